Background: an optimization exercise with open tools, aiming at small area and few clock cycles per item. Do not read the settings as production practice.
Where RTL was checked, it was by simulation tests only, not by an equivalence proof against the original.
Runs are listed by start time; runs that overlapped did not see each other's results, and the first one shown may already differ from the original design.
The series may have gaps, and a smaller design here may also do less where the tests do not look.
The RTL of run 9 was laid out without a check of its function.
Power and IR drop assume default switching activity. The clock port is modelled as an ideal driver; clocking choices that lean on that would not hold on a real chip.

**design/flow/config.mk**
```make
export PLATFORM = sky130hd
export DESIGN_NAME = accum_table_drain
export DESIGN_NICKNAME = accum_table_drain
export VERILOG_FILES = /design/flow/design.v
export SDC_FILE = /design/flow/constraint.sdc
export NUM_CORES = 4
export LEC_CHECK = 0
export CAP_MARGIN = 20
export CORE_AREA = 5 5 375 375
export DIE_AREA = 0 0 380 380
export SLEW_MARGIN = 20
```
**design/flow/design.v**
```verilog
package accum_pkg;
  localparam int unsigned ACC_MAX_OUT_ROWS   = 128;
  localparam int unsigned ACC_MAX_OUT_COLS   = 128;
  localparam int unsigned ACC_SYS_ARR_COLS   = 16;
  localparam int unsigned ACC_DATA_WIDTH     = 32;
  localparam int unsigned ACC_NUM_SUBMATS_N  = ACC_MAX_OUT_COLS / ACC_SYS_ARR_COLS;
  localparam int unsigned ACC_NUM_ACCUM_ROWS = ACC_MAX_OUT_ROWS * ACC_NUM_SUBMATS_N;
  localparam int unsigned ACC_ADDR_WIDTH     = $clog2(ACC_NUM_ACCUM_ROWS);
  typedef enum logic [1:0] {IDLE, READ, FLUSH, DONE} drain_state_e;
  function automatic integer idx_w(input integer n);
    idx_w = (n > 1) ? $clog2(n) : 1;
  endfunction
  function automatic integer accum_addr(input integer blk, input integer row,
                                        input integer max_rows);
    accum_addr = blk * max_rows + row;
  endfunction
endpackage
module accum_drain_skid #(
  parameter int unsigned W = 8
) (
  input  logic         clk,
  input  logic         i_hold,
  input  logic [W-1:0] i_data,
  output logic [W-1:0] o_data
);
  logic [W-1:0] r_d;
  assign o_data = i_hold ? r_d : i_data;
  always_ff @(posedge clk) r_d <= o_data;
endmodule
module accum_table_drain
#(
  parameter int unsigned MAX_OUT_ROWS = accum_pkg::ACC_MAX_OUT_ROWS,
  parameter int unsigned MAX_OUT_COLS = accum_pkg::ACC_MAX_OUT_COLS,
  parameter int unsigned SYS_ARR_COLS = accum_pkg::ACC_SYS_ARR_COLS,
  parameter int unsigned DATA_WIDTH   = accum_pkg::ACC_DATA_WIDTH,
  localparam int unsigned NUM_SUBMATS_N  = MAX_OUT_COLS / SYS_ARR_COLS,
  localparam int unsigned NUM_ACCUM_ROWS = MAX_OUT_ROWS * NUM_SUBMATS_N,
  localparam int unsigned ADDR_WIDTH     = $clog2(NUM_ACCUM_ROWS),
  localparam int unsigned ROWS_W         = $clog2(MAX_OUT_ROWS) + 1,
  localparam int unsigned BLKS_W         = $clog2(NUM_SUBMATS_N) + 1,
  localparam int unsigned ROW_W          = accum_pkg::idx_w(MAX_OUT_ROWS),
  localparam int unsigned BLK_W          = accum_pkg::idx_w(NUM_SUBMATS_N),
  localparam int unsigned ROW_BITS       = DATA_WIDTH * SYS_ARR_COLS
) (
  input  logic                  clk,
  input  logic                  reset,
  input  logic                  start,
  input  logic [ROWS_W-1:0]     num_rows,
  input  logic [BLKS_W-1:0]     num_col_blks,
  output logic                  busy,
  output logic                  done,
  output logic                  rd_en,
  output logic [ADDR_WIDTH-1:0] rd_addr,
  input  logic [ROW_BITS-1:0]   rd_data,
  output logic                  out_valid,
  input  logic                  out_ready,
  output logic [ROW_BITS-1:0]   out_data,
  output logic [ROW_W-1:0]      out_row,
  output logic [BLK_W-1:0]      out_col_blk,
  output logic                  out_last
);
  logic              r_busy, r_done, r_hold;
  logic [ROW_W-1:0]  r_rows_m1, r_row;
  logic [BLK_W-1:0]  r_blks_m1, r_blk;
  logic [ROWS_W-1:0] w_rows_clamp;
  logic [BLKS_W-1:0] w_blks_clamp;
  logic              w_nonzero, w_row_end, w_last, w_pop;
  logic [ROW_W-1:0]  w_row_nx;
  logic [BLK_W-1:0]  w_blk_nx;
  assign w_rows_clamp = (num_rows > ROWS_W'(MAX_OUT_ROWS)) ? ROWS_W'(MAX_OUT_ROWS) : num_rows;
  assign w_blks_clamp = (num_col_blks > BLKS_W'(NUM_SUBMATS_N)) ? BLKS_W'(NUM_SUBMATS_N) : num_col_blks;
  assign w_nonzero    = (w_rows_clamp != '0) && (w_blks_clamp != '0);
  assign w_row_end = (r_row == r_rows_m1);
  assign w_last    = w_row_end & (r_blk == r_blks_m1);
  assign w_pop     = r_busy & out_ready;
  always_comb begin
    w_row_nx = r_row;
    w_blk_nx = r_blk;
    if (!r_busy) begin
      w_row_nx = '0;
      w_blk_nx = '0;
    end else if (out_ready) begin
      if (w_row_end) begin
        w_row_nx = '0;
        w_blk_nx = r_blk + BLK_W'(1);
      end else begin
        w_row_nx = r_row + ROW_W'(1);
      end
    end
  end
  assign rd_en   = reset & (r_busy ? (out_ready & ~w_last) : (start & w_nonzero));
  assign rd_addr = ADDR_WIDTH'(accum_pkg::accum_addr(32'(w_blk_nx), 32'(w_row_nx), MAX_OUT_ROWS));
  assign busy    = r_busy;
  assign done    = r_done;
  always_ff @(posedge clk) begin
    r_row  <= w_row_nx;
    r_blk  <= w_blk_nx;
    r_hold <= r_busy & ~out_ready;
    if (!r_busy) begin
      r_rows_m1 <= ROW_W'(w_rows_clamp - ROWS_W'(1));
      r_blks_m1 <= BLK_W'(w_blks_clamp - BLKS_W'(1));
    end
    if (!reset) begin
      r_busy <= 1'b0;
      r_done <= 1'b0;
    end else if (r_busy) begin
      if (out_ready & w_last) begin
        r_busy <= 1'b0;
        r_done <= 1'b1;
      end
    end else begin
      r_done <= start & ~w_nonzero;
      r_busy <= start & w_nonzero;
    end
  end
  accum_drain_skid #(.W(ROW_BITS)) u_hold (
    .clk    (clk),
    .i_hold (r_hold),
    .i_data (rd_data),
    .o_data (out_data)
  );
  assign out_valid   = r_busy;
  assign out_row     = r_row;
  assign out_col_blk = r_blk;
  assign out_last    = w_last;
endmodule
```
**design/flow/constraint.sdc**
```tcl
create_clock -name core_clock -period 5.0 [get_ports {clk}]
set_input_delay 1.0000 -clock core_clock [delete_from_list [all_inputs] [get_ports {clk}]]
set_output_delay 1.0000 -clock core_clock [all_outputs]
set_load 0.01 [all_outputs]
```
**design/flow/run.sh**
```bash
#!/bin/bash
# synth_recipe.tcl (not shown) runs the flow's synth.tcl, then flattens the netlist and writes it again
# the make line also repeats each setting of config.mk as NAME=value (left out here)
make -C /OpenROAD-flow-scripts/flow DESIGN_CONFIG=/design/flow/config.mk WORK_HOME=/design/flow/orfs CLKGATE_MAP_FILE= SYNTH_SCRIPT=/design/flow/synth_recipe.tcl finish
```
==> metrics.yaml, run 1 <==
critical_path:
  path_class: "in -> out"
  r2r_end: "u_hold.r_d[262]"
  crit_top_cell: "clkdlybuf4s50_1"
  r2r-start: "r_hold"
  r2r_cells: 2
  crit_family: "buffers and inverters"
  worstPathMaxFanout: 4
  ff2ff_setup_slack_ps: 2990
  arrival_ps: 3210
  cpPeakStageDelay_ps: 580
  critPathRequiredTime_ps: 4000
  path_cells: "clkdlybuf4s50_1, nand2b_1, ha_1, nor3b_1, a31oi_1, nand3_1, a21boi_0, clkdlybuf4s50_1"
  critical_path.endpoint_type: "primary output"
  cp.buffers_inverters: 2
  start_kind: "input port"
  crit_start: "num_col_blks[3]"
  path_depth: 8
  crit_path_end: "rd_en"
  cp_slowest_cell: "clkdlybuf4s50_1"
cts:
  clock_tree.buffer_depth: 3
  cts_tree: "done"
  cts_resized: 0
  worst_skew_pair.late_latency_ps: 650
  cts_buffers: 70
  cts-hold-fix-buffers: 0
  path_clk_slew_ps: 50
  cts_sinks: 535
  clockRootBuffer: "clkbuf_16"
  htreeDepth: 3
  post-cts-setup-buffer-count: 0
timing:
  hold_viol_final: 0
  post-route-period-util: 0.841
  max_freq_mhz: 238
  rsz0062_at_grt: "no"
  slew_headroom: 0.295
  layout_setup_ws_ps: 794
  fin_tns_setup_ps: 0
  worst_pin_slew_ps: 1060
  setup-violations-final: 0
  final.setup_skew_ps: 16.4
  drv_slew: 0
  period_minus_slack_ps: 4210
floorplan:
  core-area_um2: 136000
  die_width_um: 380
  dieArea_um2: 144000
  io_pins: 1065
  fp-row-count: 135
  start_util: 0.129
  die_h_um: 380
final_layout:
  seqCellArea_um2: 10800
  final_nets: 2824
  multi_input_area_um2: 6390
  fin_area_um2: 32600
  final_util: 0.240
  fillers: 14400
  syn2layout_area_growth_pct: 86.0
  drive_above_1_share: 0.275
drt:
  firstDrtPassIters: 5
  totalWireLength_um: 103000
  detail-route-antenna-nets: 0
  viasPerCell: 3.47
  drt_iter0_drc: 532
  wl_per_cell_um: 25.0
  vias: 14300
  drc: 0
placed_design:
  post_dp_cell_area_um2: 30300
  place_congestion: 0.885
  place_ws_ps: 811
  hpwl_um: 87400
  numPortBuffers: 1064
yosys:
  synthXorXnorAreaFrac: 0.00943
  ys_warn_count: 2
  synth_fp_nets: 1737
  synth_top_flop_cell: "dfxtp_1"
  synth-simple-area-share: 0.0146
  avgSynthCellArea_um2: 14.5
  yosysTopAreaCellShare: 0.600
  async_flop_share: 0
  synth_compound_area_frac: 0.00707
  synth-edff-count: 10
  ys_seq_elements: 535
  yosysTopAreaCell: "dfxtp_1"
  synth_area_leaders: "dfxtp_1 (60%), mux2_2 (33%), edfxtp_1 (1.7%)"
  postSynthCellCount: 1204
  synth_mux_area_frac: 0.330
  syn-cell-area_um2: 17500
  yosysUniqueCellTypes: 38
  ys_seq_area_frac: 0.617
  synth_comb_area_leader: "multiplexers"
  synthAdderAreaFrac: 0.00357
global_route:
  grt_max_degree: 150
  antenna_found_initial: 108
  grt_pass1_wl_um: 135000
  grt_util_all_layers: 0.137
  grt.overflow.total: 0
  grt_pass1_vias: 14500
min_path:
  min_path_type: "reg -> reg"
  whs_path_depth: 1
power_and_ir_drop:
  totalPowerFinal_w: 0.0120
  power.density_nw_per_um2: 368
  irDropWorstVdd_uv: 214
  p_leak_nw: 12.0
job:
  maxCapViolations: 0
run_status:
  status: "no timing/DRC/antenna violations"
## where the power goes
part | total, W | internal [W] | leakage (nW) | switching [W]
combinational | 0.00217 | 0.00128 | 6.29 | 0.000884
sequential | 0.00473 | 0.00464 | 4.52 | 0.0000850
clock | 0.00510 | 0.00298 | 1.14 | 0.00212
## per-layer routing
metal | share of wire | up-vias | global-route usage
met3 | 0.085 | 268 | 0.0539
met5 | 0.00013 | - | 0
met1 | 0.41 | 6865 | 0.162
met4 | 0.030 | 2 | 0.0321
li1 | - | 6398 | -
met2 | 0.48 | 781 | 0.234
## metrics by stage
step / instances / hold slack [ps]
after global routing: 4125 / 481
final: 4127 / 469
after CTS: 4123 / 472
after global placement: 4000 / 454
after detailed placement: 4000 / 457
after floorplan: 1204 / 491
## worst min path at each step
stage | to | startpoint | slack, ps
4_1_cts | u_hold.r_d[502] | u_hold.r_d[502] | 470
2_1_floorplan | u_hold.r_d[100] | u_hold.r_d[100] | 490
3_3_place_gp | u_hold.r_d[268] | u_hold.r_d[268] | 450
6_report | u_hold.r_d[50] | u_hold.r_d[50] | 470
5_1_grt | u_hold.r_d[60] | u_hold.r_d[60] | 480
3_5_place_dp | u_hold.r_d[10] | u_hold.r_d[10] | 460
## synthesized netlist by cell type, types with 2 or more instances
cell type / instances
ha_1: 5
nand4_1: 3
nand3_1: 3
clkbuf_1: 12
inv_1: 4
edfxtp_1: 10
nor3_1: 2
buf_2: 48
o21ai_0: 2
nand2b_1: 8
nand2_1: 11
mux2i_1: 2
mux2_2: 512
nor2_1: 13
a21oi_1: 3
xnor2_1: 14
dfxtp_1: 525
o31ai_1: 3
xor2_1: 3
nand3b_1: 2
a21boi_0: 2
## state kept, by name (all words and copies together), names as in the netlist
register	flops
u_hold.r_d	512
r_hold	1
r_blk	3
r_rows_m1	7
r_row	7
r_busy	1
r_done	1
r_blks_m1	3
## cells by family after synthesis
logic type	Yosys count
adders and majority gates	5
muxes	514
DFF	535
buffers and inverters	65
AOI/OAI and AO/OA	18
xor gates and xnor gates	18
and+or+nand+nor	49
## final cells by class
cell class / count / area share
Multi-Input combinational cell: 604 / 0.196
Clock buffer: 96 / 0.0623
Sequential cell: 535 / 0.332
Inverter: 4 / 0.000461
Clock inverter: 27 / 0.00872
Tap cell: 1781 / 0.0684
Timing Repair Buffer: 1076 / 0.332
Antenna cell: 4 / 0.000307
## cells in the final DEF, fill, tap and decap left out, types with 2 or more instances in the layout
master	instances
a21boi_0	2
a21oi_1	3
buf_12	5
buf_4	7
bufinv_16	2
clkbuf_1	8
clkbuf_16	70
clkbuf_8	18
clkdlybuf4s50_1	1064
clkinv_2	9
clkinv_4	2
clkinvlp_4	4
dfxtp_1	524
diode_2	4
edfxtp_1	10
ha_1	5
inv_1	4
inv_16	3
inv_6	5
mux2_2	512
mux2i_1	2
nand2_1	11
nand2b_1	8
nand3_1	3
nand3b_1	2
nand4_1	3
nor2_1	13
nor3_1	2
o21ai_0	2
o31ai_1	3
xnor2_1	14
xor2_1	3
Testbench counts, summed over its fixed seeds: cycles 87,815, beats 76,753.
==> run 2: changes to the inputs <==
==> design/flow/flow/run.sh (new file) <==
#!/bin/bash
# The standard layout, with the smallest buffer on every input and output port.
set -euo pipefail
export BUFFER_PORTS_ARGS="-buffer_cell sky130_fd_sc_hd__buf_1"
bash standard.sh > standard_make.log 2>&1
==> design/flow/standard.sh (new file) <==
#!/bin/bash
# synth_recipe.tcl (not shown) runs the flow's synth.tcl, then flattens the netlist and writes it again
# the make line also repeats each setting of config.mk as NAME=value (left out here)
make -C /OpenROAD-flow-scripts/flow DESIGN_CONFIG=/design/flow/config.mk WORK_HOME=/design/flow/orfs CLKGATE_MAP_FILE= SYNTH_SCRIPT=/design/flow/synth_recipe.tcl "${@:-finish}"
--- a/design/flow/config.mk
+++ b/design/flow/config.mk
@@ -7,5 +7,7 @@
 export LEC_CHECK = 0
 export CAP_MARGIN = 20
-export CORE_AREA = 5 5 375 375
-export DIE_AREA = 0 0 380 380
+export CORE_AREA = 2 2 458 78
+export CTS_BUF_LIST = sky130_fd_sc_hd__clkbuf_4 sky130_fd_sc_hd__clkbuf_8
+export CTS_CLUSTER_SIZE = 30
+export DIE_AREA = 0 0 460 80
 export SLEW_MARGIN = 20
removed: design/flow/run.sh
==> run 2 against run 1 <==
Still clean. Via count decreased by 7.8%. Sequential power about the same. Clock-buffer cell count decreased by 4. Clock skew increased by 2.6 ps. Core utilization increased by 45 points. Maximum frequency increased by 14%. Non-clock buffer count increased by 3. Critical path depth decreased by 5. Setup slack improved by 530 ps. Sequential share of layout area increased by 14 points. Critical endpoint is now out_data[18]. Largest power group is now registers. Highest routed layer is now met4.
==> metrics.yaml, run 2 <==
final_layout:
  top_regs: "u_hold.r_d (512), r_row (7), r_rows_m1 (7)"
  final_nets: 2812
  layout_common_cells: "buf_1 (1,064), dfxtp_1 (524), mux2_2 (512)"
  layout_commonest_cell: "buf_1"
  largest_reg_flops: 512
  drive_above_1_share: 0.270
  regMostFlops: "u_hold.r_d"
  syn2layout_area_growth_pct: 32.2
critical_path:
  cpPeakStageDelay_ps: 880
  crit_start: "r_hold"
  r2r_end: "u_hold.r_d[209]"
  critPathRequiredTime_ps: 4000
  ff2ff_setup_slack_ps: 2980
  cp.buffers_inverters: 2
  worstPathMaxFanout: 51
  r2r-start: "r_hold"
  arrival_ps: 2680
  cp_slowest_cell: "dfxtp_4"
  start_kind: "register"
  path_cells: "buf_4, mux2_2, buf_1"
  crit_family: "flip-flops"
  path_class: "reg -> out"
  critical_path.endpoint_type: "primary output"
  r2r_cells: 2
yosys:
  postSynthCellCount: 1204
  yosysUniqueCellTypes: 38
  yosysTopAreaCell: "dfxtp_1"
  synth-edff-count: 10
  yosysTopAreaCellShare: 0.600
  synth_fp_nets: 1737
  ys_warn_count: 2
  synth_area_leaders: "dfxtp_1 (60%), mux2_2 (33%), edfxtp_1 (1.7%)"
  yosysMostFrequentCell: "dfxtp_1"
  async_flop_share: 0
  ys_seq_elements: 535
  ys_seq_area_frac: 0.617
  avgSynthCellArea_um2: 14.5
  syn-cell-area_um2: 17500
  synth_top_flop_cell: "dfxtp_1"
  synth_common_cells: "dfxtp_1 (525), mux2_2 (512), buf_2 (48)"
power_and_ir_drop:
  p_leak_nw: 8.57
  power.density_nw_per_um2: 392
  irDropWorstVdd_uv: 226
cts:
  cts_buffers: 55
  path_clk_slew_ps: 80
  clock_tree.buffer_depth: 3
  post-cts-setup-buffer-count: 0
  cts_tree: "done"
  clockRootBuffer: "clkbuf_8"
  cts_resized: 0
  htreeDepth: 2
  cts_sinks: 535
  cts-hold-fix-buffers: 0
  worst_skew_pair.late_latency_ps: 640
timing:
  slew_headroom: 0.434
  max_freq_mhz: 272
  drv_slew: 0
  period_minus_slack_ps: 3680
  final.setup_skew_ps: 19.0
  setup-violations-final: 0
  rsz0062_at_grt: "no"
  worst_pin_slew_ps: 849
  fin_tns_setup_ps: 0
  hold_viol_final: 0
  post-route-period-util: 0.735
  holdWs_ps: 474
floorplan:
  fp-row-count: 27
  die_width_um: 460
  dieArea_um2: 36800
  io_pins: 1065
  start_util: 0.524
  die_h_um: 80
  core-area_um2: 33400
min_path:
  whs_path_depth: 1
  hp-start: "u_hold.r_d[116]"
  min_to: "u_hold.r_d[116]"
  min_path_type: "reg -> reg"
job:
  maxCapViolations: 0
drt:
  firstDrtPassIters: 4
  drt_iter0_drc: 600
  vias: 13200
  drc: 0
  detail-route-antenna-nets: 0
  wl_per_cell_um: 19.9
  totalWireLength_um: 55400
  viasPerCell: 4.74
placed_design:
  place_congestion: 0.886
  numPortBuffers: 1064
  hpwl_um: 44200
global_route:
  grt_pass1_wl_um: 77100
  grt_pass1_vias: 12700
  grt_max_degree: 76
  antenna_found_initial: 1
  grt_util_all_layers: 0.281
  grt.overflow.total: 0
run_status:
  status: "no timing/DRC/antenna violations"
## run 2: report_power, final
| group | internal [W] | switching, W |
|---|---|---|
| combinational | 0.000583 | 0.000724 |
| sequential | 0.00464 | 0.0000951 |
| clock | 0.00146 | 0.00158 |
## run 2: worst max-delay path by stage
stage                        end  cells after the start
floorplan                  rd_en                      6
global route        out_data[21]                      3
finish              out_data[18]                      3
global placement           rd_en                      8
detailed placement         rd_en                      8
CTS                 out_data[18]                      3
## run 2: metrics by stage
| stage | utilization | power [W] | worst slack [ps] | cell area, um^2 | cells |
|---|---|---|---|---|---|
| 6_report | 0.692 | 0.00908 | 1320 | 23200 | 2783 |
| 5_1_grt | 0.692 | 0.00947 | 1140 | 23200 | 2782 |
| 4_1_cts | 0.692 | 0.00915 | 1260 | 23100 | 2781 |
| 3_5_place_dp | 0.657 | 0.00614 | 1510 | 22000 | 2686 |
| 3_3_place_gp | 0.657 | 0.00610 | 1590 | 22000 | 2686 |
| 2_1_floorplan | - | 0.00556 | 1910 | 17500 | 1204 |
## run 2: layout make-up
class	instances	area, um^2
fill	2716	10300
clock inverter	3	18.8
antenna	2	5.00
inverter	4	15.0
timing repair buffer	1079	4170
sequential	535	10800
clock buffer	92	1160
multi-input combinational	604	6390
tap	464	581
## run 2: kinds of logic after synthesis
logic type	Yosys count	synth area share
xor+xnor	18	0.00943
fa+ha+maj	5	0.00357
simple gates	49	0.0146
compound gates	18	0.00707
flops	535	0.617
buf+inv	65	0.0176
mux	514	0.330
## run 2: per-layer routing
layer / track usage / vias to the layer above / wire, um
met5: 0 / - / 0
met4: 0.0625 / 0 / 966
met3: 0.0824 / 86 / 3390
met2: 0.485 / 314 / 27600
met1: 0.353 / 6446 / 23500
li1: - / 6346 / -
==> run 3: changes to the inputs <==
==> design/flow/flow/run.sh (replaced) <==
#!/bin/bash
# The standard layout, with the smallest buffer on every input and output port and a
# clock tree of fewer, larger sink clusters without dummy loads.
set -euo pipefail
export BUFFER_PORTS_ARGS="-buffer_cell sky130_fd_sc_hd__buf_1"
export CTS_ARGS="-sink_clustering_enable -repair_clock_nets -dont_use_dummy_load -buf_list {sky130_fd_sc_hd__clkbuf_8} -sink_clustering_size 16 -sink_clustering_max_diameter 50"
bash standard.sh > standard_make.log 2>&1
--- a/design/flow/config.mk
+++ b/design/flow/config.mk
@@ -8,6 +8,4 @@
 export CAP_MARGIN = 20
 export CORE_AREA = 2 2 458 78
-export CTS_BUF_LIST = sky130_fd_sc_hd__clkbuf_4 sky130_fd_sc_hd__clkbuf_8
-export CTS_CLUSTER_SIZE = 30
 export DIE_AREA = 0 0 460 80
 export SLEW_MARGIN = 20
==> run 3 against run 2 <==
Cell area is 2.8% lower. Critical endpoint unchanged. Power is 11% lower. Critical path depth stayed put. First-iteration DRC count is 8.2% lower. Flip-flop and latch count stayed put. Clock-buffer cell count is 53 lower. Via count is 1.6% lower. Sequential power hardly changed. Largest power group unchanged.
==> metrics.yaml, run 3 <==
timing:
  rsz0062_at_grt: "no"
  hold_viol_final: 0
  drv_slew: 0
  max_freq_mhz: 273
  final.setup_skew_ps: 30.8
  worst_pin_slew_ps: 842
  fin_tns_setup_ps: 0
  setup-violations-final: 0
  period_minus_slack_ps: 3670
  post-route-period-util: 0.733
  slew_headroom: 0.439
drt:
  totalWireLength_um: 54400
  detail-route-antenna-nets: 0
  drc: 0
  firstDrtPassIters: 4
  vias: 13000
  drt_iter0_drc: 551
  viasPerCell: 4.76
  wl_per_cell_um: 20.0
yosys:
  ys_seq_area_frac: 0.617
  synth_common_cells: "dfxtp_1 (525), mux2_2 (512), buf_2 (48)"
  postSynthCellCount: 1204
  synth_area_leaders: "dfxtp_1 (60%), mux2_2 (33%), edfxtp_1 (1.7%)"
  synth-edff-count: 10
  synth_top_flop_cell: "dfxtp_1"
  yosysTopAreaCellShare: 0.600
  async_flop_share: 0
  ys_warn_count: 2
  yosysTopAreaCell: "dfxtp_1"
  yosysUniqueCellTypes: 38
  synth_fp_nets: 1737
  ys_seq_elements: 535
  yosysMostFrequentCell: "dfxtp_1"
  avgSynthCellArea_um2: 14.5
  syn-cell-area_um2: 17500
power_and_ir_drop:
  clock_power_share: 0.256
  power.density_nw_per_um2: 360
  totalPowerFinal_w: 0.00811
  intPower_w: 0.00593
  p_leak_nw: 8.22
  irDropWorstVdd_uv: 172
  switchingPower_w: 0.00218
  sw_frac_of_total: 0.269
  combinationalPowerShare: 0.161
  seqPwrFrac: 0.583
floorplan:
  die_h_um: 80
  fp-row-count: 27
  dieArea_um2: 36800
  start_util: 0.524
  io_pins: 1065
  core-area_um2: 33400
  die_width_um: 460
cts:
  worst_skew_pair.late_latency_ps: 600
  post-cts-setup-buffer-count: 0
  path_clk_slew_ps: 90
  cts-hold-fix-buffers: 0
  cts_tree: "done"
  cts_sinks: 535
  htreeDepth: 2
  cts_buffers: 39
  cts_resized: 0
  clock_tree.buffer_depth: 3
  clockRootBuffer: "clkbuf_8"
global_route:
  grt.overflow.total: 0
  grt_pass1_wl_um: 75900
  grt_pass1_vias: 12600
  grt_util_all_layers: 0.277
  grt_max_degree: 76
  antenna_found_initial: 1
placed_design:
  post_dp_cell_area_um2: 22000
  place_congestion: 0.886
  numPortBuffers: 1064
  hpwl_um: 44200
final_layout:
  final_nets: 2796
  multi_input_area_um2: 6390
  regMostFlops: "u_hold.r_d"
  fillers: 2796
  drive_above_1_share: 0.252
  layout_common_cells: "buf_1 (1,064), dfxtp_1 (524), mux2_2 (512)"
  fin_area_um2: 22500
  largest_reg_flops: 512
  diodes: 0
  syn2layout_area_growth_pct: 28.5
  seqCellArea_um2: 10800
  top_regs: "u_hold.r_d (512), r_row (7), r_rows_m1 (7)"
  layout_commonest_cell: "buf_1"
critical_path:
  path_class: "reg -> out"
  start_kind: "register"
  critPathRequiredTime_ps: 4000
  critical_path.endpoint_type: "primary output"
  worstPathMaxFanout: 51
  arrival_ps: 2670
run_status:
  status: "no timing/DRC/antenna violations"
min_path:
  min_path_type: "reg -> reg"
job:
  maxCapViolations: 0
[run 3: cell counts after synthesis]
No cell type changed its count.
[run 3: cell families (layout without fill, tap and decap cells)]
| family | after synthesis | in the layout | synth area share |
|---|---|---|---|
| flops | 535 | 535 | 0.617 |
| mux | 514 | 514 | 0.330 |
| buf+inv | 65 | 1122 | 0.0176 |
| simple gates | 49 | 49 | 0.0146 |
| compound gates | 18 | 18 | 0.00707 |
| xor+xnor | 18 | 18 | 0.00943 |
| fa+ha+maj | 5 | 5 | 0.00357 |
[run 3: final cells by class]
cell class | count | area share
Sequential cell | 535 | 0.480
Multi-Input combinational cell | 604 | 0.284
Timing Repair Buffer | 1079 | 0.185
Tap cell | 464 | 0.0258
Clock buffer | 39 | 0.0238
Inverter | 4 | 0.000667
[run 3: path summary, 6_finish.rpt]
kind                  start         endpoint  slack [ps]  depth (start not counted)
min          u_hold.r_d[23]   u_hold.r_d[23]         470                          1
min reg2reg  u_hold.r_d[23]   u_hold.r_d[23]         470                          1
max                  r_hold     out_data[18]        1330                          3
max reg2reg          r_hold  u_hold.r_d[209]        2970                          2
[run 3: critical path, cell delays in order (launching register included)]
cell and delay [ps]:
dfxtp_4 880, buf_4 560, mux2_2 440, buf_1 160
[run 3: power groups by stage]
stage | registers, W | clock network [W] | logic, W
final | 0.00473 | 0.00208 | 0.00131
after global routing | 0.00477 | 0.00230 | 0.00140
after CTS | 0.00473 | 0.00213 | 0.00131
after detailed placement | 0.00483 | 0 | 0.00131
after global placement | 0.00481 | 0 | 0.00129
after floorplan | 0.00479 | 0 | 0.000771
[run 3: per-stage QoR]
| stage | hold WS (ps) | setup slack (ps) | util | std cells |
|---|---|---|---|---|
| 6_report | 473 | 1330 | 0.673 | 2725 |
| 5_1_grt | 487 | 1170 | 0.673 | 2725 |
| 3_5_place_dp | 457 | 1510 | 0.657 | 2686 |
| 3_3_place_gp | 453 | 1590 | 0.657 | 2686 |
| 4_1_cts | 472 | 1280 | 0.673 | 2725 |
| 2_1_floorplan | 491 | 1910 | - | 1204 |
[run 3: metal layers]
layer  GRT usage  share of wire
met5           0        0.00024
met4      0.0526          0.015
met3      0.0810          0.055
met2       0.485           0.50
met1       0.345           0.43
==> run 4: changes to the inputs <==
==> design/flow/flow/run.sh (replaced) <==
#!/bin/bash
# The standard layout, with the smallest buffer on every input and output port and a
# clock tree of fewer, larger sink clusters without dummy loads.
set -euo pipefail
export BUFFER_PORTS_ARGS="-buffer_cell sky130_fd_sc_hd__buf_1"
export CTS_ARGS="-sink_clustering_enable -repair_clock_nets -dont_use_dummy_load -buf_list {sky130_fd_sc_hd__clkbuf_16} -sink_clustering_size 30 -sink_clustering_max_diameter 60"
bash standard.sh > standard_make.log 2>&1
==> run 4 against run 3 <==
Sequential share of layout area about the same. Clock-buffer cell count shrank 18. Wire length shrank 1.2%. Synthesized cell count stayed put. Register-to-register slack gained 20 ps. Critical endpoint is now out_data[4]. Critical path depth stayed put. Core utilization is essentially flat. Combinational power is essentially flat. Flip-flop and latch count unchanged. Still clean. Cell area about the same. First-iteration DRC count shrank 2.5%. Die area unchanged.
==> metrics.yaml, run 4 <==
timing:
  fin_tns_setup_ps: 0
  setup-violations-final: 0
  holdWs_ps: 481
  period_minus_slack_ps: 3610
  drv_slew: 0
  layout_setup_ws_ps: 1390
  final.setup_skew_ps: 10.7
  post-route-period-util: 0.721
  max_freq_mhz: 277
  hold_viol_final: 0
  rsz0062_at_grt: "no"
  worst_pin_slew_ps: 832
  slew_headroom: 0.446
drt:
  drt_iter0_drc: 537
  vias: 12900
  firstDrtPassIters: 4
  wl_per_cell_um: 19.9
  detail-route-antenna-nets: 0
  viasPerCell: 4.77
  drc: 0
  totalWireLength_um: 53800
final_layout:
  largest_reg_flops: 512
  finalNonFillerCells: 2709
  layout_commonest_cell: "buf_1"
  fin_area_um2: 22500
  fillers: 2787
  regMostFlops: "u_hold.r_d"
  top_regs: "u_hold.r_d (512), r_row (7), r_rows_m1 (7)"
  final_nets: 2778
  syn2layout_area_growth_pct: 28.5
  drive_above_1_share: 0.246
  layout_common_cells: "buf_1 (1,064), dfxtp_1 (524), mux2_2 (512)"
global_route:
  grt.overflow.total: 0
  grt_max_degree: 76
  grt_pass1_vias: 12500
  grt_pass1_wl_um: 75100
  antenna_found_initial: 1
  grt_util_all_layers: 0.272
critical_path:
  ff2ff_setup_slack_ps: 2990
  path_class: "reg -> out"
  r2r_end: "u_hold.r_d[209]"
  worstPathMaxFanout: 51
  r2r-start: "r_hold"
  critical_path.endpoint_type: "primary output"
  start_kind: "register"
  cp_slowest_cell: "dfxtp_4"
  arrival_ps: 2610
  path_cells: "buf_4, mux2_2, buf_1"
  cpPeakStageDelay_ps: 880
  r2r_cells: 2
  critPathRequiredTime_ps: 4000
yosys:
  postSynthCellCount: 1204
  ys_seq_elements: 535
  synth_fp_nets: 1737
  yosysTopAreaCell: "dfxtp_1"
  synth_common_cells: "dfxtp_1 (525), mux2_2 (512), buf_2 (48)"
  yosysTopAreaCellShare: 0.600
  avgSynthCellArea_um2: 14.5
  yosysMostFrequentCell: "dfxtp_1"
  ys_warn_count: 2
  synth_area_leaders: "dfxtp_1 (60%), mux2_2 (33%), edfxtp_1 (1.7%)"
  async_flop_share: 0
  syn-cell-area_um2: 17500
  yosysUniqueCellTypes: 38
  ys_seq_area_frac: 0.617
  synth_top_flop_cell: "dfxtp_1"
  synth-edff-count: 10
power_and_ir_drop:
  power.density_nw_per_um2: 360
  p_leak_nw: 8.19
  irDropWorstVdd_uv: 299
placed_design:
  place_inst: 2686
  place_congestion: 0.886
  hpwl_um: 44200
  place_ws_ps: 1510
  post_dp_cell_area_um2: 22000
  numPortBuffers: 1064
cts:
  cts_resized: 0
  clockRootBuffer: "clkbuf_16"
  post-cts-setup-buffer-count: 0
  clock_tree.buffer_depth: 3
  cts-hold-fix-buffers: 0
  htreeDepth: 1
  worst_skew_pair.late_latency_ps: 560
  path_clk_slew_ps: 110
  cts_sinks: 535
  cts_buffers: 21
  cts_tree: "done"
job:
  maxCapViolations: 0
run_status:
  status: "no timing/DRC/antenna violations"
floorplan:
  dieArea_um2: 36800
  core-area_um2: 33400
  die_h_um: 80
  io_pins: 1065
  die_width_um: 460
  fp-row-count: 27
  start_util: 0.524
min_path:
  whs_path_depth: 1
  hp-start: "u_hold.r_d[36]"
  min_to: "u_hold.r_d[36]"
  min_path_type: "reg -> reg"
run 4: cell counts after synthesis:
Identical to the previous run, type by type.
run 4: cells by family (layout without fill, tap and decap cells):
family	after synthesis	after routing	share of synthesized area
flip-flops	535	535	0.617
multiplexers	514	514	0.330
AND/OR/NAND/NOR	49	49	0.0146
buffers and inverters	65	1104	0.0176
other	0	2	0
AO/OA/AOI/OAI	18	18	0.00707
adder cells (fa/ha/maj)	5	5	0.00357
XOR/XNOR	18	18	0.00943
run 4: worst max-delay path by stage:
stage                    start            to
2_1_floorplan      num_rows[7]         rd_en
3_5_place_dp   num_col_blks[3]         rd_en
6_report                r_hold   out_data[4]
3_3_place_gp   num_col_blks[3]         rd_en
4_1_cts                 r_hold  out_data[18]
5_1_grt                 r_hold  out_data[18]
run 4: per-layer routing:
layer,vias up,part of all wire,track usage
li1,6235,-,-
met1,6351,0.42,0.338
met2,253,0.51,0.487
met3,76,0.052,0.0690
met4,2,0.017,0.0530
met5,-,0.00024,0
run 4: area by class of cell:
type / count / area (um^2) / area share
Timing Repair Buffer: 1079 / 4170 / 0.185
Inverter: 4 / 15.0 / 0.000667
Tap cell: 464 / 581 / 0.0258
Multi-Input combinational cell: 604 / 6390 / 0.284
Antenna cell: 2 / 5.00 / 0.000222
Sequential cell: 535 / 10800 / 0.481
Clock buffer: 21 / 526 / 0.0234
run 4: power breakdown:
group | switching [W] | internal (W) | leakage [nW]
sequential | 0.0000947 | 0.00464 | 4.52
combinational | 0.000722 | 0.000583 | 3.41
clock | 0.00129 | 0.000766 | 0.259
run 4: critical path: cells and delay by family, from the launching register on:
family / cells / cell delay [ps]
DFF: 1 / 880
muxes: 1 / 420
buffers and inverters: 2 / 700
run 4: metrics by stage:
| stage | total power (W) | utilization |
|---|---|---|
| finish | 0.00810 | 0.673 |
| global route | 0.00842 | 0.673 |
| CTS | 0.00815 | 0.673 |
| detailed placement | 0.00614 | 0.657 |
| global placement | 0.00610 | 0.657 |
| floorplan | 0.00556 | - |
==> run 5: changes to the inputs <==
==> design/flow/flow/run.sh (replaced) <==
#!/bin/bash
# The standard layout, with the smallest buffer on every input and output port and a
# clock tree of fewer, larger sink clusters without dummy loads.
set -euo pipefail
export BUFFER_PORTS_ARGS="-buffer_cell sky130_fd_sc_hd__buf_1"
export CTS_ARGS="-sink_clustering_enable -repair_clock_nets -dont_use_dummy_load -buf_list {sky130_fd_sc_hd__clkbuf_8 sky130_fd_sc_hd__clkbuf_16} -sink_clustering_size 24 -sink_clustering_max_diameter 50"
bash standard.sh > standard_make.log 2>&1
==> run 5 against run 4 <==
Synthesized cell count is the same. Hold slack worse by 5.9 ps. Setup slack lost 67 ps. Register-to-register slack worse by 40 ps. Sequential power barely moved. Cell area is 0.53% higher. Critical endpoint is now out_data[209]. Largest power group unchanged.
==> metrics.yaml, run 5 <==
run_status:
  status: "no timing/DRC/antenna violations"
timing:
  setup-violations-final: 0
  worst_pin_slew_ps: 839
  rsz0062_at_grt: "no"
  max_freq_mhz: 272
  slew_headroom: 0.441
  hold_viol_final: 0
  holdWs_ps: 476
  drv_slew: 0
  post-route-period-util: 0.735
  final.setup_skew_ps: 35.7
  layout_setup_ws_ps: 1330
  fin_tns_setup_ps: 0
  period_minus_slack_ps: 3670
drt:
  vias: 13000
  wl_per_cell_um: 20.0
  totalWireLength_um: 54200
  firstDrtPassIters: 5
  drc: 0
  viasPerCell: 4.78
  detail-route-antenna-nets: 0
  drt_iter0_drc: 537
yosys:
  syn-cell-area_um2: 17500
  yosysTopAreaCell: "dfxtp_1"
  yosysTopAreaCellShare: 0.600
  ys_warn_count: 2
  yosysUniqueCellTypes: 38
  synth_common_cells: "dfxtp_1 (525), mux2_2 (512), buf_2 (48)"
  synth-edff-count: 10
  avgSynthCellArea_um2: 14.5
  synth_fp_nets: 1737
  postSynthCellCount: 1204
  synth_top_flop_cell: "dfxtp_1"
  ys_seq_area_frac: 0.617
  ys_seq_elements: 535
  yosysMostFrequentCell: "dfxtp_1"
  synth_area_leaders: "dfxtp_1 (60%), mux2_2 (33%), edfxtp_1 (1.7%)"
  async_flop_share: 0
critical_path:
  cp_slowest_cell: "dfxtp_4"
  path_class: "reg -> out"
  path_cells: "buf_4, mux2_2, buf_1"
  arrival_ps: 2670
  start_kind: "register"
  cpPeakStageDelay_ps: 880
  worstPathMaxFanout: 51
  critical_path.endpoint_type: "primary output"
  critPathRequiredTime_ps: 4000
final_layout:
  final_util: 0.676
  seqCellArea_um2: 10800
  final_nets: 2783
  fillers: 2775
  largest_reg_flops: 512
  syn2layout_area_growth_pct: 29.2
  layout_commonest_cell: "buf_1"
  multi_input_area_um2: 6390
  top_regs: "u_hold.r_d (512), r_row (7), r_rows_m1 (7)"
  drive_above_1_share: 0.248
  layout_common_cells: "buf_1 (1,064), dfxtp_1 (524), mux2_2 (512)"
  regMostFlops: "u_hold.r_d"
  diodes: 0
cts:
  cts_tree: "done"
  cts-hold-fix-buffers: 0
  worst_skew_pair.late_latency_ps: 590
  post-cts-setup-buffer-count: 0
  clockRootBuffer: "clkbuf_16"
  cts_resized: 0
  cts_buffers: 26
  path_clk_slew_ps: 90
  clock_tree.buffer_depth: 3
  cts_sinks: 535
  htreeDepth: 1
global_route:
  grt.overflow.total: 0
  grt_util_all_layers: 0.275
  grt_pass1_wl_um: 75600
  antenna_found_initial: 1
  grt_max_degree: 76
  grt_pass1_vias: 12600
power_and_ir_drop:
  intPower_w: 0.00615
  switchingPower_w: 0.00218
  irDropWorstVdd_uv: 216
  clock_power_share: 0.275
  sw_frac_of_total: 0.261
  p_leak_nw: 8.26
  totalPowerFinal_w: 0.00833
  seqPwrFrac: 0.568
  combinationalPowerShare: 0.157
  power.density_nw_per_um2: 368
floorplan:
  die_h_um: 80
  dieArea_um2: 36800
  die_width_um: 460
  core-area_um2: 33400
  io_pins: 1065
  fp-row-count: 27
  start_util: 0.524
placed_design:
  hpwl_um: 44200
  place_ws_ps: 1510
  place_congestion: 0.886
  numPortBuffers: 1064
job:
  maxCapViolations: 0
min_path:
  min_path_type: "reg -> reg"
[run 5: changes by cell type in the layout (fill, tap and decap cells not counted)]
cell       delta
diode_2       -2
clkbuf_16     +5
[run 5: power by group through the flow]
| stage | clock [W] | combinational [W] | sequential (W) |
|---|---|---|---|
| final | 0.00229 | 0.00131 | 0.00473 |
| after detailed placement | 0 | 0.00131 | 0.00483 |
| after floorplan | 0 | 0.000771 | 0.00479 |
| after global placement | 0 | 0.00129 | 0.00481 |
| after CTS | 0.00233 | 0.00131 | 0.00473 |
| after global routing | 0.00250 | 0.00140 | 0.00477 |
[run 5: worst max-delay path, delay by kind of cell (launching register included)]
| kind | cells | cell delay (ps) |
|---|---|---|
| mux | 1 | 450 |
| flops | 1 | 880 |
| buf+inv | 2 | 710 |
[run 5: per-stage QoR]
step	instances	cell area, um^2
4_1_cts	2712	22600
3_5_place_dp	2686	22000
5_1_grt	2712	22600
2_1_floorplan	1204	17500
3_3_place_gp	2686	22000
6_report	2712	22600
[run 5: final timing paths]
check,startpoint,end,slack (ps),cells after the start
setup reg to reg,r_hold,u_hold.r_d[209],2950,2
hold reg to reg,u_hold.r_d[88],u_hold.r_d[88],480,1
hold / removal,u_hold.r_d[88],u_hold.r_d[88],480,1
setup / recovery,r_hold,out_data[209],1330,3
[run 5: cell type report]
cell class                      instances  share of cell area
Sequential cell                       535               0.478
Tap cell                              464              0.0257
Clock buffer                           26              0.0288
Multi-Input combinational cell        604               0.283
Inverter                                4            0.000664
Timing Repair Buffer                 1079               0.184
[run 5: metal layers]
layer	up-vias	part of all wire	wire (um)	global-route usage
li1	6245	-	-	-
met1	6351	0.42	22900	0.341
met2	284	0.51	27500	0.489
met3	74	0.054	2940	0.0752
met4	2	0.016	862	0.0507
met5	-	0.00024	13	0
[run 5: logic make-up (layout without fill, tap and decap cells)]
family,count (synthesis),in the layout,share of synthesized area
compound gates,18,18,0.00707
xor+xnor,18,18,0.00943
flops,535,535,0.617
buf+inv,65,1109,0.0176
simple gates,49,49,0.0146
fa+ha+maj,5,5,0.00357
mux,514,514,0.330
==> run 6: changes to the inputs <==
--- a/design/flow/design.v
+++ b/design/flow/design.v
@@ -61,16 +61,18 @@
 );
   logic              r_busy, r_done, r_hold;
-  logic [ROW_W-1:0]  r_rows_m1, r_row;
-  logic [BLK_W-1:0]  r_blks_m1, r_blk;
+  logic [ROW_W-1:0]  r_rows, r_row;
+  logic [BLK_W-1:0]  r_blks, r_blk;
   logic [ROWS_W-1:0] w_rows_clamp;
   logic [BLKS_W-1:0] w_blks_clamp;
   logic              w_nonzero, w_row_end, w_last, w_pop;
-  logic [ROW_W-1:0]  w_row_nx;
-  logic [BLK_W-1:0]  w_blk_nx;
+  logic [ROW_W-1:0]  w_row_nx, w_row_inc;
+  logic [BLK_W-1:0]  w_blk_nx, w_blk_inc;
   assign w_rows_clamp = (num_rows > ROWS_W'(MAX_OUT_ROWS)) ? ROWS_W'(MAX_OUT_ROWS) : num_rows;
   assign w_blks_clamp = (num_col_blks > BLKS_W'(NUM_SUBMATS_N)) ? BLKS_W'(NUM_SUBMATS_N) : num_col_blks;
   assign w_nonzero    = (w_rows_clamp != '0) && (w_blks_clamp != '0);
-  assign w_row_end = (r_row == r_rows_m1);
-  assign w_last    = w_row_end & (r_blk == r_blks_m1);
+  assign w_row_inc = r_row + ROW_W'(1);
+  assign w_blk_inc = r_blk + BLK_W'(1);
+  assign w_row_end = (w_row_inc == r_rows);
+  assign w_last    = w_row_end & (w_blk_inc == r_blks);
   assign w_pop     = r_busy & out_ready;
   always_comb begin
@@ -83,7 +85,7 @@
       if (w_row_end) begin
         w_row_nx = '0;
-        w_blk_nx = r_blk + BLK_W'(1);
+        w_blk_nx = w_blk_inc;
       end else begin
-        w_row_nx = r_row + ROW_W'(1);
+        w_row_nx = w_row_inc;
       end
     end
@@ -98,6 +100,6 @@
     r_hold <= r_busy & ~out_ready;
     if (!r_busy) begin
-      r_rows_m1 <= ROW_W'(w_rows_clamp - ROWS_W'(1));
-      r_blks_m1 <= BLK_W'(w_blks_clamp - BLKS_W'(1));
+      r_rows <= ROW_W'(w_rows_clamp);
+      r_blks <= BLK_W'(w_blks_clamp);
     end
     if (!reset) begin
==> design/flow/flow/run.sh (replaced) <==
#!/bin/bash
# The standard layout, with the smallest buffer on every input and output port and a
# clock tree of fewer, larger sink clusters without dummy loads.
set -euo pipefail
export BUFFER_PORTS_ARGS="-buffer_cell sky130_fd_sc_hd__buf_1"
export CTS_ARGS="-sink_clustering_enable -repair_clock_nets -dont_use_dummy_load -buf_list {sky130_fd_sc_hd__clkbuf_16} -sink_clustering_size 30 -sink_clustering_max_diameter 60"
bash standard.sh > standard_make.log 2>&1
--- a/design/flow/config.mk
+++ b/design/flow/config.mk
@@ -9,3 +9,4 @@
 export CORE_AREA = 2 2 458 78
 export DIE_AREA = 0 0 460 80
+export PLACE_DENSITY = 0.85
 export SLEW_MARGIN = 20
==> run 6 against run 5 <==
Still clean. Sequential share of layout area grew 0.16 points. Non-clock buffer count fell by 2. Via count is 12% higher. Clock-buffer cell count shrank 5. Cell area shrank 0.33%. Global-route usage grew 13 points. Register-to-register slack got worse by 460 ps. Sequential power hardly changed. Clock skew down 14 ps. Critical path type unchanged. Largest power group unchanged.
==> metrics.yaml, run 6 <==
drt:
  vias: 14500
  viasPerCell: 5.31
  wl_per_cell_um: 29.0
  totalWireLength_um: 79000
  detail-route-antenna-nets: 0
  drc: 0
  firstDrtPassIters: 5
  drt_iter0_drc: 1592
yosys:
  synth_area_leaders: "dfxtp_1 (60%), mux2_2 (33%), edfxtp_1 (1.7%)"
  yosysTopAreaCell: "dfxtp_1"
  synth_fp_nets: 1734
  yosysUniqueCellTypes: 33
  ys_seq_area_frac: 0.619
  ys_seq_elements: 535
  ys_warn_count: 2
  async_flop_share: 0
  synth-edff-count: 10
  synth_top_flop_cell: "dfxtp_1"
  synth_common_cells: "dfxtp_1 (525), mux2_2 (512), clkbuf_1 (62)"
  syn-cell-area_um2: 17500
  postSynthCellCount: 1204
  yosysTopAreaCellShare: 0.602
  yosysMostFrequentCell: "dfxtp_1"
  avgSynthCellArea_um2: 14.5
power_and_ir_drop:
  intPower_w: 0.00599
  irDropWorstVdd_uv: 223
  seqPwrFrac: 0.572
  power.density_nw_per_um2: 368
  sw_frac_of_total: 0.279
  switchingPower_w: 0.00231
  p_leak_nw: 8.19
  clock_power_share: 0.256
  combinationalPowerShare: 0.172
timing:
  max_freq_mhz: 241
  post-route-period-util: 0.831
  setup-violations-final: 0
  period_minus_slack_ps: 4160
  hold_viol_final: 0
  fin_tns_setup_ps: 0
  slew_headroom: 0.400
  rsz0062_at_grt: "no"
  worst_pin_slew_ps: 900
  holdWs_ps: 483
  drv_slew: 0
  final.setup_skew_ps: 22.2
final_layout:
  final_util: 0.674
  fillers: 2638
  largest_reg_flops: 512
  final_nets: 2770
  syn2layout_area_growth_pct: 29.2
  regMostFlops: "u_hold.r_d"
  top_regs: "u_hold.r_d (512), r_row (7), r_rows (7)"
  fin_area_um2: 22500
  drive_above_1_share: 0.246
  layout_common_cells: "buf_1 (1,064), dfxtp_1 (524), mux2_2 (512)"
  layout_commonest_cell: "buf_1"
critical_path:
  r2r-start: "r_row[0]"
  cpPeakStageDelay_ps: 560
  path_depth: 7
  path_cells: "ha_1, nand2b_1, a21o_1, a31oi_1, nor4_4, nor3_1, buf_1"
  crit_family: "simple AND/OR/NAND/NOR gates"
  crit_start: "r_row[0]"
  arrival_ps: 3160
  path_class: "reg -> out"
  r2r_end: "r_row[6]"
  r2r_cells: 6
  ff2ff_setup_slack_ps: 2490
  critPathRequiredTime_ps: 4000
  start_kind: "register"
  critical_path.endpoint_type: "primary output"
  cp.buffers_inverters: 1
  crit_path_end: "rd_addr[6]"
  cp_slowest_cell: "a31oi_1"
  worstPathMaxFanout: 9
floorplan:
  start_util: 0.522
  dieArea_um2: 36800
  die_width_um: 460
  io_pins: 1065
  die_h_um: 80
  fp-row-count: 27
  core-area_um2: 33400
placed_design:
  hpwl_um: 66800
  place_congestion: 1.05
  post_dp_cell_area_um2: 22000
  numPortBuffers: 1064
global_route:
  grt_util_all_layers: 0.410
  grt_max_degree: 76
  grt_pass1_vias: 13800
  grt.overflow.total: 0
  antenna_found_initial: 46
  grt_pass1_wl_um: 104000
cts:
  path_clk_slew_ps: 120
  cts_tree: "done"
  cts-hold-fix-buffers: 0
  cts_resized: 0
  clockRootBuffer: "clkbuf_16"
  cts_buffers: 21
  worst_skew_pair.late_latency_ps: 590
  cts_sinks: 535
  htreeDepth: 1
  clock_tree.buffer_depth: 3
  post-cts-setup-buffer-count: 0
job:
  maxCapViolations: 0
run_status:
  status: "no timing/DRC/antenna violations"
min_path:
  min_path_type: "reg -> reg"
  whs_path_depth: 1
run 6: cell families (layout without fill, tap and decap cells):
group                      after synthesis  after routing  share of synthesized area
other                                    0             25                          0
buffers and inverters                   68           1102                     0.0149
and+or+nand+nor                         54             54                     0.0182
adders and majority gates                2              2                    0.00143
xor gates and xnor gates                17             17                    0.00853
AOI/OAI and AO/OA                       13             13                    0.00545
DFF                                    535            535                      0.619
muxes                                  515            515                      0.332
run 6: worst min path at each step:
| stage | from | endpoint |
|---|---|---|
| 2_1_floorplan | u_hold.r_d[0] | u_hold.r_d[0] |
| 3_3_place_gp | u_hold.r_d[238] | u_hold.r_d[238] |
| 3_5_place_dp | u_hold.r_d[130] | u_hold.r_d[130] |
| 4_1_cts | u_hold.r_d[70] | u_hold.r_d[70] |
| 5_1_grt | u_hold.r_d[266] | u_hold.r_d[266] |
| 6_report | u_hold.r_d[202] | u_hold.r_d[202] |
run 6: metrics by stage:
| step | setup slack [ps] | total power, W | cells |
|---|---|---|---|
| final | 843 | 0.00830 | 2727 |
| after floorplan | 1770 | 0.00555 | 1204 |
| after global routing | 764 | 0.00853 | 2711 |
| after global placement | 1520 | 0.00618 | 2681 |
| after CTS | 963 | 0.00825 | 2702 |
| after detailed placement | 1450 | 0.00623 | 2681 |
run 6: per-layer routing:
| layer | global-route usage | vias up | wire length [um] |
|---|---|---|---|
| met2 | 0.640 | 711 | 35300 |
| met3 | 0.177 | 137 | 9390 |
| met4 | 0.0694 | 18 | 1390 |
| li1 | - | 6272 | - |
| met1 | 0.529 | 7346 | 32700 |
| met5 | 0.0629 | - | 195 |
run 6: cell type report:
class	instances	area, um^2	area share
well taps	464	581	0.0257
clock buffers	21	526	0.0233
flip-flops and latches	535	10800	0.480
diodes	25	62.6	0.00277
multi-input cells	601	6380	0.283
repair buffers	1077	4170	0.185
inverters	4	15.0	0.000666
run 6: power by group through the flow:
stage / sequential (W) / combinational (W) / clock [W]
global placement: 0.00481 / 0.00137 / 0
floorplan: 0.00479 / 0.000767 / 0
global route: 0.00477 / 0.00148 / 0.00227
CTS: 0.00474 / 0.00140 / 0.00211
detailed placement: 0.00484 / 0.00139 / 0
finish: 0.00475 / 0.00143 / 0.00213
run 6: worst reg2reg max path, delay by kind of cell, from the launching register on:
family | cells | cell delay [ps]
AND/OR/NAND/NOR | 3 | 770
adder cells (fa/ha/maj) | 1 | 300
flip-flops | 1 | 550
AO/OA/AOI/OAI | 2 | 730
Testbench counts for the RTL of run 6, summed over its fixed seeds: cycles 87,815, beats 76,753.
==> run 7: changes to the inputs <==
==> design/flow/flow/run.sh (replaced) <==
#!/bin/bash
# The standard layout, with the smallest buffer on every input and output port and a
# clock tree of fewer, larger sink clusters without dummy loads.
set -euo pipefail
export BUFFER_PORTS_ARGS="-buffer_cell sky130_fd_sc_hd__buf_1"
export CTS_ARGS="-sink_clustering_enable -repair_clock_nets -dont_use_dummy_load -buf_list {sky130_fd_sc_hd__clkbuf_16} -sink_clustering_size 28 -sink_clustering_max_diameter 90"
bash standard.sh > standard_make.log 2>&1
--- a/design/flow/config.mk
+++ b/design/flow/config.mk
@@ -9,4 +9,3 @@
 export CORE_AREA = 2 2 458 78
 export DIE_AREA = 0 0 460 80
-export PLACE_DENSITY = 0.85
 export SLEW_MARGIN = 20
==> run 7 against run 6 <==
Combinational power shrank 8%. Global-route usage shrank 13 points. Clock-buffer cell count grew 2. Clock power about the same. Critical path type unchanged. Largest cell class unchanged. Largest power group unchanged.
==> metrics.yaml, run 7 <==
final_layout:
  final_nets: 2771
  layout_common_cells: "buf_1 (1,064), dfxtp_1 (524), mux2_2 (512)"
  regMostFlops: "u_hold.r_d"
  drive_above_1_share: 0.247
  largest_reg_flops: 512
  layout_commonest_cell: "buf_1"
  top_regs: "u_hold.r_d (512), r_row (7), r_rows (7)"
  syn2layout_area_growth_pct: 29.0
min_path:
  hp-start: "u_hold.r_d[32]"
  min_path_type: "reg -> reg"
yosys:
  synth_fp_nets: 1734
  ys_warn_count: 2
  synth_common_cells: "dfxtp_1 (525), mux2_2 (512), clkbuf_1 (62)"
  avgSynthCellArea_um2: 14.5
  ys_seq_area_frac: 0.619
  yosysTopAreaCellShare: 0.602
  synth-edff-count: 10
  yosysMostFrequentCell: "dfxtp_1"
  yosysTopAreaCell: "dfxtp_1"
  synth_top_flop_cell: "dfxtp_1"
  postSynthCellCount: 1204
  ys_seq_elements: 535
  async_flop_share: 0
  syn-cell-area_um2: 17500
  synth_area_leaders: "dfxtp_1 (60%), mux2_2 (33%), edfxtp_1 (1.7%)"
  yosysUniqueCellTypes: 33
global_route:
  grt_pass1_vias: 12700
  grt.overflow.total: 0
  antenna_found_initial: 7
  grt_pass1_wl_um: 77400
  grt_max_degree: 86
  grt_util_all_layers: 0.284
critical_path:
  r2r-start: "r_row[0]"
  arrival_ps: 2930
  critPathRequiredTime_ps: 4000
  critical_path.endpoint_type: "primary output"
  worstPathMaxFanout: 9
  crit_start: "r_row[0]"
  start_kind: "register"
  path_cells: "ha_1, nand2b_1, o211ai_1, a31oi_1, nor4_4, mux2i_1, buf_1"
  cp_slowest_cell: "dfxtp_1"
  path_class: "reg -> out"
  cpPeakStageDelay_ps: 530
job:
  maxCapViolations: 0
timing:
  final.setup_skew_ps: 62.3
  post-route-period-util: 0.786
  setup-violations-final: 0
  fin_tns_setup_ps: 0
  period_minus_slack_ps: 3930
  hold_viol_final: 0
  rsz0062_at_grt: "no"
  max_freq_mhz: 255
  holdWs_ps: 469
  worst_pin_slew_ps: 681
  slew_headroom: 0.545
  drv_slew: 0
drt:
  drt_iter0_drc: 565
  viasPerCell: 4.82
  detail-route-antenna-nets: 0
  wl_per_cell_um: 20.5
  drc: 0
  totalWireLength_um: 55400
  vias: 13100
  firstDrtPassIters: 5
power_and_ir_drop:
  intPower_w: 0.00605
  irDropWorstVdd_uv: 203
  seqPwrFrac: 0.577
  sw_frac_of_total: 0.262
  switchingPower_w: 0.00215
  power.density_nw_per_um2: 364
  combinationalPowerShare: 0.160
  p_leak_nw: 8.21
  clock_power_share: 0.263
cts:
  cts_resized: 0
  clock_tree.buffer_depth: 3
  post-cts-setup-buffer-count: 0
  clockRootBuffer: "clkbuf_16"
  cts_buffers: 23
  htreeDepth: 1
  path_clk_slew_ps: 100
  cts_sinks: 535
  cts-hold-fix-buffers: 0
  worst_skew_pair.late_latency_ps: 570
  cts_tree: "done"
placed_design:
  numPortBuffers: 1064
  place_congestion: 0.942
  hpwl_um: 45400
floorplan:
  die_width_um: 460
  core-area_um2: 33400
  fp-row-count: 27
  start_util: 0.522
  dieArea_um2: 36800
  die_h_um: 80
  io_pins: 1065
run_status:
  status: "no timing/DRC/antenna violations"
## run 7: critical path: cells and delay by family (launching register included)
family,cells,cell delay [ps]
AO/OA/AOI/OAI,2,440
flip-flops,1,530
buffers and inverters,1,170
multiplexers,1,290
AND/OR/NAND/NOR,2,600
adder cells (fa/ha/maj),1,320
## run 7: kinds of logic after synthesis
kind of cell / count (synthesis) / share of synthesized area
flops: 535 / 0.619
xor+xnor: 17 / 0.00853
mux: 515 / 0.332
compound gates: 13 / 0.00545
buf+inv: 68 / 0.0149
fa+ha+maj: 2 / 0.00143
simple gates: 54 / 0.0182
## run 7: path summary, 6_finish.rpt
path | end | slack, ps | cells after the start
setup / recovery | rd_addr[7] | 1070 | 7
hold / removal | u_hold.r_d[32] | 470 | 1
setup reg to reg | r_blk[0] | 2760 | 6
hold reg to reg | u_hold.r_d[32] | 470 | 1
## run 7: cell type report
type	instances	area, um^2
Tap cell	464	581
Clock buffer	23	576
Inverter	4	15.0
Timing Repair Buffer	1076	4150
Multi-Input combinational cell	601	6380
Antenna cell	3	7.51
Sequential cell	535	10800
Fill cell	2794	10900
## run 7: power by group through the flow
stage	Combinational (W)	Sequential (W)	Clock, W
4_1_cts	0.00132	0.00473	0.00221
5_1_grt	0.00140	0.00477	0.00238
2_1_floorplan	0.000767	0.00479	0
3_3_place_gp	0.00129	0.00481	0
6_report	0.00131	0.00473	0.00216
3_5_place_dp	0.00131	0.00483	0
## run 7: through the flow
| stage | total power [W] | utilization | instance area [um^2] | instances | setup slack (ps) |
|---|---|---|---|---|---|
| finish | 0.00820 | 0.673 | 22500 | 2706 | 1070 |
| floorplan | 0.00555 | - | 17500 | 1204 | 1770 |
| CTS | 0.00826 | 0.673 | 22500 | 2703 | 1060 |
| global route | 0.00856 | 0.673 | 22500 | 2704 | 851 |
| detailed placement | 0.00614 | 0.656 | 21900 | 2680 | 1420 |
| global placement | 0.00610 | 0.656 | 21900 | 2680 | 1480 |
## run 7: metal layers
layer	share of wire	wire length, um	global-route usage
met1	0.42	23100	0.351
met4	0.019	1070	0.0589
met2	0.50	27800	0.495
met3	0.061	3360	0.0870
met5	0.0018	100	0
==> run 8: changes to the inputs <==
==> design/flow/flow/run.sh (replaced) <==
#!/bin/bash
# The standard layout, with the smallest buffer on every input and output port and a
# clock tree of fewer, larger sink clusters without dummy loads.
set -euo pipefail
export BUFFER_PORTS_ARGS="-buffer_cell sky130_fd_sc_hd__buf_1"
export CTS_ARGS="-sink_clustering_enable -repair_clock_nets -dont_use_dummy_load -buf_list {sky130_fd_sc_hd__clkbuf_16} -sink_clustering_size 30 -sink_clustering_max_diameter 60"
bash standard.sh > standard_make.log 2>&1
==> run 8 against run 7 <==
Synthesized cell count is the same. Hold slack better by 12 ps. Clock-buffer cell count shrank 2. Critical path type unchanged. Largest cell class unchanged. Highest routed layer unchanged.
==> metrics.yaml, run 8 <==
run_status:
  status: "no timing/DRC/antenna violations"
yosys:
  yosysUniqueCellTypes: 33
  ys_seq_area_frac: 0.619
  synth-edff-count: 10
  avgSynthCellArea_um2: 14.5
  synth_area_leaders: "dfxtp_1 (60%), mux2_2 (33%), edfxtp_1 (1.7%)"
  synth_fp_nets: 1734
  syn-cell-area_um2: 17500
  ys_warn_count: 2
  ys_seq_elements: 535
  synth_common_cells: "dfxtp_1 (525), mux2_2 (512), clkbuf_1 (62)"
  synth_top_flop_cell: "dfxtp_1"
  yosysTopAreaCell: "dfxtp_1"
  yosysTopAreaCellShare: 0.602
  yosysMostFrequentCell: "dfxtp_1"
  postSynthCellCount: 1204
  async_flop_share: 0
timing:
  drv_slew: 0
  hold_viol_final: 0
  layout_setup_ws_ps: 1090
  setup-violations-final: 0
  final.setup_skew_ps: 39.6
  worst_pin_slew_ps: 685
  period_minus_slack_ps: 3910
  post-route-period-util: 0.782
  slew_headroom: 0.543
  fin_tns_setup_ps: 0
  rsz0062_at_grt: "no"
  max_freq_mhz: 256
critical_path:
  cpPeakStageDelay_ps: 540
  ff2ff_setup_slack_ps: 2740
  r2r_cells: 6
  r2r_end: "r_blk[0]"
  critical_path.endpoint_type: "primary output"
  path_cells: "ha_1, nand2b_1, o211ai_1, a31oi_1, nor4_4, mux2i_1, buf_1"
  cp_slowest_cell: "dfxtp_1"
  worstPathMaxFanout: 9
  critPathRequiredTime_ps: 4000
  path_class: "reg -> out"
  start_kind: "register"
  arrival_ps: 2910
  r2r-start: "r_row[0]"
  crit_start: "r_row[0]"
min_path:
  min_path_type: "reg -> reg"
  min_to: "u_hold.r_d[152]"
  whs_path_depth: 1
  hp-start: "u_hold.r_d[152]"
cts:
  post-cts-setup-buffer-count: 0
  clock_tree.buffer_depth: 3
  cts_buffers: 21
  worst_skew_pair.late_latency_ps: 580
  cts_tree: "done"
  cts_sinks: 535
  path_clk_slew_ps: 110
  cts-hold-fix-buffers: 0
  htreeDepth: 1
  clockRootBuffer: "clkbuf_16"
  cts_resized: 0
global_route:
  grt_pass1_vias: 12800
  grt.overflow.total: 0
  grt_max_degree: 86
  grt_util_all_layers: 0.283
  grt_pass1_wl_um: 77600
  antenna_found_initial: 7
drt:
  detail-route-antenna-nets: 0
  firstDrtPassIters: 4
  drc: 0
  viasPerCell: 4.83
  drt_iter0_drc: 578
  vias: 13100
  totalWireLength_um: 55300
  wl_per_cell_um: 20.5
placed_design:
  hpwl_um: 45400
  numPortBuffers: 1064
  place_ws_ps: 1420
  place_congestion: 0.942
power_and_ir_drop:
  p_leak_nw: 8.18
  power.density_nw_per_um2: 360
  irDropWorstVdd_uv: 212
final_layout:
  top_regs: "u_hold.r_d (512), r_row (7), r_rows (7)"
  layout_common_cells: "buf_1 (1,064), dfxtp_1 (524), mux2_2 (512)"
  largest_reg_flops: 512
  final_nets: 2769
  syn2layout_area_growth_pct: 28.7
  drive_above_1_share: 0.246
  regMostFlops: "u_hold.r_d"
  final_util: 0.672
  fillers: 2793
  layout_commonest_cell: "buf_1"
job:
  maxCapViolations: 0
floorplan:
  start_util: 0.522
  fp-row-count: 27
  die_width_um: 460
  die_h_um: 80
  io_pins: 1065
  dieArea_um2: 36800
  core-area_um2: 33400
## run 8: cell counts after synthesis
No cell type changed its count.
## run 8: metrics by stage
| step | area (um^2) | hold slack [ps] | cells | power (W) |
|---|---|---|---|---|
| after floorplan | 17500 | 491 | 1204 | 0.00555 |
| after global placement | 21900 | 453 | 2680 | 0.00610 |
| after detailed placement | 21900 | 457 | 2680 | 0.00614 |
| after CTS | 22500 | 482 | 2701 | 0.00816 |
| after global routing | 22500 | 494 | 2702 | 0.00844 |
| final | 22500 | 481 | 2703 | 0.00810 |
## run 8: layer usage
layer  share of wire  wire, um  track usage
met4           0.016       901       0.0536
met1            0.41     22800        0.348
met5          0.0017        92            0
met3           0.063      3470       0.0838
met2            0.51     28100        0.502
## run 8: cells by family (layout without fill, tap and decap cells)
group,Yosys count,count (layout),share of synthesized area
fa+ha+maj,2,2,0.00143
simple gates,54,54,0.0182
buf+inv,68,1101,0.0149
flops,535,535,0.619
compound gates,13,13,0.00545
xor+xnor,17,17,0.00853
mux,515,515,0.332
other cells,0,2,0
## run 8: cell type report
type	instances	area, um^2	share of cell area
Sequential cell	535	10800	0.481
Multi-Input combinational cell	601	6380	0.284
Timing Repair Buffer	1076	4150	0.185
Tap cell	464	581	0.0258
Clock buffer	21	526	0.0234
Inverter	4	15.0	0.000668
Antenna cell	2	5.00	0.000223
## run 8: worst max-delay path: cells and delay by family, from the launching register on
kind | cells | cell delay (ps)
compound gates | 2 | 440
fa+ha+maj | 1 | 320
simple gates | 2 | 610
flops | 1 | 540
mux | 1 | 290
buf+inv | 1 | 170
## run 8: worst max path at each step
stage	end	slack [ps]	cells after the start
2_1_floorplan	rd_addr[5]	1770	5
3_3_place_gp	rd_addr[5]	1480	6
3_5_place_dp	rd_addr[8]	1420	5
4_1_cts	rd_addr[7]	1100	6
5_1_grt	rd_addr[7]	890	7
6_report	rd_addr[7]	1090	7
## run 8: power by group
part / switching [W] / internal [W]
combinational: 0.000731 / 0.000580
clock: 0.00129 / 0.000766
sequential: 0.0000943 / 0.00464
==> run 9: changes to the inputs <==
--- a/design/flow/design.v
+++ b/design/flow/design.v
@@ -77,15 +77,12 @@
   assign w_pop     = r_busy & out_ready;
   always_comb begin
-    w_row_nx = r_row;
-    w_blk_nx = r_blk;
-    if (!r_busy) begin
-      w_row_nx = '0;
-      w_blk_nx = '0;
-    end else if (out_ready) begin
+    w_row_nx = '0;
+    w_blk_nx = '0;
+    if (r_busy) begin
       if (w_row_end) begin
-        w_row_nx = '0;
         w_blk_nx = w_blk_inc;
       end else begin
         w_row_nx = w_row_inc;
+        w_blk_nx = r_blk;
       end
     end
@@ -96,6 +93,8 @@
   assign done    = r_done;
   always_ff @(posedge clk) begin
-    r_row  <= w_row_nx;
-    r_blk  <= w_blk_nx;
+    if (!r_busy || out_ready) begin
+      r_row <= w_row_nx;
+      r_blk <= w_blk_nx;
+    end
     r_hold <= r_busy & ~out_ready;
     if (!r_busy) begin
==> run 9 against run 8 <==
Highest routed layer is now met4. First-iteration DRC count rose by 23%. Still clean. Flip-flop and latch count unchanged. Hold slack improved by 1.3 ps. Sequential share of layout area up 0.39 points. Register-to-register slack got worse by 140 ps.
==> metrics.yaml, run 9 <==
placed_design:
  numPortBuffers: 1064
  hpwl_um: 47100
  place_ws_ps: 1660
  place_congestion: 1.01
global_route:
  grtUsageMet1: 0.379
  grt_max_degree: 106
  grt.met2_usage: 0.497
  grt_util_all_layers: 0.290
  grt_pass1_wl_um: 78800
  antenna_found_initial: 8
  grt.busiest_layer: "met2"
  grt.overflow.total: 0
  grt_pass1_vias: 12600
  met3_usage: 0.0803
yosys:
  synthXorXnorAreaFrac: 0.00954
  synth_comb_area_leader: "multiplexers"
  yosysTopAreaCell: "dfxtp_1"
  synth-simple-area-share: 0.0133
  yosysTopAreaCellShare: 0.591
  avgSynthCellArea_um2: 14.7
  synth-edff-count: 20
  synthAdderAreaFrac: 0.00143
  yosysUniqueCellTypes: 30
  synth_compound_area_frac: 0.00452
  yosysMostFrequentCell: "dfxtp_1"
  async_flop_share: 0
  synth_top_flop_cell: "dfxtp_1"
  synth_fp_nets: 1719
  synth_mux_area_frac: 0.332
  ys_seq_elements: 535
  syn-cell-area_um2: 17400
  synth_area_leaders: "dfxtp_1 (59%), mux2_2 (33%), edfxtp_1 (3.4%)"
  ys_seq_area_frac: 0.626
  ys_warn_count: 2
  postSynthCellCount: 1189
  synth_common_cells: "dfxtp_1 (515), mux2_2 (512), clkbuf_1 (58)"
critical_path:
  arrival_ps: 2900
  crit_family: "simple AND/OR/NAND/NOR gates"
  cp_slowest_cell: "edfxtp_1"
  cp.buffers_inverters: 1
  cpPeakStageDelay_ps: 470
  start_kind: "register"
  critPathRequiredTime_ps: 4000
  critical_path.endpoint_type: "primary output"
  path_cells: "ha_1, nand3_1, or3_1, a22o_1, or4_1, a21oi_1, buf_1"
  path_class: "reg -> out"
  worstPathMaxFanout: 6
timing:
  rsz0062_at_grt: "no"
  worst_pin_slew_ps: 719
  final.setup_skew_ps: 40.0
  slew_headroom: 0.520
  setup-violations-final: 0
  fin_tns_setup_ps: 0
  post-route-period-util: 0.780
  drv_slew: 0
  hold_viol_final: 0
  max_freq_mhz: 257
  layout_setup_ws_ps: 1100
  period_minus_slack_ps: 3900
final_layout:
  drive_above_1_share: 0.247
  top_regs: "u_hold.r_d (512), r_row (7), r_rows (7)"
  final_nets: 2761
  regMostFlops: "u_hold.r_d"
  layout_common_cells: "buf_1 (1,064), dfxtp_1 (514), mux2_2 (512)"
  layout_commonest_cell: "buf_1"
  syn2layout_area_growth_pct: 29.0
  largest_reg_flops: 512
cts:
  clock_tree.buffer_depth: 3
  cts_buffers: 21
  cts_tree: "done"
  cts_sinks: 535
  post-cts-setup-buffer-count: 0
  cts-hold-fix-buffers: 0
  cts_resized: 0
  path_clk_slew_ps: 110
  worst_skew_pair.late_latency_ps: 580
  clockRootBuffer: "clkbuf_16"
  htreeDepth: 1
min_path:
  min_path_type: "reg -> reg"
floorplan:
  core-area_um2: 33400
  dieArea_um2: 36800
  io_pins: 1065
  fp-row-count: 27
  die_width_um: 460
  die_h_um: 80
  start_util: 0.522
drt:
  drt_iter0_drc: 710
  wl_per_cell_um: 21.1
  drc: 0
  detail-route-antenna-nets: 0
  totalWireLength_um: 56900
  viasPerCell: 4.85
  firstDrtPassIters: 5
  vias: 13100
power_and_ir_drop:
  p_leak_nw: 8.23
  irDropWorstVdd_uv: 221
  power.density_nw_per_um2: 363
job:
  maxCapViolations: 0
run_status:
  status: "no timing/DRC/antenna violations"
## run 9: cell types whose count changed after synthesis, sizes merged, moves of 2 or more
cell	change
edfxtp	+10
nor4	-4
a21oi	+3
nand3	-4
xnor2	+3
nand2	-3
nor2	+9
nor3	-6
xor2	-4
a31oi	-2
clkbuf	-5
dfxtp	-10
## run 9: logic make-up after synthesis
logic type,count (synthesis)
compound gates,13
mux,514
fa+ha+maj,2
simple gates,44
xor+xnor,17
flops,535
buf+inv,64
## run 9: final cells by class
type,count,area [um^2]
clock buffers,21,526
fillers,2793,10900
well taps,464,581
multi-input cells,590,6290
flip-flops and latches,535,10900
diodes,3,7.51
inverters,5,18.8
repair buffers,1078,4160
## run 9: metal layers
metal / vias up / wire length, um
li1: 6210 / -
met1: 6460 / 24500
met2: 352 / 27800
met3: 60 / 3930
met4: 0 / 626
met5: - / 0
## run 9: path summary, 6_finish.rpt
path | from | cells past startpoint | slack [ps] | to
min reg2reg | u_hold.r_d[128] | 1 | 480 | u_hold.r_d[128]
min | u_hold.r_d[128] | 1 | 480 | u_hold.r_d[128]
max reg2reg | r_row[0] | 6 | 2600 | r_row[0]
max | r_row[0] | 7 | 1100 | rd_addr[9]
## run 9: worst reg2reg max path: stages (launching register included)
cell	delay, ps
edfxtp_1	470
ha_1	240
nand3_1	120
or3_1	410
a22o_1	270
o21ai_1	450
nor2_1	170
## run 9: stage by stage
stage	instance area (um^2)	hold slack, ps	std cells	total power [W]	util
floorplan	17400	491	1189	0.00558	-
global placement	22000	453	2672	0.00614	0.657
detailed placement	22000	457	2672	0.00618	0.657
CTS	22500	483	2693	0.00820	0.672
global route	22500	493	2693	0.00849	0.672
finish	22500	482	2696	0.00816	0.673
## run 9: power by group
part           switching [W]  leakage (nW)  total (W)  internal [W]
clock network        0.00131         0.259    0.00207      0.000766
registers           0.000105          4.57    0.00476       0.00466
logic               0.000738          3.41    0.00133      0.000587
==> run 10: changes to the inputs <==
--- a/design/flow/design.v
+++ b/design/flow/design.v
@@ -77,12 +77,15 @@
   assign w_pop     = r_busy & out_ready;
   always_comb begin
-    w_row_nx = '0;
-    w_blk_nx = '0;
-    if (r_busy) begin
+    w_row_nx = r_row;
+    w_blk_nx = r_blk;
+    if (!r_busy) begin
+      w_row_nx = '0;
+      w_blk_nx = '0;
+    end else if (out_ready) begin
       if (w_row_end) begin
+        w_row_nx = '0;
         w_blk_nx = w_blk_inc;
       end else begin
         w_row_nx = w_row_inc;
-        w_blk_nx = r_blk;
       end
     end
@@ -93,8 +96,6 @@
   assign done    = r_done;
   always_ff @(posedge clk) begin
-    if (!r_busy || out_ready) begin
-      r_row <= w_row_nx;
-      r_blk <= w_blk_nx;
-    end
+    r_row  <= w_row_nx;
+    r_blk  <= w_blk_nx;
     r_hold <= r_busy & ~out_ready;
     if (!r_busy) begin
==> design/flow/flow/run.sh (replaced) <==
#!/bin/bash
# The standard layout, with the smallest buffer on every input and output port and a
# clock tree of fewer, larger sink clusters without dummy loads.
set -euo pipefail
export BUFFER_PORTS_ARGS="-buffer_cell sky130_fd_sc_hd__buf_1"
export CTS_ARGS="-sink_clustering_enable -repair_clock_nets -dont_use_dummy_load -buf_list {sky130_fd_sc_hd__clkbuf_16} -sink_clustering_size 26 -sink_clustering_max_diameter 60"
bash standard.sh > standard_make.log 2>&1
==> run 10 against run 9 <==
Non-clock buffer count down 2. Critical endpoint is now rd_addr[7]. Cell area up 0.21%. Via count down 0.30%.
==> metrics.yaml, run 10 <==
global_route:
  grt_pass1_vias: 12700
  grt.overflow.total: 0
  grt_util_all_layers: 0.284
  grt_pass1_wl_um: 77500
  antenna_found_initial: 7
  grt_max_degree: 86
critical_path:
  critPathRequiredTime_ps: 4000
  ff2ff_setup_slack_ps: 2750
  path_class: "reg -> out"
  critical_path.endpoint_type: "primary output"
  start_kind: "register"
  arrival_ps: 2910
  worstPathMaxFanout: 9
  r2r_cells: 6
power_and_ir_drop:
  irDropWorstVdd_uv: 286
  switchingPower_w: 0.00216
  sw_frac_of_total: 0.262
  power.density_nw_per_um2: 366
  clock_power_share: 0.267
  intPower_w: 0.00608
  totalPowerFinal_w: 0.00824
  p_leak_nw: 8.22
  combinationalPowerShare: 0.159
  seqPwrFrac: 0.574
drt:
  drc: 0
  drt_iter0_drc: 584
  wl_per_cell_um: 20.5
  vias: 13000
  detail-route-antenna-nets: 0
  firstDrtPassIters: 5
  totalWireLength_um: 55400
  viasPerCell: 4.82
final_layout:
  layout_common_cells: "buf_1 (1,064), dfxtp_1 (524), mux2_2 (512)"
  final_nets: 2772
  drive_above_1_share: 0.247
  fillers: 2782
  top_regs: "u_hold.r_d (512), r_row (7), r_rows (7)"
  largest_reg_flops: 512
  regMostFlops: "u_hold.r_d"
  syn2layout_area_growth_pct: 29.2
  layout_commonest_cell: "buf_1"
floorplan:
  die_width_um: 460
  start_util: 0.522
  fp-row-count: 27
  dieArea_um2: 36800
  die_h_um: 80
  io_pins: 1065
  core-area_um2: 33400
cts:
  cts_buffers: 24
  clock_tree.buffer_depth: 3
  cts_sinks: 535
  cts_tree: "done"
  worst_skew_pair.late_latency_ps: 600
  cts_resized: 0
  htreeDepth: 1
  clockRootBuffer: "clkbuf_16"
  cts-hold-fix-buffers: 0
  post-cts-setup-buffer-count: 0
  path_clk_slew_ps: 100
job:
  maxCapViolations: 0
yosys:
  synth_fp_nets: 1734
  ys_warn_count: 2
  async_flop_share: 0
  yosysMostFrequentCell: "dfxtp_1"
  yosysUniqueCellTypes: 33
  ys_seq_area_frac: 0.619
  synth_top_flop_cell: "dfxtp_1"
  yosysTopAreaCell: "dfxtp_1"
  synth_common_cells: "dfxtp_1 (525), mux2_2 (512), clkbuf_1 (62)"
  synth_area_leaders: "dfxtp_1 (60%), mux2_2 (33%), edfxtp_1 (1.7%)"
  postSynthCellCount: 1204
  ys_seq_elements: 535
  avgSynthCellArea_um2: 14.5
  synth-edff-count: 10
  yosysTopAreaCellShare: 0.602
  syn-cell-area_um2: 17500
timing:
  fin_tns_setup_ps: 0
  worst_pin_slew_ps: 682
  final.setup_skew_ps: 36.9
  drv_slew: 0
  hold_viol_final: 0
  max_freq_mhz: 256
  rsz0062_at_grt: "no"
  slew_headroom: 0.545
  post-route-period-util: 0.782
  period_minus_slack_ps: 3910
  holdWs_ps: 475
  setup-violations-final: 0
placed_design:
  hpwl_um: 45400
  place_congestion: 0.942
  numPortBuffers: 1064
min_path:
  min_path_type: "reg -> reg"
  whs_path_depth: 1
run_status:
  status: "no timing/DRC/antenna violations"
==> run 10: worst paths after layout <==
path	startpoint	end
worst max-delay path	r_row[0]	rd_addr[7]
worst min-delay path	u_hold.r_d[34]	u_hold.r_d[34]
worst max register to register	r_row[0]	r_blk[0]
worst min register to register	u_hold.r_d[34]	u_hold.r_d[34]
==> run 10: metal layers <==
layer / global-route usage / wire (um)
met5: 0 / 70
met2: 0.499 / 27800
met4: 0.0536 / 956
met1: 0.349 / 23300
met3: 0.0877 / 3220
==> run 10: area by class of cell <==
| class | count | area [um^2] | area share |
|---|---|---|---|
| Antenna cell | 1 | 2.50 | 0.000111 |
| Clock buffer | 24 | 601 | 0.0266 |
| Inverter | 4 | 15.0 | 0.000666 |
| Multi-Input combinational cell | 601 | 6380 | 0.283 |
| Sequential cell | 535 | 10800 | 0.480 |
| Tap cell | 464 | 581 | 0.0258 |
| Timing Repair Buffer | 1076 | 4150 | 0.184 |
==> run 10: cells by family after synthesis <==
kind of cell / Yosys count / share of synthesized area
flip-flops: 535 / 0.619
XOR/XNOR: 17 / 0.00853
AO/OA/AOI/OAI: 13 / 0.00545
AND/OR/NAND/NOR: 54 / 0.0182
buffers and inverters: 68 / 0.0149
multiplexers: 515 / 0.332
adder cells (fa/ha/maj): 2 / 0.00143
==> run 10: worst max-delay path, stage by stage, from the launching register on <==
cell and delay (ps):
dfxtp_1 530, ha_1 320, nand2b_1 120, o211ai_1 190, a31oi_1 240, nor4_4 480, mux2i_1 290, buf_1 170
==> run 10: power groups by stage <==
stage	sequential [W]	clock [W]	combinational, W
6_report	0.00473	0.00220	0.00131
5_1_grt	0.00477	0.00241	0.00140
4_1_cts	0.00473	0.00224	0.00132
3_5_place_dp	0.00483	0	0.00131
3_3_place_gp	0.00481	0	0.00129
2_1_floorplan	0.00479	0	0.000767
==> run 10: metrics by stage <==
step | utilization | cell area [um^2] | setup slack, ps | std cells
global placement | 0.656 | 21900 | 1480 | 2680
detailed placement | 0.656 | 21900 | 1420 | 2680
global route | 0.674 | 22500 | 875 | 2705
floorplan | - | 17500 | 1770 | 1204
CTS | 0.674 | 22500 | 1080 | 2704
finish | 0.674 | 22500 | 1090 | 2705
Testbench counts for the RTL of run 10, summed over its fixed seeds: cycles 87,815, beats 76,753.
==> run 11: changes to the inputs <==
==> design/flow/flow/run.sh (replaced) <==
#!/bin/bash
# The standard layout, with the smallest buffer on every input and output port and a
# clock tree of fewer, larger sink clusters without dummy loads.
set -euo pipefail
export BUFFER_PORTS_ARGS="-buffer_cell sky130_fd_sc_hd__buf_1"
export CTS_ARGS="-sink_clustering_enable -repair_clock_nets -dont_use_dummy_load -buf_list {sky130_fd_sc_hd__clkbuf_8} -sink_clustering_size 16 -sink_clustering_max_diameter 50"
bash standard.sh > standard_make.log 2>&1
==> run 11 against run 10 <==
Register-to-register slack about the same. Highest routed layer unchanged. Core utilization shrank 0.19 points. Combinational power about the same. Power is 1.1% lower. Flip-flop and latch count unchanged.
==> metrics.yaml, run 11 <==
cts:
  worst_skew_pair.late_latency_ps: 640
  cts_buffers: 39
  post-cts-setup-buffer-count: 0
  path_clk_slew_ps: 100
  clock_tree.buffer_depth: 3
  clockRootBuffer: "clkbuf_8"
  cts-hold-fix-buffers: 0
  cts_resized: 0
  cts_sinks: 535
  cts_tree: "done"
  htreeDepth: 2
timing:
  slew_headroom: 0.542
  setup-violations-final: 0
  rsz0062_at_grt: "no"
  drv_slew: 0
  period_minus_slack_ps: 3940
  hold_viol_final: 0
  final.setup_skew_ps: 52.7
  fin_tns_setup_ps: 0
  post-route-period-util: 0.788
  max_freq_mhz: 254
  worst_pin_slew_ps: 687
critical_path:
  ff2ff_setup_slack_ps: 2750
  cpPeakStageDelay_ps: 530
  critPathRequiredTime_ps: 4000
  cp.buffers_inverters: 1
  crit_family: "simple AND/OR/NAND/NOR gates"
  cp_slowest_cell: "dfxtp_1"
  start_kind: "register"
  path_class: "reg -> out"
  worstPathMaxFanout: 9
  arrival_ps: 2940
  path_cells: "ha_1, nand2b_1, o211ai_1, a31oi_1, nor4_4, mux2i_1, buf_1"
  critical_path.endpoint_type: "primary output"
final_layout:
  drive_above_1_share: 0.252
  multi_input_area_um2: 6380
  syn2layout_area_growth_pct: 28.8
  regMostFlops: "u_hold.r_d"
  largest_reg_flops: 512
  layout_commonest_cell: "buf_1"
  top_regs: "u_hold.r_d (512), r_row (7), r_rows (7)"
  layout_common_cells: "buf_1 (1,064), dfxtp_1 (524), mux2_2 (512)"
  final_nets: 2787
  fillers: 2803
  seqCellArea_um2: 10800
drt:
  totalWireLength_um: 56200
  detail-route-antenna-nets: 0
  drt_iter0_drc: 548
  viasPerCell: 4.84
  vias: 13200
  wl_per_cell_um: 20.7
  drc: 0
  firstDrtPassIters: 5
power_and_ir_drop:
  intPower_w: 0.00592
  p_leak_nw: 8.20
  clock_power_share: 0.258
  seqPwrFrac: 0.581
  combinationalPowerShare: 0.161
  irDropWorstVdd_uv: 229
  switchingPower_w: 0.00222
  totalPowerFinal_w: 0.00815
  power.density_nw_per_um2: 362
  sw_frac_of_total: 0.273
yosys:
  yosysMostFrequentCell: "dfxtp_1"
  yosysUniqueCellTypes: 33
  ys_warn_count: 2
  ys_seq_area_frac: 0.619
  async_flop_share: 0
  syn-cell-area_um2: 17500
  ys_seq_elements: 535
  avgSynthCellArea_um2: 14.5
  synth_fp_nets: 1734
  synth_area_leaders: "dfxtp_1 (60%), mux2_2 (33%), edfxtp_1 (1.7%)"
  postSynthCellCount: 1204
  yosysTopAreaCell: "dfxtp_1"
  synth_common_cells: "dfxtp_1 (525), mux2_2 (512), clkbuf_1 (62)"
  yosysTopAreaCellShare: 0.602
  synth_top_flop_cell: "dfxtp_1"
  synth-edff-count: 10
floorplan:
  io_pins: 1065
  die_width_um: 460
  fp-row-count: 27
  core-area_um2: 33400
  dieArea_um2: 36800
  die_h_um: 80
  start_util: 0.522
global_route:
  grt.overflow.total: 0
  grt_pass1_vias: 12900
  grt_pass1_wl_um: 78500
  grt_util_all_layers: 0.289
  antenna_found_initial: 9
  grt_max_degree: 86
placed_design:
  hpwl_um: 45400
  place_congestion: 0.942
  numPortBuffers: 1064
min_path:
  min_path_type: "reg -> reg"
run_status:
  status: "no timing/DRC/antenna violations"
job:
  maxCapViolations: 0
run 11: power groups by stage:
| stage | sequential, W | combinational, W | clock [W] |
|---|---|---|---|
| floorplan | 0.00479 | 0.000767 | 0 |
| finish | 0.00473 | 0.00131 | 0.00210 |
| global route | 0.00477 | 0.00140 | 0.00234 |
| global placement | 0.00481 | 0.00129 | 0 |
| CTS | 0.00473 | 0.00132 | 0.00216 |
| detailed placement | 0.00483 | 0.00131 | 0 |
run 11: layer usage:
| layer | up-vias | track usage | share of wire |
|---|---|---|---|
| met5 | - | 0 | 0.0014 |
| met2 | 360 | 0.495 | 0.49 |
| met1 | 6420 | 0.355 | 0.42 |
| met4 | 12 | 0.0648 | 0.020 |
| li1 | 6265 | - | - |
| met3 | 109 | 0.0998 | 0.067 |
run 11: path summary, 6_finish.rpt:
path,startpoint,endpoint,cells after the start
setup reg to reg,r_row[0],r_blk[0],6
hold / removal,u_hold.r_d[35],u_hold.r_d[35],1
hold reg to reg,u_hold.r_d[35],u_hold.r_d[35],1
setup / recovery,r_row[0],rd_addr[7],7
run 11: cell families after synthesis:
group	synth area share
flops	0.619
mux	0.332
buf+inv	0.0149
simple gates	0.0182
xor+xnor	0.00853
compound gates	0.00545
fa+ha+maj	0.00143
run 11: area by class of cell:
cell class / count / area share
flip-flops and latches: 535 / 0.481
multi-input cells: 601 / 0.284
repair buffers: 1076 / 0.184
well taps: 464 / 0.0258
clock buffers: 39 / 0.0239
inverters: 4 / 0.000668
diodes: 1 / 0.000111
run 11: stage by stage:
step	std cells	util	area, um^2	worst slack, ps	hold slack (ps)
CTS	2719	0.672	22500	1040	475
detailed placement	2680	0.656	21900	1420	457
global route	2720	0.672	22500	832	490
finish	2720	0.672	22500	1060	475
global placement	2680	0.656	21900	1480	453
floorplan	1204	-	17500	1770	491

==> port drivers added, routing unchanged <==
In the flow no input, the clock included, has a driving cell. The finished layouts below were timed again as built, in two steps.
Step 1 (the two cells are an assumption about what drives the block):
set clk [get_ports {clk}]
set_driving_cell -lib_cell sky130_fd_sc_hd__clkbuf_16 $clk
set_driving_cell -lib_cell sky130_fd_sc_hd__buf_2 [delete_from_list [all_inputs] $clk]
Step 2, shift: input delay + t, output delay - t, t = (earliest + latest rising clock arrival at the registers) / 2. This alone moves slack from input paths to output paths.
a / b / c = no drivers / after step 1 / after step 2; a / b = the first two.
run	t, ns	slack for setup (ns)	latest minus earliest clock arrival (ns)
run 1	0.710	0.794 / 0.767 / 0.767	0.030 / 0.031
run 2	0.679	1.324 / 1.271 / 1.480	0.028 / 0.028
run 3	0.644	1.334 / 1.277 / 1.468	0.043 / 0.042
run 4	0.616	1.393 / 1.333 / 1.467	0.015 / 0.016
run 5	0.636	1.326 / 1.267 / 1.462	0.046 / 0.046
run 6	0.633	0.843 / 0.780 / 1.397	0.033 / 0.032
run 7	0.617	1.071 / 1.005 / 1.378	0.076 / 0.077
run 8	0.623	1.092 / 1.025 / 1.389	0.043 / 0.043
run 9	0.620	1.102 / 1.040 / 1.660	0.045 / 0.044
run 10	0.647	1.089 / 1.023 / 1.372	0.038 / 0.038
run 11	0.670	1.059 / 0.995 / 1.373	0.062 / 0.061
After both steps every run listed still meets setup and hold. For run 1, which loses most, drivers alone change the setup slack by -0.027 ns; drivers and shift together by -0.027 ns.
